Source: an optimization exercise on an open RTL-to-GDS flow (aim: small area and a short achievable clock period). Production flows keep margins and buffers that such runs may drop. In this exercise RTL edits were held to simulation tests only and were not proved equivalent to the original. Runs are listed by start time; runs that overlapped did not see each other's results, and the first one shown may already differ from the original design. The series may have gaps, and a smaller design here may also do less where the tests do not look. The clock port is modelled as an ideal driver; clocking choices that lean on that would not hold on a real chip.

File: flow/config.mk
export PLATFORM = sky130hd
export DESIGN_NAME = risc16_dmem_resp
export DESIGN_NICKNAME = risc16_dmem_resp
export VERILOG_FILES = /design/flow/design.v
export SDC_FILE = /design/flow/constraint.sdc
export NUM_CORES = 4
export LEC_CHECK = 0
export CAP_MARGIN = 20
export CORE_MARGIN = 2
export CORE_UTILIZATION = 50
export SLEW_MARGIN = 20
File: flow/constraint.sdc
create_clock -name core_clock -period 5.5 [get_ports {clk}]
set_input_delay 1.1000 -clock core_clock [delete_from_list [all_inputs] [get_ports {clk}]]
set_output_delay 1.1000 -clock core_clock [all_outputs]
set_load 0.01 [all_outputs]
File: flow/design.v
package risc16_pkg;
    localparam int ADDR_W_DEF = 8;
    localparam int DATA_W_DEF = 16;
    localparam logic [2:0] OP_LW = 3'b101;
    localparam logic [2:0] OP_SW = 3'b100;
    typedef enum logic [1:0] {
        IDLE = 2'd0,
        WAIT = 2'd1,
        RESP = 2'd2
    } dmem_state_t;
endpackage
module risc16_ram256 #(
    parameter int ADDR_W = 8,
    parameter int DATA_W = 16
) (
    input  logic              clk,
    input  logic              we,
    input  logic [ADDR_W-1:0] waddr,
    input  logic [DATA_W-1:0] wdata,
    input  logic [ADDR_W-1:0] raddr,
    output logic [DATA_W-1:0] rdata
);
    logic [DATA_W-1:0] mem [2**ADDR_W];
    always_ff @(posedge clk) begin
        if (we) begin
            mem[waddr] <= wdata;
        end
    end
    assign rdata = mem[raddr];
endmodule
module risc16_dmem_resp #(
    parameter int WAIT_CYCLES = 2,
    parameter int ADDR_W      = risc16_pkg::ADDR_W_DEF,
    parameter int DATA_W      = risc16_pkg::DATA_W_DEF
) (
    input  logic              clk,
    input  logic              rst,
    input  logic              req_valid,
    output logic              req_ready,
    input  logic              req_we,
    input  logic [ADDR_W-1:0] req_addr,
    input  logic [DATA_W-1:0] req_wdata,
    output logic              rsp_valid,
    input  logic              rsp_ready,
    output logic [DATA_W-1:0] rsp_rdata,
    input  logic              ld_en,
    input  logic [ADDR_W-1:0] ld_addr,
    input  logic [DATA_W-1:0] ld_data,
    output logic              busy
);
    localparam logic [3:0] CNT_INIT = (WAIT_CYCLES > 0) ? 4'(WAIT_CYCLES - 1) : 4'd0;
    risc16_pkg::dmem_state_t state;
    logic [3:0]        cnt;
    logic              lat_we;
    logic [ADDR_W-1:0] lat_addr;
    logic [DATA_W-1:0] lat_wdata;
    logic              accept;
    logic              resp_entry;
    logic              eff_we;
    logic [ADDR_W-1:0] eff_addr;
    logic [DATA_W-1:0] eff_wdata;
    logic              ram_we;
    logic [ADDR_W-1:0] ram_waddr;
    logic [DATA_W-1:0] ram_wdata;
    logic [DATA_W-1:0] ram_rdata;
    assign req_ready = (state == risc16_pkg::IDLE) && !ld_en && !rst;
    assign accept    = req_valid && req_ready;
    assign busy      = (state != risc16_pkg::IDLE);
    always_comb begin
        eff_we     = lat_we;
        eff_addr   = lat_addr;
        eff_wdata  = lat_wdata;
        resp_entry = 1'b0;
        if (state == risc16_pkg::IDLE) begin
            eff_we     = req_we;
            eff_addr   = req_addr;
            eff_wdata  = req_wdata;
            resp_entry = accept && (WAIT_CYCLES == 0);
        end else if (state == risc16_pkg::WAIT) begin
            resp_entry = (cnt == 4'd0);
        end
        ram_we    = 1'b0;
        ram_waddr = eff_addr;
        ram_wdata = eff_wdata;
        if ((state == risc16_pkg::IDLE) && ld_en) begin
            ram_we    = 1'b1;
            ram_waddr = ld_addr;
            ram_wdata = ld_data;
        end else if (resp_entry && eff_we) begin
            ram_we = 1'b1;
        end
    end
    risc16_ram256 #(
        .ADDR_W (ADDR_W),
        .DATA_W (DATA_W)
    ) u_ram (
        .clk   (clk),
        .we    (ram_we),
        .waddr (ram_waddr),
        .wdata (ram_wdata),
        .raddr (eff_addr),
        .rdata (ram_rdata)
    );
    always_ff @(posedge clk or posedge rst) begin
        if (rst) begin
            state     <= risc16_pkg::IDLE;
            cnt       <= '0;
            lat_we    <= 1'b0;
            lat_addr  <= '0;
            lat_wdata <= '0;
            rsp_valid <= 1'b0;
            rsp_rdata <= '0;
        end else begin
            case (state)
                risc16_pkg::IDLE: begin
                    if (accept) begin
                        lat_we    <= req_we;
                        lat_addr  <= req_addr;
                        lat_wdata <= req_wdata;
                        if (WAIT_CYCLES == 0) begin
                            state     <= risc16_pkg::RESP;
                            rsp_valid <= 1'b1;
                            rsp_rdata <= eff_we ? eff_wdata : ram_rdata;
                        end else begin
                            state <= risc16_pkg::WAIT;
                            cnt   <= CNT_INIT;
                        end
                    end
                end
                risc16_pkg::WAIT: begin
                    if (cnt == 4'd0) begin
                        state     <= risc16_pkg::RESP;
                        rsp_valid <= 1'b1;
                        rsp_rdata <= eff_we ? eff_wdata : ram_rdata;
                    end else begin
                        cnt <= cnt - 4'd1;
                    end
                end
                risc16_pkg::RESP: begin
                    if (rsp_ready) begin
                        state     <= risc16_pkg::IDLE;
                        rsp_valid <= 1'b0;
                    end
                end
                default: begin
                    state     <= risc16_pkg::IDLE;
                    rsp_valid <= 1'b0;
                end
            endcase
        end
    end
endmodule
File: flow/run.sh
#!/bin/bash
# synth_recipe.tcl (not shown) runs the flow's synth.tcl, then flattens the netlist and writes it again
# the make line also repeats each setting of config.mk as NAME=value (left out here)
make -C /OpenROAD-flow-scripts/flow DESIGN_CONFIG=/design/flow/config.mk WORK_HOME=/design/flow/orfs CLKGATE_MAP_FILE= SYNTH_SCRIPT=/design/flow/synth_recipe.tcl finish
==> impl_metrics.tcl, run 1 <==
set metrics [dict create \
    status "complete, no violations" \
    detail-route-antenna-nets 0 \
    grt_pass1_vias 96100 \
    syn-cell-area_um2 163000 \
    synth_comb_area_leader "simple AND/OR/NAND/NOR gates" \
    min_period_ns 4.99 \
    met2_wirelength_um 226000 \
    period_share 0.907 \
    yosys.area_share.adder 0.0000765 \
    worstPathArrival_ns 5.87 \
    critPathCaptureType "flop" \
    core_area_um2 325000 \
    synth_warnings 2 \
    synthXorXnorAreaFrac 0.000375 \
    cts_tree "built" \
    top_layer "met5" \
    synth-simple-area-share 0.107 \
    finalMaxSlewViolations 0 \
    holdWs_ns 0.506 \
    endpoint "rsp_rdata[12]" \
    setup_violations 0 \
    synth_top_area_frac 0.752 \
    clkTransAtPathRegs_ns 0.06 \
    nets 11500 \
    synth-async-reset-ratio 0.0116 \
    vias_per_cell 6.27 \
    row_count 209 \
    drt_wl_total_um 496000 \
    r2r_cells 12 \
    place.detailed.hpwl_um 302000 \
    die_x_um 576 \
    drc 0 \
    ios 73 \
    synth_compound_area_frac 0.0603 \
    routed-wl-met3_um 49900 \
    hold_class "flop to flop" \
    yosys_most_used_dff "edfxtp_1" \
    skew_ns 0.0745 \
    slew_headroom 0.131 \
    avgSynthCellArea_um2 15.2 \
    crit_path_start "state[0]" \
    ys_seq_elements 4144 \
    synthTopCellsByArea "edfxtp_1 75%, nand2_1 5.4%, mux4_2 2.6%" \
    dieHeight_um 576 \
    syn_inst 10800 \
    yosysUniqueCellTypes 83 \
    clk_latency_ns 1.00 \
    cts_sinks 4144 \
    start_util 0.503 \
    synth_edf_count 4096 \
    antenna_found_initial 37 \
    root_buffer "clkbuf_16" \
    cp-start-kind "flop" \
    rrSetupSlack_ns 0.51 \
    worstSetupPathType "flop to flop" \
    timing.rr.end "rsp_rdata[12]" \
    tightest_slew_ns 1.30 \
    rsz0062_at_grt "no" \
    drive_gt1_frac 0.158 \
    die-area_um2 332000 \
    filler_cell_count 24900 \
    final_common_cell "edfxtp_1" \
    syn2layout_area_growth_pct 15.1 \
    grt_pass1_wl_um 705000 \
    gp_congestion 0.913 \
    io_buffers 72 \
    grt_max_degree 202 \
    htree_levels 5 \
    syn-num-nets 10800 \
    wl_met1_um 197000 \
    vias 101000 \
    muxShareOfSynthArea 0.0475 \
    max_freq_mhz 200 \
    max_cap_viol_count 0 \
    drt_iter0_markers 14000 \
    grt_usage 0.294 \
    required_ns 6.38 \
    post_drt_wl_per_cell_um 30.8 \
    synth_area_leader_cell "edfxtp_1" \
    numCtsBuffers 424 \
    crit_fanout 31 \
    r2r-start "state[0]" \
    yosysSeqAreaShare 0.760 \
    final_cell_mix "4096 x edfxtp_1, 2351 x nand2_1, 721 x buf_4" \
    drt_first_pass_iters 6 \
    clock_path_buffers 4 \
    gr-total-overflow 0 \
    finalHoldViolations 0 \
]
## timing repair
action,in CTS,in global routing
gates resized for setup,0,0
endpoints found under the hold margin,0,0
setup buffers,0,7
endpoints found under the setup margin,0,2
hold buffers,0,0
## kinds of logic after synthesis
group	count (synthesis)
compound gates	1373
xor+xnor	7
fa+ha+maj	1
buf+inv	742
flops	4144
mux	532
simple gates	3984
## cells in the mapped netlist (13+ instances only)
| cell | instances |
|---|---|
| a211oi_1 | 228 |
| a21o_1 | 13 |
| a21oi_1 | 238 |
| a221oi_1 | 43 |
| a22oi_1 | 44 |
| a31oi_1 | 271 |
| a32o_1 | 51 |
| a32oi_1 | 233 |
| and3_1 | 312 |
| buf_1 | 36 |
| buf_2 | 277 |
| buf_4 | 117 |
| buf_6 | 62 |
| clkbuf_1 | 239 |
| dfrtp_1 | 48 |
| edfxtp_1 | 4096 |
| mux2_2 | 31 |
| mux2i_1 | 309 |
| mux4_2 | 192 |
| nand2_1 | 2354 |
| nand2b_1 | 15 |
| nand3_1 | 692 |
| nand4_1 | 179 |
| nor2_1 | 295 |
| nor3_1 | 30 |
| nor4_1 | 29 |
| o211ai_1 | 21 |
| o21ai_0 | 76 |
| o22ai_1 | 15 |
| o31ai_1 | 24 |
| o41ai_1 | 30 |
| or3_1 | 26 |
## layout make-up
class	count	area [um2]	share of cell area
inverters	8	30.0	0.000160
flip-flops and latches	4144	124000	0.660
clock buffers	524	11200	0.0594
clock inverters	264	2610	0.0139
diodes	19	47.5	0.000253
well taps	4325	5410	0.0287
repair buffers	932	8900	0.0473
multi-input cells	5897	35900	0.191
## through the flow
step,util,TNS (ns),setup slack [ns],instance area [um2],std cells
6_report,0.580,0,0.512,188000,16100
5_1_grt,0.579,0,0.375,188000,16100
4_1_cts,0.579,0,0.170,188000,16100
3_5_place_dp,0.537,-2.80,-0.424,174000,15300
3_3_place_gp,0.537,-3.35,-0.444,174000,15300
2_1_floorplan,-,-2072.94,-1.23,164000,10800
## per-layer routing
layer / global-route usage / vias to the layer above
met5: 0 / -
met4: 0.123 / 10
met3: 0.0516 / 932
met2: 0.451 / 5739
met1: 0.420 / 51400
li1: - / 42900
## state kept, by name (all words and copies together), names as in the netlist
| signal | count |
|---|---|
| lat_wdata | 16 |
| u_ram.mem | 4096 |
| lat_addr | 8 |
| rsp_valid | 1 |
| state | 2 |
| cnt | 4 |
| rsp_rdata | 16 |
| lat_we | 1 |
## critical path, cell delays in order, from the launching register on
cell and delay [ns]:
dfrtp_1 0.94, or3b_1 0.39, nand2_8 0.28, nor2_4 0.63, buf_12 0.32, nand3_1 0.11, nand4_1 0.18, nand3_1 0.27
nor4_1 0.90, buf_4 0.26, a211oi_2 0.06, buf_4 0.18, a221o_1 0.26
## how the worst min path moves through the flow
stage / startpoint / to / slack (ns) / cells after the start
after floorplan: cnt[0] / cnt[0] / 0.47 / 1
after global placement: lat_wdata[6] / lat_wdata[6] / 0.49 / 1
after detailed placement: lat_wdata[10] / lat_wdata[10] / 0.49 / 1
after CTS: lat_wdata[9] / lat_wdata[9] / 0.51 / 1
after global routing: lat_wdata[0] / lat_wdata[0] / 0.52 / 1
final: lat_wdata[10] / lat_wdata[10] / 0.51 / 1
Power of run 1 is not shown: the default activity estimate is doubtful for this run.
==> run 2: changes to the inputs <==
==> flow/design.v (replaced) <==
package risc16_pkg;
    localparam int ADDR_W_DEF = 8;
    localparam int DATA_W_DEF = 16;
    localparam logic [2:0] OP_LW = 3'b101;
    localparam logic [2:0] OP_SW = 3'b100;
    typedef enum logic [1:0] {
        IDLE = 2'd0,
        WAIT = 2'd1,
        RESP = 2'd2
    } dmem_state_t;
endpackage
module risc16_ram256 (
    input  logic         clk,
    input  logic [255:0] wsel,
    input  logic         we,
    input  logic [15:0]  wdata,
    output logic [15:0]  rdata
);
    logic [15:0] word [256];
    for (genvar w = 0; w < 256; w++) begin : g_word
        always_ff @(posedge clk) begin
            if (we && wsel[w]) begin
                word[w] <= wdata;
            end
        end
    end
    always_comb begin
        rdata = '0;
        for (int w = 0; w < 256; w++) begin
            rdata = rdata | (word[w] & {16{wsel[w]}});
        end
    end
endmodule
module risc16_dmem_resp #(
    parameter int WAIT_CYCLES = 2,
    parameter int ADDR_W      = risc16_pkg::ADDR_W_DEF,
    parameter int DATA_W      = risc16_pkg::DATA_W_DEF
) (
    input  logic              clk,
    input  logic              rst,
    input  logic              req_valid,
    output logic              req_ready,
    input  logic              req_we,
    input  logic [ADDR_W-1:0] req_addr,
    input  logic [DATA_W-1:0] req_wdata,
    output logic              rsp_valid,
    input  logic              rsp_ready,
    output logic [DATA_W-1:0] rsp_rdata,
    input  logic              ld_en,
    input  logic [ADDR_W-1:0] ld_addr,
    input  logic [DATA_W-1:0] ld_data,
    output logic              busy
);
    logic        busy_q;    
    logic        wait1_q;   
    logic        wait2_q;   
    logic        valid_q;   
    logic        lat_we;
    logic        wr_pend;   
    logic [15:0] hi_sel;    
    logic [15:0] lo_sel;    
    logic [15:0] data_q;
    logic         idle;
    logic         accept;
    logic [7:0]   a_in;
    logic [255:0] wsel;
    logic         ram_we;
    logic [15:0]  ram_rdata;
    assign idle      = !busy_q;
    assign req_ready = idle && !ld_en && !rst;
    assign accept    = req_valid && idle && !ld_en;
    assign busy      = busy_q;
    assign rsp_valid = valid_q;
    assign rsp_rdata = data_q;
    always_ff @(posedge clk or posedge rst) begin
        if (rst) begin
            busy_q  <= 1'b0;
            wait1_q <= 1'b0;
            wait2_q <= 1'b0;
            valid_q <= 1'b0;
        end else begin
            wait1_q <= accept;
            wait2_q <= wait1_q;
            if (wait2_q) begin
                valid_q <= 1'b1;
            end else if (rsp_ready) begin
                valid_q <= 1'b0;
            end
            if (accept) begin
                busy_q <= 1'b1;
            end else if (valid_q && rsp_ready) begin
                busy_q <= 1'b0;
            end
        end
    end
    assign a_in = ld_en ? ld_addr : req_addr;
    always_ff @(posedge clk) begin
        wr_pend <= idle && ld_en;
        if (idle) begin
            lat_we <= req_we;
            hi_sel <= 16'd1 << a_in[7:4];
            lo_sel <= 16'd1 << a_in[3:0];
        end
        if (idle) begin
            data_q <= ld_en ? ld_data : req_wdata;
        end else if (wait2_q && !lat_we) begin
            data_q <= ram_rdata;
        end
    end
    for (genvar w = 0; w < 256; w++) begin : g_sel
        assign wsel[w] = hi_sel[w / 16] && lo_sel[w % 16];
    end
    assign ram_we = wr_pend || (wait2_q && lat_we);
    risc16_ram256 u_ram (
        .clk   (clk),
        .wsel  (wsel),
        .we    (ram_we),
        .wdata (data_q),
        .rdata (ram_rdata)
    );
endmodule
==> impl_metrics.tcl, run 2 <==
set metrics [dict create \
    rsz0062_at_grt "no" \
    cts_resized 0 \
    gp_congestion 0.934 \
    grt_pass1_wl_um 692000 \
    period_share 0.842 \
    finalMaxSlewViolations 0 \
    clock_path_buffers 4 \
    cp-start-kind "flop" \
    synth_area_leader_cell "edfxtp_1" \
    vias 91500 \
    worstPathArrival_ns 5.27 \
    antenna_found_initial 43 \
    synth-async-reset-ratio 0.000964 \
    yosysUniqueCellTypes 50 \
    status "complete, no violations" \
    top_register "u_ram.word" \
    final_cell_mix "4145 x edfxtp_1, 771 x a22oi_1, 692 x nand3_1" \
    drc 0 \
    largest_reg_flops 4096 \
    slew_headroom 0.178 \
    synth_warnings 3 \
    place.detailed.hpwl_um 307000 \
    ys_seq_elements 4150 \
    grt_pass1_vias 86200 \
    drt_first_pass_iters 10 \
    io_buffers 72 \
    dieHeight_um 559 \
    htree_levels 5 \
    syn2layout_area_growth_pct 13.0 \
    skew_ns 0.0884 \
    ios 73 \
    synth.most_common_cell "edfxtp_1" \
    synth_common_cells "4145 x edfxtp_1, 771 x a22oi_1, 692 x nand3_1, 568 x clkbuf_1, 466 x a22o_1" \
    grt_max_degree 201 \
    cts_setup_buffers 0 \
    cts_tree "built" \
    synth_edf_count 4145 \
    synth_top_area_frac 0.809 \
    critPathCaptureType "flop" \
    die_x_um 559 \
    cts_sinks 4150 \
    post_drt_wl_per_cell_um 38.2 \
    clkTransAtPathRegs_ns 0.06 \
    max_cap_viol_count 0 \
    detail-route-antenna-nets 0 \
    core_area_um2 306000 \
    crit_fanout 16 \
    hold_class "primary input to async pin" \
    final.setup.tns_ns 0 \
    clk_latency_ns 1.01 \
    required_ns 6.14 \
    postCtsHoldBufs 0 \
    syn-cell-area_um2 154000 \
    nets 8840 \
    vias_per_cell 6.91 \
    drt_wl_total_um 505000 \
    numCtsBuffers 417 \
    crit_path_start "lo_sel[0]" \
    syn-num-nets 8734 \
    synthTopCellsByArea "edfxtp_1 81%, a22oi_1 3.8%, a22o_1 2.7%" \
    syn_inst 8680 \
    grt_usage 0.318 \
    row_count 203 \
    yosysSeqAreaShare 0.810 \
    max_freq_mhz 216 \
    die-area_um2 312000 \
    drive_gt1_frac 0.106 \
    finalHoldViolations 0 \
    tightest_slew_ns 1.20 \
    gr-total-overflow 0 \
    root_buffer "clkbuf_16" \
    r2r-start "lo_sel[0]" \
    yosys_most_used_dff "edfxtp_1" \
    avgSynthCellArea_um2 17.7 \
    final_common_cell "edfxtp_1" \
    worstSetupPathType "flop to flop" \
    setup_violations 0 \
    start_util 0.503 \
    drt_iter0_markers 16400 \
    min_period_ns 4.63 \
]
## run 2: cell count changes after synthesis, sizes merged, moves of 257 or more
cell / before / now
a31oi: 271 / 14
buf: 495 / 148
a22o: 6 / 466
mux2i: 309 / 15
clkbuf: 239 / 568
a22oi: 44 / 771
nand2: 2356 / 75
## run 2: worst max-delay path, stage by stage, from the launching register on
cell and delay, ns:
edfxtp_1 0.49, inv_1 0.76, buf_4 0.40, o22a_1 0.16, nand4_1 0.23, nand4b_1 0.86
nor4_1 0.98, buf_4 0.28, a32oi_1 0.09
## run 2: layer usage
layer	vias to the layer above	GRT usage	routed length, um
li1	36800	-	-
met3	1001	0.0873	64600
met2	6497	0.481	228000
met1	47200	0.433	186000
met4	32	0.138	26100
met5	-	0	221
## run 2: cell type report
class,instances,area [um2]
inverters,24,90.1
multi-input cells,3790,26600
well taps,4100,5130
clock inverters,248,2620
repair buffers,403,4040
diodes,15,37.5
fillers,22900,132000
clock buffers,511,10900
flip-flops and latches,4150,125000
## run 2: kinds of logic after synthesis
family / synth area share
buffers and inverters: 0.0187
AO/OA/AOI/OAI: 0.106
flip-flops: 0.810
AND/OR/NAND/NOR: 0.0646
multiplexers: 0.000976
## run 2: final timing paths
kind	to	slack, ns	cells after the start
min	valid_q	0.35	2
min reg2reg	wait2_q	0.35	0
max	data_q[6]	0.87	8
max reg2reg	data_q[6]	0.87	8
min in group core_clock	wait2_q	0.35	0
max in group asynchronous	wait1_q	4.99	2
## run 2: per-stage QoR
step / worst slack, ns / utilization / cell area [um2] / instances / hold WS (ns)
finish: 0.869 / 0.568 / 174000 / 13200 / 0.354
global route: 1.04 / 0.568 / 174000 / 13200 / 0.354
CTS: 1.14 / 0.568 / 174000 / 13200 / 0.314
detailed placement: 1.18 / 0.524 / 160000 / 12500 / 0.340
global placement: 0.412 / 0.523 / 160000 / 12500 / 0.336
floorplan: 1.11 / - / 154000 / 8680 / 0.331
Power of run 2 is not shown: the default activity estimate is doubtful for this run.
==> run 3: changes to the inputs <==
--- a/flow/design.v
+++ b/flow/design.v
@@ -10,23 +10,68 @@
     } dmem_state_t;
 endpackage
+module risc16_word (
+    input  logic        clk,
+    input  logic        set,
+    input  logic        keep,
+    input  logic [15:0] d,
+    output logic [15:0] q
+);
+    always_ff @(posedge clk) begin
+        q <= (q & {16{keep}}) | (d & {16{set}});
+    end
+endmodule
+module risc16_rd3 (
+    input  logic        s0,
+    input  logic        s1,
+    input  logic        s2,
+    input  logic [15:0] q0,
+    input  logic [15:0] q1,
+    input  logic [15:0] q2,
+    output logic [15:0] yn
+);
+    assign yn = ~((q0 & {16{s0}}) | (q1 & {16{s1}}) | (q2 & {16{s2}}));
+endmodule
 module risc16_ram256 (
-    input  logic         clk,
-    input  logic [255:0] wsel,
-    input  logic         we,
-    input  logic [15:0]  wdata,
-    output logic [15:0]  rdata
+    input  logic        clk,
+    input  logic [15:0] hi,
+    input  logic [15:0] lo,
+    input  logic        we,
+    input  logic [15:0] wdata,
+    output logic [15:0] rdata
 );
-    logic [15:0] word [256];
+    localparam int NLEAF = 86;    
+    logic [255:0] rsel;
+    logic [255:0] wset;
+    logic [15:0]  whi;
+    logic [15:0]  q    [256];
+    logic [15:0]  yn   [NLEAF];
+    assign whi = hi & {16{we}};
     for (genvar w = 0; w < 256; w++) begin : g_word
-        always_ff @(posedge clk) begin
-            if (we && wsel[w]) begin
-                word[w] <= wdata;
-            end
-        end
+        assign rsel[w] = hi[w / 16] & lo[w % 16];
+        assign wset[w] = whi[w / 16] & lo[w % 16];
+        risc16_word u_word (
+            .clk  (clk),
+            .set  (wset[w]),
+            .keep (!wset[w]),
+            .d    (wdata),
+            .q    (q[w])
+        );
     end
+    for (genvar l = 0; l < NLEAF - 1; l++) begin : g_leaf
+        risc16_rd3 u_rd (
+            .s0 (rsel[3*l]),
+            .s1 (rsel[3*l+1]),
+            .s2 (rsel[3*l+2]),
+            .q0 (q[3*l]),
+            .q1 (q[3*l+1]),
+            .q2 (q[3*l+2]),
+            .yn (yn[l])
+        );
+    end
+    assign yn[NLEAF-1] = ~(q[255] & {16{rsel[255]}});
     always_comb begin
         rdata = '0;
-        for (int w = 0; w < 256; w++) begin
-            rdata = rdata | (word[w] & {16{wsel[w]}});
+        for (int l = 0; l < NLEAF; l++) begin
+            rdata = rdata | ~yn[l];
         end
     end
@@ -64,5 +109,4 @@
     logic         accept;
     logic [7:0]   a_in;
-    logic [255:0] wsel;
     logic         ram_we;
     logic [15:0]  ram_rdata;
@@ -108,11 +152,9 @@
         end
     end
-    for (genvar w = 0; w < 256; w++) begin : g_sel
-        assign wsel[w] = hi_sel[w / 16] && lo_sel[w % 16];
-    end
     assign ram_we = wr_pend || (wait2_q && lat_we);
     risc16_ram256 u_ram (
         .clk   (clk),
-        .wsel  (wsel),
+        .hi    (hi_sel),
+        .lo    (lo_sel),
         .we    (ram_we),
         .wdata (data_q),
--- a/flow/config.mk
+++ b/flow/config.mk
@@ -9,3 +9,5 @@
 export CORE_MARGIN = 2
 export CORE_UTILIZATION = 50
+export SETUP_SLACK_MARGIN = 2.3
 export SLEW_MARGIN = 20
+export SYNTH_HIERARCHICAL = 1
==> impl_metrics.tcl, run 3 <==
set metrics [dict create \
    status "complete, no violations" \
    place.detailed.hpwl_um 349000 \
    die-area_um2 315000 \
    ys_seq_elements 4150 \
    clock_path_buffers 4 \
    setup_ws_ns 1.54 \
    yosysUniqueCellTypes 40 \
    synth_warnings 12 \
    crit_fanout 10 \
    final.setup.tns_ns 0 \
    clkTransAtPathRegs_ns 0.06 \
    tightest_slew_ns 1.30 \
    vias_per_cell 7.34 \
    io_buffers 72 \
    grt_pass1_vias 113000 \
    rsz0062_at_grt "yes" \
    max_freq_mhz 253 \
    grt_usage 0.344 \
    synth_area_leader_cell "dfxtp_1" \
    gp_congestion 0.931 \
    synth_edf_count 49 \
    yosysSeqAreaShare 0.539 \
    worstSetupPathType "flop to flop" \
    cp-start-kind "flop" \
    final_common_cell "dfxtp_1" \
    postCtsHoldBufs 0 \
    synth.most_common_cell "dfxtp_1" \
    cts_sinks 4150 \
    finalMaxSlewViolations 0 \
    top_register "u_ram.g_word.u_word.q" \
    critPathBufInv 4 \
    min_period_ns 3.96 \
    synth-async-reset-ratio 0.000964 \
    root_buffer "clkbuf_16" \
    placed_area_um2 150000 \
    drt_iter0_markers 23200 \
    max_cap_viol_count 0 \
    drive_gt1_frac 0.132 \
    hold_class "primary input to async pin" \
    detail-route-antenna-nets 0 \
    start_util 0.502 \
    syn-cell-area_um2 155000 \
    final_cell_mix "4097 x dfxtp_1, 4096 x a22o_1, 1360 x a222oi_1" \
    vias 122000 \
    yosys_most_used_dff "dfxtp_1" \
    antenna_found_initial 57 \
    synth_common_cells "4097 x dfxtp_1, 4096 x a22o_1, 1360 x a222oi_1, 1196 x buf_6, 320 x nand4_1" \
    cts_tree "built" \
    critPathSlowestCell "a222oi_1" \
    post_drt_wl_per_cell_um 34.6 \
    core_area_um2 309000 \
    place_ws_ns 0.584 \
    drt_wl_total_um 574000 \
    syn2layout_area_growth_pct 8.41 \
    period_share 0.719 \
    required_ns 6.19 \
    clk_latency_ns 0.98 \
    htree_levels 5 \
    row_count 204 \
    die_x_um 561 \
    drt_first_pass_iters 11 \
    syn_inst 12400 \
    finalInstanceArea_um2 168000 \
    worstPathArrival_ns 4.65 \
    grt_max_degree 155 \
    cpMostUsedCell "buf_6" \
    avgSynthCellArea_um2 12.5 \
    critPathCaptureType "flop" \
    numCtsBuffers 421 \
    slew_headroom 0.131 \
    gr-total-overflow 0 \
    setup_violations 0 \
    cpLargestDelayFamily "simple AND/OR/NAND/NOR gates" \
    crit_chain "buf_4 > buf_6 > buf_16 > and2_4 > a222oi_1 > nand4_1 > nor4_4 > buf_6 > and4_4 > nand3_2 > nand2_1 > o21ai_0" \
    ios 73 \
    critPathMaxStageDelay_ns 0.74 \
    dieHeight_um 561 \
    nets 12100 \
    synthTopCellsByArea "dfxtp_1 53%, a22o_1 23%, a222oi_1 8.8%" \
    largest_reg_flops 4096 \
    syn-num-nets 12400 \
    skew_ns 0.0502 \
    finalHoldViolations 0 \
    synth_top_area_frac 0.529 \
    drc 0 \
    grt_pass1_wl_um 820000 \
]
## run 3: cell count changes in the layout (fill, tap and decap cells not counted), moves of 180 or more
cell,previous run,this run
dfxtp_1,1,4097
edfxtp_1,4145,49
a22o_1,466,4096
a222oi_1,222,1360
a22oi_1,771,14
nand3_1,692,22
inv_1,16,222
and3_1,193,0
buf_4,263,448
nand2_1,75,258
a221oi_1,180,0
## run 3: cells by family (layout without fill, tap and decap cells)
family	count (synthesis)	in the layout	synth area share
multiplexers	26	26	0.00172
other	0	39	0
AND/OR/NAND/NOR	1042	1050	0.0378
AO/OA/AOI/OAI	5522	5522	0.322
buffers and inverters	1648	1675	0.0990
flip-flops	4150	4150	0.539
## run 3: worst paths after layout
path | startpoint | endpoint | slack [ns] | cells after the start
setup / recovery | hi_sel[2] | data_q[5] | 1.54 | 12
hold / removal | rst | valid_q | 0.34 | 2
setup reg to reg | hi_sel[2] | data_q[5] | 1.54 | 12
hold reg to reg | wait1_q | wait2_q | 0.36 | 0
max in group asynchronous | rst | wait2_q | 5.01 | 2
min in group core_clock | wait1_q | wait2_q | 0.36 | 0
## run 3: final cells by class
type | count | area (um2)
Tap cell | 4120 | 5150
Clock inverter | 152 | 1960
Antenna cell | 39 | 97.6
Inverter | 260 | 1110
Timing Repair Buffer | 640 | 6160
Multi-Input combinational cell | 6598 | 57400
Fill cell | 25600 | 141000
Clock buffer | 623 | 12600
Sequential cell | 4150 | 83600
## run 3: Yosys stat by module, one instance, submodules excluded
module            area (um2)  times used
risc16_dmem_resp        2580           1
risc16_ram256           7100           1
risc16_word              505         256
risc16_rd3               188          85
## run 3: repair_timing
item	4_1_cts	5_1_grt
hold endpoints to repair	0	0
gates cloned	7	4
setup buffers	177	29
setup endpoints to repair	2953	104
gates resized for setup	537	51
pin swaps	289	86
## run 3: routing by layer
layer	GRT usage	up-vias	share of wire
met5	0	-	0.00030
met4	0.205	28	0.067
met1	0.471	61700	0.40
li1	-	50400	-
met2	0.497	8158	0.42
met3	0.0757	1446	0.11
## run 3: through the flow
stage | instances | utilization | hold slack [ns]
global route | 16600 | 0.544 | 0.353
detailed placement | 15500 | 0.485 | 0.350
finish | 16600 | 0.545 | 0.338
global placement | 15500 | 0.484 | 0.339
CTS | 16500 | 0.543 | 0.294
floorplan | 12400 | - | 0.331
## run 3: worst reg2reg max path: stages, from the launching register on
cell and delay, ns:
edfxtp_1 0.39, buf_4 0.15, buf_6 0.12, buf_16 0.14, and2_4 0.23, a222oi_1 0.74
nand4_1 0.54, nor4_4 0.53, buf_6 0.22, and4_4 0.34, nand3_2 0.10, nand2_1 0.10
o21ai_0 0.08
Power of run 3 is not shown: the default activity estimate is doubtful for this run.
==> run 4: changes to the inputs <==
--- a/flow/design.v
+++ b/flow/design.v
@@ -32,20 +32,19 @@
     assign yn = ~((q0 & {16{s0}}) | (q1 & {16{s1}}) | (q2 & {16{s2}}));
 endmodule
-module risc16_ram256 (
+module risc16_quarter (
     input  logic        clk,
-    input  logic [15:0] hi,
-    input  logic [15:0] lo,
-    input  logic        we,
+    input  logic [3:0]  hi,       
+    input  logic [3:0]  whi,      
+    input  logic [15:0] lo,       
     input  logic [15:0] wdata,
-    output logic [15:0] rdata
+    output logic [15:0] part      
 );
-    localparam int NLEAF = 86;    
-    logic [255:0] rsel;
-    logic [255:0] wset;
-    logic [15:0]  whi;
-    logic [15:0]  q    [256];
-    logic [15:0]  yn   [NLEAF];
-    assign whi = hi & {16{we}};
-    for (genvar w = 0; w < 256; w++) begin : g_word
+    localparam int NLEAF = 22;    
+    logic [63:0] rsel;
+    logic [63:0] wset;
+    logic [15:0] q  [64];
+    logic [15:0] yn [NLEAF];
+    logic [15:0] orv;
+    for (genvar w = 0; w < 64; w++) begin : g_word
         assign rsel[w] = hi[w / 16] & lo[w % 16];
         assign wset[w] = whi[w / 16] & lo[w % 16];
@@ -69,11 +68,40 @@
         );
     end
-    assign yn[NLEAF-1] = ~(q[255] & {16{rsel[255]}});
+    assign yn[NLEAF-1] = ~(q[63] & {16{rsel[63]}});
     always_comb begin
-        rdata = '0;
+        orv = '0;
         for (int l = 0; l < NLEAF; l++) begin
-            rdata = rdata | ~yn[l];
+            orv = orv | ~yn[l];
         end
     end
+    always_ff @(posedge clk) begin
+        part <= orv;
+    end
+endmodule
+module risc16_ram256 (
+    input  logic        clk,
+    input  logic [7:0]  addr,
+    input  logic        we,
+    input  logic [15:0] wdata,
+    output logic [15:0] rdata     
+);
+    logic [15:0] hi;
+    logic [15:0] whi;
+    logic [15:0] lo;
+    logic [15:0] part [4];
+    assign hi  = 16'd1 << addr[7:4];
+    assign lo  = 16'd1 << addr[3:0];
+    assign whi = hi & {16{we}};
+    for (genvar g = 0; g < 4; g++) begin : g_quarter
+        risc16_quarter u_q (
+            .clk   (clk),
+            .hi    (hi[4*g +: 4]),
+            .whi   (whi[4*g +: 4]),
+            .lo    (lo),
+            .wdata (wdata),
+            .part  (part[g])
+        );
+    end
+    assign rdata = part[0] | part[1] | part[2] | part[3];
 endmodule
 module risc16_dmem_resp #(
@@ -103,12 +131,10 @@
     logic        lat_we;
     logic        wr_pend;   
-    logic [15:0] hi_sel;    
-    logic [15:0] lo_sel;    
+    logic [7:0]  addr_q;
     logic [15:0] data_q;
-    logic         idle;
-    logic         accept;
-    logic [7:0]   a_in;
-    logic         ram_we;
-    logic [15:0]  ram_rdata;
+    logic        idle;
+    logic        accept;
+    logic        ram_we;
+    logic [15:0] ram_rdata;
     assign idle      = !busy_q;
     assign req_ready = idle && !ld_en && !rst;
@@ -138,13 +164,9 @@
         end
     end
-    assign a_in = ld_en ? ld_addr : req_addr;
     always_ff @(posedge clk) begin
         wr_pend <= idle && ld_en;
         if (idle) begin
             lat_we <= req_we;
-            hi_sel <= 16'd1 << a_in[7:4];
-            lo_sel <= 16'd1 << a_in[3:0];
-        end
-        if (idle) begin
+            addr_q <= ld_en ? ld_addr : req_addr;
             data_q <= ld_en ? ld_data : req_wdata;
         end else if (wait2_q && !lat_we) begin
@@ -155,6 +177,5 @@
     risc16_ram256 u_ram (
         .clk   (clk),
-        .hi    (hi_sel),
-        .lo    (lo_sel),
+        .addr  (addr_q),
         .we    (ram_we),
         .wdata (data_q),
--- a/flow/config.mk
+++ b/flow/config.mk
@@ -9,5 +9,5 @@
 export CORE_MARGIN = 2
 export CORE_UTILIZATION = 50
-export SETUP_SLACK_MARGIN = 2.3
+export SETUP_SLACK_MARGIN = 2.6
 export SLEW_MARGIN = 20
 export SYNTH_HIERARCHICAL = 1
==> impl_metrics.tcl, run 4 <==
set metrics [dict create \
    status "complete, no violations" \
    synth_edf_count 25 \
    detail-route-antenna-nets 0 \
    cts_sinks 4190 \
    synth.most_common_cell "dfxtp_1" \
    cts_tree "built" \
    reg_top3 "u_ram.g_quarter.u_q.g_word.u_word.q (4096), u_ram.g_quarter.u_q.part (64), data_q (16)" \
    clock_path_buffers 4 \
    clk_latency_ns 0.98 \
    drive_gt1_frac 0.173 \
    rrSetupSlack_ns 1.98 \
    cpLargestDelayFamily "simple AND/OR/NAND/NOR gates" \
    critPathBufInv 4 \
    placed_area_um2 149000 \
    drt_wl_total_um 566000 \
    synth_area_leader_cell "dfxtp_1" \
    tightest_slew_ns 1.25 \
    yosysUniqueCellTypes 36 \
    place.detailed.hpwl_um 329000 \
    syn-num-nets 12500 \
    yosys_most_used_dff "dfxtp_1" \
    nets 12300 \
    synth_common_cells "4161 x dfxtp_1, 4096 x a22o_1, 1344 x a222oi_1, 1197 x buf_6, 405 x nand2_1" \
    syn2layout_area_growth_pct 10.6 \
    gp_congestion 0.902 \
    dieHeight_um 562 \
    required_ns 6.35 \
    synthTopCellsByArea "dfxtp_1 54%, a22o_1 23%, buf_6 8.7%" \
    ys_seq_elements 4190 \
    die_x_um 562 \
    clkTransAtPathRegs_ns 0.06 \
    period_share 0.640 \
    slew_headroom 0.166 \
    drt_iter0_markers 21800 \
    critPathSlowestCell "a222oi_1" \
    antenna_found_initial 49 \
    root_buffer "clkbuf_16" \
    cpMostUsedCell "buf_12" \
    grt_usage 0.335 \
    fin_util 0.557 \
    hold_class "flop to flop" \
    final_common_cell "dfxtp_1" \
    final_cell_mix "4161 x dfxtp_1, 4096 x a22o_1, 1344 x a222oi_1" \
    ios 73 \
    syn_inst 12500 \
    cp-start-kind "flop" \
    vias 122000 \
    crit_chain "buf_6 > nand2b_4 > nor3_4 > buf_12 > and2_4 > buf_12 > buf_4 > a222oi_1 > nand4_1 > nor4_4 > nand2_1" \
    worstPathArrival_ns 4.37 \
    start_util 0.503 \
    crit_fanout 6 \
    finalMaxSlewViolations 0 \
    critPathMaxStageDelay_ns 0.85 \
    avgSynthCellArea_um2 12.5 \
    finalHoldViolations 0 \
    skew_ns 0.0536 \
    max_freq_mhz 284 \
    drc 0 \
    max_cap_viol_count 0 \
    core_area_um2 309000 \
    top_register "u_ram.g_quarter.u_q.g_word.u_word.q" \
    setup_violations 0 \
    numCtsBuffers 426 \
    finalInstanceArea_um2 172000 \
    gr-total-overflow 0 \
    post_drt_wl_per_cell_um 33.7 \
    syn-cell-area_um2 156000 \
    grt_pass1_vias 113000 \
    vias_per_cell 7.26 \
    worstSetupPathType "flop to flop" \
    critPathCaptureType "flop" \
    rsz0062_at_grt "yes" \
    grt_pass1_wl_um 805000 \
    largest_reg_flops 4096 \
    io_buffers 72 \
    grt_max_degree 144 \
    synth-async-reset-ratio 0.000955 \
    synth_warnings 14 \
    drt_first_pass_iters 13 \
    synth_top_area_frac 0.535 \
    min_period_ns 3.52 \
    htree_levels 5 \
    die-area_um2 316000 \
    yosysSeqAreaShare 0.541 \
    row_count 204 \
    final.setup.tns_ns 0 \
]
## run 4: changes by cell type after synthesis, moves of 17 or more
cell | previous run | this run
nand4_1 | 320 | 256
nor2_1 | 0 | 37
clkbuf_1 | 59 | 33
nand2_1 | 289 | 405
dfxtp_1 | 4097 | 4161
a211oi_2 | 9 | 40
nor4_1 | 82 | 65
and2_1 | 270 | 240
edfxtp_1 | 49 | 25
nand3_1 | 34 | 65
## run 4: kinds of logic after synthesis
group           count (synthesis)  synth area share
compound gates               5524             0.322
buf+inv                      1604            0.0980
mux                            24           0.00166
flops                        4190             0.541
simple gates                 1125            0.0379
## run 4: metrics by stage
| step | hold slack [ns] | worst slack, ns | cells |
|---|---|---|---|
| after global placement | 0.338 | 1.08 | 15500 |
| after global routing | 0.380 | 2.03 | 16800 |
| after detailed placement | 0.348 | 1.17 | 15500 |
| after CTS | 0.365 | 2.28 | 16600 |
| after floorplan | 0.331 | 0.156 | 12500 |
| final | 0.376 | 1.98 | 16800 |
## run 4: routing by layer
metal | global-route usage | up-vias | routed length, um
li1 | - | 50800 | -
met1 | 0.466 | 62000 | 230000
met2 | 0.485 | 7821 | 242000
met3 | 0.0814 | 1171 | 63900
met4 | 0.165 | 36 | 29600
met5 | 0 | - | 233
## run 4: area by class of cell
type                       count  area, um2
timing repair buffer         702       7510
sequential                  4190      84200
fill                       25300     137000
clock buffer                 621      12600
antenna                       33       82.6
clock inverter               174       2280
multi-input combinational   6688      58600
tap                         4120       5150
inverter                     260       1790
## run 4: path summary, 6_finish.rpt
| kind | start | to | cells after the start |
|---|---|---|---|
| max in group asynchronous | rst | valid_q | 2 |
| worst max register to register | addr_q[0] | u_ram.g_quarter[3].u_q.part[2] | 11 |
| worst max-delay path | addr_q[0] | u_ram.g_quarter[3].u_q.part[2] | 11 |
| worst min register to register | wait1_q | wait2_q | 0 |
| worst min-delay path | wait1_q | wait2_q | 0 |
| min in group asynchronous | rst | wait2_q | 2 |
## run 4: Yosys stat by module, one instance, submodules excluded
| module | cell area [um2] | cells | copies in the design | flip-flops and latches |
|---|---|---|---|---|
| risc16_quarter | 2160 | 366 | 4 | 16 |
| risc16_dmem_resp | 1410 | 105 | 1 | 30 |
| risc16_word | 505 | 36 | 256 | 16 |
| risc16_ram256 | 455 | 86 | 1 | 0 |
| risc16_rd3 | 188 | 19 | 84 | 0 |
## run 4: repair_timing
action,in CTS,in global routing
endpoints found under the setup margin,3246,2710
setup buffers,269,163
gates cloned,25,10
hold buffers,0,0
pin swaps,351,277
gates resized for setup,803,375
## run 4: worst register-to-register path: stages, from the launching register on
cell and delay [ns]:
edfxtp_1 0.50, buf_6 0.15, nand2b_4 0.17, nor3_4 0.08
buf_12 0.16, and2_4 0.28, buf_12 0.14, buf_4 0.14
a222oi_1 0.85, nand4_1 0.47, nor4_4 0.35, nand2_1 0.11
Power of run 4 is not shown: the default activity estimate is doubtful for this run.
==> run 5: changes to the inputs <==
==> flow/design.v (replaced) <==
package risc16_pkg;
    localparam int ADDR_W_DEF = 8;
    localparam int DATA_W_DEF = 16;
    localparam logic [2:0] OP_LW = 3'b101;
    localparam logic [2:0] OP_SW = 3'b100;
    typedef enum logic [1:0] {
        IDLE = 2'd0,
        WAIT = 2'd1,
        RESP = 2'd2
    } dmem_state_t;
endpackage
module risc16_word (
    input  logic        clk,
    input  logic        set,
    input  logic        keep,
    input  logic [15:0] d,
    output logic [15:0] q
);
    always_ff @(posedge clk) begin
        q <= (q & {16{keep}}) | (d & {16{set}});
    end
endmodule
module risc16_rd3 (
    input  logic        s0,
    input  logic        s1,
    input  logic        s2,
    input  logic [15:0] q0,
    input  logic [15:0] q1,
    input  logic [15:0] q2,
    output logic [15:0] yn
);
    assign yn = ~((q0 & {16{s0}}) | (q1 & {16{s1}}) | (q2 & {16{s2}}));
endmodule
module risc16_half (
    input  logic        clk,
    input  logic [31:0] sel,      
    input  logic        we,       
    input  logic [15:0] wdata,
    output logic [15:0] part_n    
);
    localparam int NLEAF = 11;    
    logic [31:0] wset;
    logic [15:0] q  [32];
    logic [15:0] yn [NLEAF];
    logic [15:0] andv;
    for (genvar w = 0; w < 32; w++) begin : g_word
        assign wset[w] = we & sel[w];
        risc16_word u_word (
            .clk  (clk),
            .set  (wset[w]),
            .keep (!wset[w]),
            .d    (wdata),
            .q    (q[w])
        );
    end
    for (genvar l = 0; l < NLEAF - 1; l++) begin : g_leaf
        risc16_rd3 u_rd (
            .s0 (sel[3*l]),
            .s1 (sel[3*l+1]),
            .s2 (sel[3*l+2]),
            .q0 (q[3*l]),
            .q1 (q[3*l+1]),
            .q2 (q[3*l+2]),
            .yn (yn[l])
        );
    end
    assign yn[NLEAF-1] = ~((q[30] & {16{sel[30]}}) | (q[31] & {16{sel[31]}}));
    always_comb begin
        andv = '1;
        for (int l = 0; l < NLEAF; l++) begin
            andv = andv & yn[l];
        end
    end
    always_ff @(posedge clk) begin
        part_n <= andv;
    end
endmodule
module risc16_ram256 (
    input  logic        clk,
    input  logic [63:0] sel,       
    input  logic [3:0]  quarter,   
    input  logic [3:0]  we,        
    input  logic [15:0] wdata,
    output logic [15:0] rdata      
);
    logic [15:0] part_n [8];
    for (genvar h = 0; h < 8; h++) begin : g_half
        risc16_half u_h (
            .clk    (clk),
            .sel    (sel[32*(h%2) +: 32]),
            .we     (we[h/2]),
            .wdata  (wdata),
            .part_n (part_n[h])
        );
    end
    always_comb begin
        rdata = '0;
        for (int g = 0; g < 4; g++) begin
            rdata = rdata | (~(part_n[2*g] & part_n[2*g+1]) & {16{quarter[g]}});
        end
    end
endmodule
module risc16_dmem_resp #(
    parameter int WAIT_CYCLES = 2,
    parameter int ADDR_W      = risc16_pkg::ADDR_W_DEF,
    parameter int DATA_W      = risc16_pkg::DATA_W_DEF
) (
    input  logic              clk,
    input  logic              rst,
    input  logic              req_valid,
    output logic              req_ready,
    input  logic              req_we,
    input  logic [ADDR_W-1:0] req_addr,
    input  logic [DATA_W-1:0] req_wdata,
    output logic              rsp_valid,
    input  logic              rsp_ready,
    output logic [DATA_W-1:0] rsp_rdata,
    input  logic              ld_en,
    input  logic [ADDR_W-1:0] ld_addr,
    input  logic [DATA_W-1:0] ld_data,
    output logic              busy
);
    logic        busy_q;     
    logic        busy_o;     
    logic        wait1_q;    
    logic        wait2_q;    
    logic        valid_q;    
    logic        valid_o;    
    logic        lat_we;
    logic [3:0]  ld_wr;      
    logic [3:0]  st_wr;      
    logic [63:0] sel_q;      
    logic [3:0]  quarter_q;  
    logic [15:0] wdata_q;    
    logic [15:0] rsp_q;      
    logic        idle;
    logic        accept;
    logic [7:0]  a_in;
    logic [15:0] ram_rdata;
    assign idle      = !busy_q;
    assign req_ready = !busy_o && !ld_en && !rst;
    assign accept    = req_valid && idle && !ld_en;
    assign busy      = busy_o;
    assign rsp_valid = valid_o;
    assign rsp_rdata = rsp_q;
    always_ff @(posedge clk or posedge rst) begin
        if (rst) begin
            busy_q  <= 1'b0;
            busy_o  <= 1'b0;
            wait1_q <= 1'b0;
            wait2_q <= 1'b0;
            valid_q <= 1'b0;
            valid_o <= 1'b0;
            st_wr   <= '0;
        end else begin
            wait1_q <= accept;
            wait2_q <= wait1_q;
            st_wr   <= quarter_q & {4{wait1_q && lat_we}};
            if (wait2_q) begin
                valid_q <= 1'b1;
            end else if (rsp_ready) begin
                valid_q <= 1'b0;
            end
            if (wait2_q) begin
                valid_o <= 1'b1;
            end else if (rsp_ready) begin
                valid_o <= 1'b0;
            end
            if (accept) begin
                busy_q <= 1'b1;
            end else if (valid_q && rsp_ready) begin
                busy_q <= 1'b0;
            end
            if (req_valid && !busy_o && !ld_en) begin
                busy_o <= 1'b1;
            end else if (valid_o && rsp_ready) begin
                busy_o <= 1'b0;
            end
        end
    end
    assign a_in = ld_en ? ld_addr : req_addr;
    always_ff @(posedge clk) begin
        ld_wr <= (4'd1 << ld_addr[7:6]) & {4{idle && ld_en}};
        if (idle) begin
            lat_we    <= req_we;
            sel_q     <= 64'd1 << a_in[5:0];
            quarter_q <= 4'd1 << a_in[7:6];
            wdata_q   <= ld_en ? ld_data : req_wdata;
            rsp_q     <= req_wdata;
        end else if (wait2_q && !lat_we) begin
            rsp_q     <= ram_rdata;
        end
    end
    risc16_ram256 u_ram (
        .clk     (clk),
        .sel     (sel_q),
        .quarter (quarter_q),
        .we      (ld_wr | st_wr),
        .wdata   (wdata_q),
        .rdata   (ram_rdata)
    );
endmodule
--- a/flow/config.mk
+++ b/flow/config.mk
@@ -8,6 +8,6 @@
 export CAP_MARGIN = 20
 export CORE_MARGIN = 2
-export CORE_UTILIZATION = 50
-export SETUP_SLACK_MARGIN = 2.6
+export CORE_UTILIZATION = 40
+export SETUP_SLACK_MARGIN = 2.8
 export SLEW_MARGIN = 20
 export SYNTH_HIERARCHICAL = 1
==> impl_metrics.tcl, run 5 <==
set metrics [dict create \
    postCtsHoldBufs 0 \
    synth.most_common_cell "dfxtp_1" \
    avgSynthCellArea_um2 12.8 \
    cpLargestDelayFamily "simple AND/OR/NAND/NOR gates" \
    critPathBufInv 1 \
    nets 12000 \
    slew_headroom 0.107 \
    drc 0 \
    rsz0062_at_grt "yes" \
    largest_reg_flops 4096 \
    critPathCaptureType "flop" \
    syn2layout_area_growth_pct 7.38 \
    root_buffer "clkbuf_16" \
    worstPathArrival_ns 3.95 \
    yosysUniqueCellTypes 47 \
    final.setup.tns_ns 0 \
    setup_violations 0 \
    cts_tree "built" \
    drt_wl_total_um 522000 \
    post_drt_wl_per_cell_um 29.7 \
    tightest_slew_ns 1.34 \
    crit_chain "or2_2 > nand2_1 > inv_1 > a22o_1" \
    synthTopCellsByArea "dfxtp_1 53%, a22o_1 23%, buf_6 8.6%" \
    yosysSeqAreaShare 0.552 \
    ys_seq_elements 4338 \
    antenna_found_initial 30 \
    synth-async-reset-ratio 0.00207 \
    crit_fanout 17 \
    max_cap_viol_count 0 \
    syn-num-nets 12500 \
    critPathSlowestCell "or2_2" \
    fin_util 0.432 \
    synth_common_cells "4228 x dfxtp_1, 4112 x a22o_1, 1280 x a222oi_1, 1213 x buf_6, 403 x nand2_1" \
    clkTransAtPathRegs_ns 0.06 \
    syn-cell-area_um2 159000 \
    core_area_um2 396000 \
    grt_pass1_wl_um 745000 \
    reg_top3 "u_ram.g_half.u_h.g_word.u_word.q (4096), u_ram.g_half.u_h.part_n (128), sel_q (64)" \
    drive_gt1_frac 0.132 \
    status "complete, no violations" \
    synth_warnings 14 \
    drt_iter0_markers 18200 \
    syn_inst 12500 \
    htree_levels 5 \
    yosys_most_used_dff "dfxtp_1" \
    row_count 231 \
    min_period_ns 3.07 \
    ios 73 \
    finalMaxSlewViolations 0 \
    gr-total-overflow 0 \
    filler_cell_count 36200 \
    cp-start-kind "flop" \
    drt_first_pass_iters 12 \
    clock_path_buffers 4 \
    die_x_um 635 \
    vias 115000 \
    max_freq_mhz 325 \
    synth_top_area_frac 0.531 \
    vias_per_cell 6.56 \
    critPathMaxStageDelay_ns 0.71 \
    synth_edf_count 101 \
    final_cell_mix "4227 x dfxtp_1, 4112 x a22o_1, 1280 x a222oi_1" \
    top_register "u_ram.g_half.u_h.g_word.u_word.q" \
    detail-route-antenna-nets 0 \
    die-area_um2 403000 \
    grt_usage 0.239 \
    grt_pass1_vias 106000 \
    start_util 0.402 \
    synth_area_leader_cell "dfxtp_1" \
    gp_congestion 0.834 \
    hold_class "primary input to async pin" \
    numCtsBuffers 421 \
    place.detailed.hpwl_um 302000 \
    final_common_cell "dfxtp_1" \
    cts_sinks 4338 \
    dieHeight_um 635 \
    finalHoldViolations 0 \
    worstSetupPathType "flop to flop" \
    skew_ns 0.0699 \
    period_share 0.559 \
    clk_latency_ns 0.97 \
    required_ns 6.38 \
    grt_max_degree 138 \
    io_buffers 72 \
]
run 5: logic make-up (layout without fill, tap and decap cells):
kind of cell           Yosys count  in the layout  share of synthesized area
buffers and inverters         1603           1437                     0.0962
and+or+nand+nor                896            903                     0.0312
other                            0             10                          0
muxes                           38             38                    0.00266
DFF                           4338           4338                      0.552
AOI/OAI and AO/OA             5602           5602                      0.318
run 5: path summary, 6_finish.rpt:
path | endpoint | slack (ns) | depth (start not counted) | from
worst max-delay path | u_ram.g_half[7].u_h.g_word[20].u_word.q[5] | 2.43 | 4 | ld_wr[3]
worst min-delay path | wait1_q | 0.29 | 2 | rst
worst max register to register | u_ram.g_half[7].u_h.g_word[20].u_word.q[5] | 2.43 | 4 | ld_wr[3]
worst min register to register | wait2_q | 0.45 | 0 | wait1_q
max in group asynchronous | busy_o | 4.91 | 2 | rst
min in group core_clock | wait2_q | 0.45 | 0 | wait1_q
run 5: per-stage QoR:
stage                     instance area [um2]  cells  hold slack [ns]  setup slack (ns)
after floorplan                        159000  12500            0.386             0.814
after global placement                 155000  16700            0.445              2.03
after detailed placement               155000  16700            0.451              2.03
after CTS                              170000  17500            0.257              2.53
after global routing                   171000  17600            0.300              2.44
final                                  171000  17600            0.286              2.43
run 5: area by class of cell:
type | count | area [um2] | area share
antenna | 10 | 25.0 | 0.000146
clock buffer | 602 | 12300 | 0.0719
clock inverter | 164 | 1880 | 0.0110
inverter | 267 | 1670 | 0.00973
multi-input combinational | 6543 | 56700 | 0.332
sequential | 4338 | 87900 | 0.514
tap | 5242 | 6560 | 0.0383
timing repair buffer | 404 | 4050 | 0.0237
run 5: layer usage:
metal  global-route usage  vias up  share of wire
met5                    0        -       0.000038
met2                0.365     5453           0.44
met1                0.338    58600           0.43
met3               0.0357      827          0.083
li1                     -    50300              -
met4               0.0927        2          0.044
run 5: timing repair:
action                                   CTS  global route
gates cloned                               2             9
setup buffers                             26            52
endpoints found under the setup margin  2721          2611
hold endpoints to repair                   0             0
resized for setup                        235           204
pin swaps                                 11            21
run 5: Yosys stat by module (local to each module, per instance):
module            cell area, um2  flip-flops and latches  cells
risc16_dmem_resp            4750                     114    320
risc16_word                  505                      16     36
risc16_half                 1190                      16    167
risc16_rd3                   188                       0     19
risc16_ram256                632                       0     85
run 5: worst reg2reg max path: stages (launching register included):
cell	delay, ns
dfxtp_1	0.70
or2_2	0.73
nand2_1	0.65
inv_1	0.68
a22o_1	0.22
Power of run 5 is not shown: the default activity estimate is doubtful for this run.
==> run 6: changes to the inputs <==
--- a/flow/design.v
+++ b/flow/design.v
@@ -21,4 +21,18 @@
     end
 endmodule
+module risc16_wset (
+    input  logic we,
+    input  logic sel,
+    output logic set
+);
+    assign set = we & sel;
+endmodule
+module risc16_wkeep (
+    input  logic we,
+    input  logic sel,
+    output logic keep
+);
+    assign keep = ~(we & sel);
+endmodule
 module risc16_rd3 (
     input  logic        s0,
@@ -41,13 +55,23 @@
     localparam int NLEAF = 11;    
     logic [31:0] wset;
+    logic [31:0] wkeep;
     logic [15:0] q  [32];
     logic [15:0] yn [NLEAF];
     logic [15:0] andv;
     for (genvar w = 0; w < 32; w++) begin : g_word
-        assign wset[w] = we & sel[w];
+        risc16_wset u_set (
+            .we  (we),
+            .sel (sel[w]),
+            .set (wset[w])
+        );
+        risc16_wkeep u_keep (
+            .we   (we),
+            .sel  (sel[w]),
+            .keep (wkeep[w])
+        );
         risc16_word u_word (
             .clk  (clk),
             .set  (wset[w]),
-            .keep (!wset[w]),
+            .keep (wkeep[w]),
             .d    (wdata),
             .q    (q[w])
@@ -80,5 +104,5 @@
     input  logic [63:0] sel,       
     input  logic [3:0]  quarter,   
-    input  logic [3:0]  we,        
+    input  logic [7:0]  we,        
     input  logic [15:0] wdata,
     output logic [15:0] rdata      
@@ -89,5 +113,5 @@
             .clk    (clk),
             .sel    (sel[32*(h%2) +: 32]),
-            .we     (we[h/2]),
+            .we     (we[h]),
             .wdata  (wdata),
             .part_n (part_n[h])
@@ -128,6 +152,7 @@
     logic        valid_o;    
     logic        lat_we;
-    logic [3:0]  ld_wr;      
-    logic [3:0]  st_wr;      
+    logic [7:0]  ld_wr;      
+    logic [7:0]  st_wr;      
+    logic [7:0]  half_q;     
     logic [63:0] sel_q;      
     logic [3:0]  quarter_q;  
@@ -156,5 +181,5 @@
             wait1_q <= accept;
             wait2_q <= wait1_q;
-            st_wr   <= quarter_q & {4{wait1_q && lat_we}};
+            st_wr   <= half_q & {8{wait1_q && lat_we}};
             if (wait2_q) begin
                 valid_q <= 1'b1;
@@ -181,9 +206,10 @@
     assign a_in = ld_en ? ld_addr : req_addr;
     always_ff @(posedge clk) begin
-        ld_wr <= (4'd1 << ld_addr[7:6]) & {4{idle && ld_en}};
+        ld_wr <= (8'd1 << ld_addr[7:5]) & {8{idle && ld_en}};
         if (idle) begin
             lat_we    <= req_we;
             sel_q     <= 64'd1 << a_in[5:0];
             quarter_q <= 4'd1 << a_in[7:6];
+            half_q    <= 8'd1 << a_in[7:5];
             wdata_q   <= ld_en ? ld_data : req_wdata;
             rsp_q     <= req_wdata;
==> flow/flow/run.sh (new file) <==
#!/bin/bash
# Layout flow: the standard flow (standard.sh) with one change to how the layout is
# made: clock_tree_synthesis uses clkbuf_16 only, clusters of up to 20 sinks within 60 um,
# and no dummy loads. Each ORFS step writes its own log under orfs/logs; the make output
# as a whole goes to standard.log in this folder.
set -euo pipefail
export CTS_ARGS="-sink_clustering_enable -repair_clock_nets -dont_use_dummy_load -buf_list sky130_fd_sc_hd__clkbuf_16 -sink_clustering_size 20 -sink_clustering_max_diameter 60"
bash standard.sh > standard.log 2>&1
==> flow/standard.sh (new file) <==
#!/bin/bash
# synth_recipe.tcl (not shown) runs the flow's synth.tcl, then flattens the netlist and writes it again
# the make line also repeats each setting of config.mk as NAME=value (left out here)
make -C /OpenROAD-flow-scripts/flow DESIGN_CONFIG=/design/flow/config.mk WORK_HOME=/design/flow/orfs CLKGATE_MAP_FILE= SYNTH_SCRIPT=/design/flow/synth_recipe.tcl "${@:-finish}"
--- a/flow/config.mk
+++ b/flow/config.mk
@@ -9,5 +9,5 @@
 export CORE_MARGIN = 2
 export CORE_UTILIZATION = 40
-export SETUP_SLACK_MARGIN = 2.8
+export SETUP_SLACK_MARGIN = 2.5
 export SLEW_MARGIN = 20
 export SYNTH_HIERARCHICAL = 1
removed: flow/run.sh
==> impl_metrics.tcl, run 6 <==
set metrics [dict create \
    place_ws_ns 2.07 \
    nets 11700 \
    setup_violations 0 \
    numCtsBuffers 269 \
    synth_common_cells "4232 x dfxtp_1, 4120 x a22o_1, 1344 x a222oi_1, 1216 x buf_6, 404 x nand2_1" \
    drt_first_pass_iters 15 \
    critPathCaptureType "output port" \
    crit_fanout 1 \
    final_common_cell "dfxtp_1" \
    post_drt_wl_per_cell_um 30.6 \
    gp_congestion 0.857 \
    drt_iter0_markers 18100 \
    critPathBufInv 1 \
    synth.most_common_cell "dfxtp_1" \
    synthTopCellsByArea "dfxtp_1 53%, a22o_1 22%, buf_6 8.5%" \
    vias_per_cell 6.74 \
    r2r_cells 3 \
    cp-start-kind "flop" \
    grt_usage 0.239 \
    clkTransAtPathRegs_ns 0.09 \
    max_freq_mhz 343 \
    io_buffers 72 \
    drc 0 \
    drt_wl_total_um 518000 \
    rrSetupSlack_ns 2.64 \
    avgSynthCellArea_um2 12.9 \
    final_cell_mix "4232 x dfxtp_1, 4120 x a22o_1, 1344 x a222oi_1" \
    antenna_found_initial 33 \
    critPathSlowestCell "clkdlybuf4s50_1" \
    grt_pass1_vias 105000 \
    largest_reg_flops 4096 \
    syn2layout_area_growth_pct 0.984 \
    grt_pass1_wl_um 751000 \
    timing.rr.end "u_ram.g_half[5].u_h.part_n[3]" \
    cts_sinks 4354 \
    crit_chain "clkdlybuf4s50_1" \
    tightest_slew_ns 1.17 \
    finalMaxSlewViolations 0 \
    fin_util 0.406 \
    setup_ws_ns 2.58 \
    synth_edf_count 109 \
    rsz0062_at_grt "no" \
    syn-cell-area_um2 161000 \
    final.setup.tns_ns 0 \
    register_area_um2 88300 \
    yosys_most_used_dff "dfxtp_1" \
    gr-total-overflow 0 \
    drive_gt1_frac 0.0583 \
    grt_max_degree 149 \
    finalHoldViolations 0 \
    yosysUniqueCellTypes 34 \
    holdWs_ns 0.403 \
    crit_path_start "rsp_q[7]" \
    skew_ns 0.0749 \
    ios 73 \
    core_area_um2 400000 \
    filler_cell_count 37500 \
    r2r-start "sel_q[48]" \
    top_register "u_ram.g_half.u_h.g_word.u_word.q" \
    postCtsHoldBufs 0 \
    dieHeight_um 638 \
    cp_num_cells 1 \
    max_cap_viol_count 0 \
    cts_tree "built" \
    status "complete, no violations" \
    die-area_um2 407000 \
    syn-num-nets 12500 \
    slew_headroom 0.221 \
    syn_inst 12500 \
    synth_top_area_frac 0.527 \
    place.detailed.hpwl_um 306000 \
    period_share 0.531 \
    hold_class "primary input to async pin" \
    reg_top3 "u_ram.g_half.u_h.g_word.u_word.q (4096), u_ram.g_half.u_h.part_n (128), sel_q (64)" \
    detail-route-antenna-nets 0 \
    ys_seq_elements 4354 \
    vias 114000 \
    die_x_um 638 \
    worstPathArrival_ns 1.82 \
    synth_area_leader_cell "dfxtp_1" \
    critPathMaxStageDelay_ns 0.59 \
    synth_warnings 14 \
    worstSetupPathType "flop to output port" \
    start_util 0.402 \
    endpoint "rsp_rdata[7]" \
    cts_setup_buffers 0 \
    multi_input_area_um2 58000 \
    min_period_ns 2.92 \
    cpLargestDelayFamily "buffers and inverters" \
    row_count 232 \
    clk_latency_ns 0.91 \
    required_ns 4.40 \
    synth-async-reset-ratio 0.00299 \
    yosysSeqAreaShare 0.549 \
]
## run 6: cells by family after synthesis
| logic type | share of synthesized area |
|---|---|
| AO/OA/AOI/OAI | 0.318 |
| flip-flops | 0.549 |
| buffers and inverters | 0.0897 |
| AND/OR/NAND/NOR | 0.0400 |
| multiplexers | 0.00250 |
## run 6: per-module statistics from Yosys (local to each module, per instance), a selection
module	flops+latches	area (um2)	times used	cells
risc16_wset	0	6.26	256	1
risc16_ram256	0	632	1	85
risc16_dmem_resp	130	5530	1	354
risc16_rd3	0	188	80	19
risc16_half	16	948	8	100
risc16_word	16	505	256	36
## run 6: worst reg2reg max path, cell delays in order (launching register included)
cell      delay [ns]
edfxtp_1        0.75
a222oi_1        0.77
nand4_1         0.58
nor4_1          0.59
## run 6: final cells by class
type	count	area share
flip-flops and latches	4354	0.544
multi-input cells	6783	0.358
clock buffers	269	0.0415
well taps	5265	0.0406
repair buffers	239	0.0159
diodes	13	0.000200
inverters	4	0.000116
## run 6: timing repair
| action | CTS | global route |
|---|---|---|
| resized for setup | 6 | 5 |
| pin swaps | 0 | 1 |
| endpoints found under the setup margin | 51 | 1 |
## run 6: how the worst min path moves through the flow
stage            start       end  slack [ns]  cells past startpoint
5_1_grt            rst    busy_o        0.40                      2
4_1_cts        wait2_q   valid_o        0.47                      2
3_5_place_dp   wait2_q   valid_o        0.44                      2
3_3_place_gp   wait2_q   valid_o        0.45                      2
6_report           rst  st_wr[0]        0.40                      2
2_1_floorplan  wait2_q   valid_o        0.42                      2
## run 6: metal layers
metal / vias to the layer above / global-route usage / wire length, um
li1: 49800 / - / -
met1: 58200 / 0.342 / 224000
met2: 5386 / 0.367 / 231000
met3: 729 / 0.0345 / 42800
met4: 0 / 0.0846 / 19900
met5: - / 0 / 0
## run 6: per-stage QoR
step | instances | cell area [um2]
floorplan | 12500 | 161000
global placement | 16600 | 156000
detailed placement | 16600 | 156000
CTS | 16900 | 162000
global route | 16900 | 162000
finish | 16900 | 162000
Power of run 6 is not shown: the default activity estimate is doubtful for this run.
==> run 7: changes to the inputs <==
==> flow/run.sh (new file) <==
#!/bin/bash
# synth_recipe.tcl (not shown) runs the flow's synth.tcl, then flattens the netlist and writes it again
# the make line also repeats each setting of config.mk as NAME=value (left out here)
make -C /OpenROAD-flow-scripts/flow DESIGN_CONFIG=/design/flow/config.mk WORK_HOME=/design/flow/orfs CLKGATE_MAP_FILE= SYNTH_SCRIPT=/design/flow/synth_recipe.tcl finish
--- a/flow/config.mk
+++ b/flow/config.mk
@@ -9,5 +9,8 @@
 export CORE_MARGIN = 2
 export CORE_UTILIZATION = 40
-export SETUP_SLACK_MARGIN = 2.5
+export CTS_BUF_LIST = sky130_fd_sc_hd__clkbuf_16
+export CTS_CLUSTER_DIAMETER = 60
+export CTS_CLUSTER_SIZE = 20
+export SETUP_SLACK_MARGIN = 2.85
 export SLEW_MARGIN = 20
 export SYNTH_HIERARCHICAL = 1
removed: flow/flow/run.sh
removed: flow/standard.sh
==> impl_metrics.tcl, run 7 <==
set metrics [dict create \
    synth_warnings 14 \
    yosysUniqueCellTypes 34 \
    die-area_um2 407000 \
    vias 115000 \
    routed-wl-met3_um 41100 \
    avgSynthCellArea_um2 12.9 \
    max_cap_viol_count 0 \
    reg_top3 "u_ram.g_half.u_h.g_word.u_word.q (4096), u_ram.g_half.u_h.part_n (128), sel_q (64)" \
    crit_chain "buf_6 > nor3_4 > buf_2" \
    clk_latency_ns 0.92 \
    cts_sinks 4354 \
    gr-total-overflow 0 \
    largest_reg_flops 4096 \
    cp-start-kind "primary input" \
    status "complete, no violations" \
    tightest_slew_ns 1.13 \
    die_x_um 638 \
    critPathCaptureType "output port" \
    critPathSlowestCell "buf_6" \
    io_buffers 72 \
    required_ns 4.40 \
    postCtsHoldBufs 0 \
    synth_area_leader_cell "dfxtp_1" \
    grt_max_degree 135 \
    grt_pass1_wl_um 759000 \
    nets 11800 \
    root_buffer "clkbuf_16" \
    wl_met1_um 228000 \
    placed_area_um2 156000 \
    final_common_cell "dfxtp_1" \
    drt_wl_total_um 526000 \
    r2r-start "sel_q[58]" \
    cts_tree "built" \
    slew_headroom 0.247 \
    period_share 0.498 \
    syn-cell-area_um2 161000 \
    finalMaxSlewViolations 0 \
    top_layer "met5" \
    yosys_most_used_dff "dfxtp_1" \
    syn-num-nets 12500 \
    grt_usage 0.243 \
    syn_inst 12500 \
    grt_pass1_vias 106000 \
    detail-route-antenna-nets 0 \
    dieHeight_um 638 \
    cpLargestDelayFamily "buffers and inverters" \
    synthTopCellsByArea "dfxtp_1 53%, a22o_1 22%, buf_6 8.5%" \
    critPathMaxStageDelay_ns 0.18 \
    synth_edf_count 109 \
    skew_ns 0.0733 \
    clock_path_buffers 4 \
    setup_violations 0 \
    fin_util 0.410 \
    critPathBufInv 2 \
    crit_path_start "ld_en" \
    final.setup.tns_ns 0 \
    htree_levels 5 \
    drc 0 \
    clkTransAtPathRegs_ns 0.09 \
    synth.most_common_cell "dfxtp_1" \
    finalHoldViolations 0 \
    min_period_ns 2.74 \
    hold_class "primary input to async pin" \
    row_count 232 \
    place.detailed.hpwl_um 308000 \
    core_area_um2 400000 \
    post_drt_wl_per_cell_um 30.8 \
    synth-async-reset-ratio 0.00299 \
    drive_gt1_frac 0.0705 \
    start_util 0.402 \
    finalInstanceArea_um2 164000 \
    yosysSeqAreaShare 0.549 \
    synth_top_area_frac 0.527 \
    drt_first_pass_iters 13 \
    worstPathArrival_ns 1.64 \
    synth_common_cells "4232 x dfxtp_1, 4120 x a22o_1, 1344 x a222oi_1, 1216 x buf_6, 404 x nand2_1" \
    numCtsBuffers 273 \
    gp_congestion 0.851 \
    ios 73 \
    met2_wirelength_um 237000 \
    rsz0062_at_grt "yes" \
    ys_seq_elements 4354 \
    worstSetupPathType "primary input to output port" \
    vias_per_cell 6.71 \
    syn2layout_area_growth_pct 2.01 \
    top_register "u_ram.g_half.u_h.g_word.u_word.q" \
    crit_fanout 26 \
    antenna_found_initial 33 \
    drt_iter0_markers 18700 \
    max_freq_mhz 365 \
    final_cell_mix "4232 x dfxtp_1, 4120 x a22o_1, 1344 x a222oi_1" \
]
-- run 7: changes by cell type in the layout (fill, tap and decap cells not counted), moves of 8 or more --
cell and delta:
inv_1 +31, nand2_1 -12, buf_2 +10, nand2_2 +12, inv_6 +16, buf_6 +8
clkinv_1 +10, clkbuf_16 +12, buf_4 +51, clkdlybuf4s50_1 -16, clkinv_2 +8
-- run 7: path summary, 6_finish.rpt --
check	depth (start not counted)	slack (ns)	to
max in group asynchronous	2	4.58	busy_o
min in group core_clock	2	0.48	valid_o
hold / removal	2	0.44	busy_q
setup reg to reg	4	2.78	u_ram.g_half[3].u_h.part_n[0]
hold reg to reg	2	0.48	valid_o
setup / recovery	3	2.76	req_ready
-- run 7: what timing repair did --
item,CTS,global route
gates cloned,0,2
pin swaps,7,15
setup buffers,33,14
setup endpoints to repair,233,197
gates resized for setup,77,23
-- run 7: final cells by class --
class                   instances  area (um2)
diodes                         12        30.0
clock buffers                 279        6980
clock inverters                93         800
fillers                     37600      236000
inverters                       4        18.8
multi-input cells            6783       58100
flip-flops and latches       4354       88300
well taps                    5265        6590
repair buffers                304        3140
-- run 7: metal layers --
layer,GRT usage,vias to the layer above
met5,0,-
met2,0.377,5233
met3,0.0303,775
li1,-,50100
met4,0.0825,6
met1,0.348,58700
-- run 7: kinds of logic after synthesis --
| family | synth area share |
|---|---|
| AO/OA/AOI/OAI | 0.318 |
| buffers and inverters | 0.0897 |
| flip-flops | 0.549 |
| multiplexers | 0.00250 |
| AND/OR/NAND/NOR | 0.0400 |
-- run 7: Yosys stat by module, one instance, submodules excluded --
module,cells,times used,area (um2),flip-flops and latches
risc16_wset,1,256,6.26,0
risc16_dmem_resp,354,1,5530,130
risc16_rd3,19,80,188,0
risc16_word,36,256,505,16
risc16_half,100,8,948,16
risc16_ram256,85,1,632,0
risc16_wkeep,1,256,3.75,0
-- run 7: metrics by stage --
stage / worst slack (ns) / hold slack [ns] / std cells
after global placement: 2.08 / 0.453 / 16700
final: 2.76 / 0.437 / 17100
after detailed placement: 2.10 / 0.454 / 16700
after global routing: 2.72 / 0.472 / 17100
after CTS: 2.71 / 0.447 / 17100
after floorplan: 0.814 / 0.424 / 12500
Power of run 7 is not shown: the default activity estimate is doubtful for this run.
==> run 8: changes to the inputs <==
==> flow/flow/run.sh (new file) <==
#!/bin/bash
# Layout flow: the standard flow (standard.sh) with one change to how the layout is
# made: clock_tree_synthesis uses clkbuf_16 only, clusters of up to 20 sinks within 60 um,
# and no dummy loads. Each ORFS step writes its own log under orfs/logs; the make output
# as a whole goes to standard.log in this folder.
set -euo pipefail
export CTS_ARGS="-sink_clustering_enable -repair_clock_nets -dont_use_dummy_load -buf_list sky130_fd_sc_hd__clkbuf_16 -sink_clustering_size 20 -sink_clustering_max_diameter 60"
bash standard.sh > standard.log 2>&1
==> flow/standard.sh (new file) <==
#!/bin/bash
# synth_recipe.tcl (not shown) runs the flow's synth.tcl, then flattens the netlist and writes it again
# the make line also repeats each setting of config.mk as NAME=value (left out here)
make -C /OpenROAD-flow-scripts/flow DESIGN_CONFIG=/design/flow/config.mk WORK_HOME=/design/flow/orfs CLKGATE_MAP_FILE= SYNTH_SCRIPT=/design/flow/synth_recipe.tcl "${@:-finish}"
--- a/flow/config.mk
+++ b/flow/config.mk
@@ -9,7 +9,4 @@
 export CORE_MARGIN = 2
 export CORE_UTILIZATION = 40
-export CTS_BUF_LIST = sky130_fd_sc_hd__clkbuf_16
-export CTS_CLUSTER_DIAMETER = 60
-export CTS_CLUSTER_SIZE = 20
 export SETUP_SLACK_MARGIN = 2.85
 export SLEW_MARGIN = 20
removed: flow/run.sh
==> impl_metrics.tcl, run 8 <==
set metrics [dict create \
    endpoint "u_ram.g_half[3].u_h.part_n[0]" \
    period_share 0.502 \
    cp-start-kind "flop" \
    vias_per_cell 6.76 \
    max_freq_mhz 362 \
    final_common_cell "dfxtp_1" \
    final.setup.tns_ns 0 \
    max_cap_viol_count 0 \
    synth_area_leader_cell "dfxtp_1" \
    syn-num-nets 12500 \
    place.detailed.hpwl_um 308000 \
    ios 73 \
    io_buffers 72 \
    slew_headroom 0.253 \
    postCtsHoldBufs 0 \
    worstPathArrival_ns 3.53 \
    top_register "u_ram.g_half.u_h.g_word.u_word.q" \
    muxShareOfSynthArea 0.00250 \
    die_x_um 638 \
    yosys_most_used_dff "dfxtp_1" \
    min_period_ns 2.76 \
    nets 11800 \
    drive_gt1_frac 0.0651 \
    synthTopCellsByArea "dfxtp_1 53%, a22o_1 22%, buf_6 8.5%" \
    synth_comb_area_leader "compound AO/OA/AOI/OAI gates" \
    status "complete, no violations" \
    crit_path_start "sel_q[58]" \
    synth-simple-area-share 0.0400 \
    detail-route-antenna-nets 0 \
    vias 115000 \
    tightest_slew_ns 1.12 \
    avgSynthCellArea_um2 12.9 \
    synth_edf_count 109 \
    drt_wl_total_um 526000 \
    synth.most_common_cell "dfxtp_1" \
    clk_latency_ns 0.92 \
    grt_usage 0.243 \
    synth_warnings 14 \
    start_util 0.402 \
    numCtsBuffers 273 \
    yosysSeqAreaShare 0.549 \
    crit_fanout 72 \
    synthXorXnorAreaFrac 0 \
    synth_top_area_frac 0.527 \
    syn-cell-area_um2 161000 \
    grt_pass1_vias 106000 \
    r2r-start "sel_q[58]" \
    gr-total-overflow 0 \
    critPathCaptureType "flop" \
    die-area_um2 407000 \
    cts_tree "built" \
    antenna_found_initial 35 \
    row_count 232 \
    reg_top3 "u_ram.g_half.u_h.g_word.u_word.q (4096), u_ram.g_half.u_h.part_n (128), sel_q (64)" \
    worstSetupPathType "flop to flop" \
    dieHeight_um 638 \
    finalHoldViolations 0 \
    clkTransAtPathRegs_ns 0.09 \
    gp_congestion 0.851 \
    grt_max_degree 135 \
    synth_common_cells "4232 x dfxtp_1, 4120 x a22o_1, 1344 x a222oi_1, 1216 x buf_6, 404 x nand2_1" \
    rrSetupSlack_ns 2.74 \
    required_ns 6.27 \
    filler_cell_count 37600 \
    hold_class "primary input to async pin" \
    drt_iter0_markers 18600 \
    drc 0 \
    drt_first_pass_iters 13 \
    synth_compound_area_frac 0.318 \
    skew_ns 0.117 \
    finalMaxSlewViolations 0 \
    r2r_cells 4 \
    post_drt_wl_per_cell_um 30.9 \
    syn2layout_area_growth_pct 1.42 \
    met2_wirelength_um 238000 \
    setup_violations 0 \
    grt_pass1_wl_um 759000 \
    timing.rr.end "u_ram.g_half[3].u_h.part_n[0]" \
    wl_met1_um 229000 \
    synth-async-reset-ratio 0.00299 \
    cts_sinks 4354 \
    ys_seq_elements 4354 \
    yosys.area_share.adder 0 \
    routed-wl-met3_um 39600 \
    top_layer "met5" \
    yosysUniqueCellTypes 34 \
    largest_reg_flops 4096 \
    core_area_um2 400000 \
    rsz0062_at_grt "yes" \
    syn_inst 12500 \
    final_cell_mix "4232 x dfxtp_1, 4120 x a22o_1, 1344 x a222oi_1" \
]
[run 8: changes by cell type in the layout (fill, tap and decap cells not counted), sizes merged]
cell	before	now
inv	58	3
clkinv	28	0
bufinv	7	0
clkbuf	281	275
buf	242	238
clkinvlp	4	1
dlygate4sd2	0	1
[run 8: how the worst min path moves through the flow]
stage | startpoint | end
after floorplan | wait2_q | valid_o
after global placement | wait2_q | valid_o
after detailed placement | wait2_q | valid_o
after CTS | half_q[3] | st_wr[3]
after global routing | half_q[3] | st_wr[3]
final | rst | busy_o
[run 8: cells by family after synthesis]
| group | count (synthesis) |
|---|---|
| DFF | 4354 |
| muxes | 36 |
| AOI/OAI and AO/OA | 5642 |
| buffers and inverters | 1350 |
| and+or+nand+nor | 1105 |
[run 8: worst max-delay path: stages (launching register included)]
cell	delay, ns
edfxtp_1	0.47
buf_12	0.21
a222oi_1	0.77
nand4_1	0.58
nor4_1	0.40
[run 8: what timing repair did]
action                                  in CTS  in global routing
gates resized for setup                     71                 20
gates cloned                                 0                  2
pin swaps                                    8                 15
endpoints found under the setup margin     236                 92
setup buffers                               31                 12
[run 8: final cells by class]
cell class,instances,area (um2),share of cell area
diodes,12,30.0,0.000184
clock buffers,273,6830,0.0419
inverters,4,18.8,0.000115
multi-input cells,6783,58100,0.356
flip-flops and latches,4354,88300,0.542
well taps,5265,6590,0.0404
repair buffers,301,3150,0.0193
[run 8: modules after synthesis (local to each module, per instance)]
module / flip-flops and latches / cells inside / area, um2
risc16_rd3: 0 / 19 / 188
risc16_dmem_resp: 130 / 354 / 5530
risc16_wset: 0 / 1 / 6.26
risc16_wkeep: 0 / 1 / 3.75
risc16_ram256: 0 / 85 / 632
risc16_half: 16 / 100 / 948
risc16_word: 16 / 36 / 505
[run 8: stage by stage]
stage | instances | util | hold WS [ns] | instance area, um2 | setup WS [ns]
floorplan | 12500 | - | 0.424 | 161000 | 0.814
global placement | 16700 | 0.389 | 0.453 | 156000 | 2.08
detailed placement | 16700 | 0.389 | 0.454 | 156000 | 2.10
CTS | 17000 | 0.407 | 0.464 | 163000 | 2.72
global route | 17000 | 0.408 | 0.475 | 163000 | 2.72
finish | 17000 | 0.408 | 0.452 | 163000 | 2.74
[run 8: layer usage]
layer	vias up	GRT usage
li1	49900	-
met2	5254	0.378
met5	-	0
met1	58900	0.348
met3	776	0.0299
met4	8	0.0808
Power of run 8 is not shown: the default activity estimate is doubtful for this run.
==> run 9: changes to the inputs <==
==> flow/run.sh (new file) <==
#!/bin/bash
# synth_recipe.tcl (not shown) runs the flow's synth.tcl, then flattens the netlist and writes it again
# the make line also repeats each setting of config.mk as NAME=value (left out here)
make -C /OpenROAD-flow-scripts/flow DESIGN_CONFIG=/design/flow/config.mk WORK_HOME=/design/flow/orfs CLKGATE_MAP_FILE= SYNTH_SCRIPT=/design/flow/synth_recipe.tcl finish
--- a/flow/config.mk
+++ b/flow/config.mk
@@ -9,5 +9,8 @@
 export CORE_MARGIN = 2
 export CORE_UTILIZATION = 40
-export SETUP_SLACK_MARGIN = 2.85
+export CTS_BUF_LIST = sky130_fd_sc_hd__clkbuf_16
+export CTS_CLUSTER_DIAMETER = 60
+export CTS_CLUSTER_SIZE = 24
+export SETUP_SLACK_MARGIN = 3.0
 export SLEW_MARGIN = 20
 export SYNTH_HIERARCHICAL = 1
removed: flow/flow/run.sh
removed: flow/standard.sh
==> impl_metrics.tcl, run 9 <==
set metrics [dict create \
    critPathCaptureType "output port" \
    row_count 232 \
    crit_fanout 3 \
    yosysSeqAreaShare 0.549 \
    crit_chain "nor3_4 > buf_2" \
    clock_path_buffers 4 \
    clkTransAtPathRegs_ns 0.10 \
    rsz0062_at_grt "yes" \
    gr-total-overflow 0 \
    filler_cell_count 37200 \
    postCtsHoldBufs 0 \
    die-area_um2 407000 \
    top_register "u_ram.g_half.u_h.g_word.u_word.q" \
    io_buffers 72 \
    post_drt_wl_per_cell_um 30.5 \
    grt_pass1_wl_um 758000 \
    syn_inst 12500 \
    synthTopCellsByArea "dfxtp_1 53%, a22o_1 22%, buf_6 8.5%" \
    hold_class "primary input to async pin" \
    use_met2 0.371 \
    vias_per_cell 6.70 \
    required_ns 4.40 \
    syn-num-nets 12500 \
    antenna_found_initial 43 \
    clk_latency_ns 0.97 \
    drive_gt1_frac 0.0847 \
    worstSetupPathType "flop to output port" \
    final_cell_mix "4232 x dfxtp_1, 4120 x a22o_1, 1344 x a222oi_1" \
    synth-async-reset-ratio 0.00299 \
    max_freq_mhz 360 \
    yosys_most_used_dff "dfxtp_1" \
    synth-simple-area-share 0.0400 \
    yosysUniqueCellTypes 34 \
    yosys.area_share.adder 0 \
    worstPathArrival_ns 1.68 \
    status "complete, no violations" \
    max_cap_viol_count 0 \
    final.setup.tns_ns 0 \
    dieHeight_um 638 \
    avgSynthCellArea_um2 12.9 \
    synth_comb_area_leader "compound AO/OA/AOI/OAI gates" \
    synth.most_common_cell "dfxtp_1" \
    muxShareOfSynthArea 0.00250 \
    synth_compound_area_frac 0.318 \
    cp-start-kind "flop" \
    synth_top_area_frac 0.527 \
    cts_sinks 4354 \
    dp.cells 16700 \
    root_buffer "clkbuf_16" \
    synth_warnings 14 \
    core_area_um2 400000 \
    final_common_cell "dfxtp_1" \
    drt_first_pass_iters 14 \
    die_x_um 638 \
    met1_usage 0.347 \
    grt_max_degree 150 \
    period_share 0.505 \
    syn2layout_area_growth_pct 3.13 \
    min_period_ns 2.78 \
    vias 115000 \
    cts_tree "built" \
    synth_area_leader_cell "dfxtp_1" \
    drt_iter0_markers 19000 \
    detail-route-antenna-nets 0 \
    synth_common_cells "4232 x dfxtp_1, 4120 x a22o_1, 1344 x a222oi_1, 1216 x buf_6, 404 x nand2_1" \
    slew_headroom 0.110 \
    critPathSlowestCell "dfrtp_2" \
    multi_input_area_um2 58200 \
    finalMaxSlewViolations 0 \
    nets 11800 \
    ios 73 \
    syn-cell-area_um2 161000 \
    final_cells 17200 \
    grt_usage 0.242 \
    holdWs_ns 0.331 \
    synthXorXnorAreaFrac 0 \
    drc 0 \
    grt-busiest-layer "met2" \
    htree_levels 5 \
    skew_ns 0.0782 \
    critPathBufInv 1 \
    largest_reg_flops 4096 \
    finalInstanceArea_um2 166000 \
    place.detailed.hpwl_um 308000 \
    numCtsBuffers 269 \
    grt_pass1_vias 106000 \
    cpLargestDelayFamily "flip-flops" \
    gp_congestion 0.845 \
    start_util 0.402 \
    finalHoldViolations 0 \
    ys_seq_elements 4354 \
    grt_use_met3 0.0320 \
    critPathMaxStageDelay_ns 0.44 \
    register_area_um2 88300 \
    setup_violations 0 \
    tightest_slew_ns 1.34 \
    drt_wl_total_um 526000 \
    synth_edf_count 109 \
    placed_area_um2 156000 \
    reg_top3 "u_ram.g_half.u_h.g_word.u_word.q (4096), u_ram.g_half.u_h.part_n (128), sel_q (64)" \
]
run 9: modules after synthesis (local to each module, per instance):
module	times used	area [um2]	cells inside
risc16_dmem_resp	1	5530	354
risc16_half	8	948	100
risc16_ram256	1	632	85
risc16_rd3	80	188	19
risc16_wkeep	256	3.75	1
risc16_word	256	505	36
risc16_wset	256	6.26	1
run 9: logic make-up (layout without fill, tap and decap cells):
| logic type | Yosys count | in the layout |
|---|---|---|
| AOI/OAI and AO/OA | 5642 | 5642 |
| other | 0 | 23 |
| muxes | 36 | 36 |
| buffers and inverters | 1350 | 809 |
| DFF | 4354 | 4354 |
| and+or+nand+nor | 1105 | 1105 |
run 9: final cells by class:
cell class	instances	share of cell area
flip-flops and latches	4354	0.533
multi-input cells	6783	0.351
clock buffers	274	0.0414
well taps	5265	0.0397
repair buffers	337	0.0214
clock inverters	193	0.0132
diodes	23	0.000347
inverters	4	0.000113
repair inverters	1	0.0000453
run 9: final timing paths:
check | start | end | slack (ns) | depth (start not counted)
max | busy_o | req_ready | 2.72 | 2
min | rst | st_wr[5] | 0.33 | 2
max reg2reg | sel_q[19] | u_ram.g_half[6].u_h.part_n[7] | 2.89 | 4
min reg2reg | u_ram.g_half[6].u_h.g_word[20].u_word.q[13] | u_ram.g_half[6].u_h.g_word[20].u_word.q[13] | 0.49 | 1
max in group asynchronous | rst | busy_o | 4.75 | 2
min in group core_clock | u_ram.g_half[6].u_h.g_word[20].u_word.q[13] | u_ram.g_half[6].u_h.g_word[20].u_word.q[13] | 0.49 | 1
run 9: per-layer routing:
metal,share of wire,vias up,routed length (um)
met5,0.000070,-,37
met2,0.45,5598,235000
met4,0.039,6,20400
li1,-,50200,-
met1,0.43,58800,227000
met3,0.082,754,43200
run 9: per-stage QoR:
step           utilization  worst slack, ns
2_1_floorplan            -            0.814
3_3_place_gp         0.389             1.97
3_5_place_dp         0.389             1.97
4_1_cts              0.414             2.61
5_1_grt              0.415             2.68
6_report             0.415             2.72
run 9: repair_timing:
item | 4_1_cts | 5_1_grt
setup buffers | 63 | 15
cloned | 4 | 2
gates resized for setup | 121 | 56
setup endpoints to repair | 1485 | 499
pin swaps | 18 | 27
run 9: worst reg2reg max path: stages (launching register included):
cell,delay (ns)
edfxtp_1,0.50
buf_4,0.33
a222oi_1,0.78
nand4_1,0.46
nor4_4,0.43
Power of run 9 is not shown: the default activity estimate is doubtful for this run.
==> run 10: changes to the inputs <==
--- a/flow/config.mk
+++ b/flow/config.mk
@@ -12,5 +12,5 @@
 export CTS_CLUSTER_DIAMETER = 60
 export CTS_CLUSTER_SIZE = 24
-export SETUP_SLACK_MARGIN = 3.0
+export SETUP_SLACK_MARGIN = 2.85
 export SLEW_MARGIN = 20
 export SYNTH_HIERARCHICAL = 1
==> impl_metrics.tcl, run 10 <==
set metrics [dict create \
    status "complete, no violations" \
    synth_common_cells "4232 x dfxtp_1, 4120 x a22o_1, 1344 x a222oi_1, 1216 x buf_6, 404 x nand2_1" \
    avgSynthCellArea_um2 12.9 \
    cp-start-kind "primary input" \
    hold_class "primary input to async pin" \
    synthXorXnorAreaFrac 0 \
    syn-num-nets 12500 \
    yosysSeqAreaShare 0.549 \
    r2r-start "sel_q[16]" \
    numCtsBuffers 239 \
    gr-total-overflow 0 \
    clk_latency_ns 0.98 \
    synth_compound_area_frac 0.318 \
    vias_per_cell 6.69 \
    finalHoldViolations 0 \
    grt_usage 0.242 \
    postCtsHoldBufs 0 \
    syn_inst 12500 \
    rsz0062_at_grt "yes" \
    start_util 0.402 \
    synth-async-reset-ratio 0.00299 \
    ios 73 \
    worstSetupPathType "primary input to output port" \
    yosys.area_share.adder 0 \
    synth_area_leader_cell "dfxtp_1" \
    grt_pass1_vias 106000 \
    placed_area_um2 156000 \
    syn2layout_area_growth_pct 1.78 \
    worstPathArrival_ns 1.65 \
    dp.cells 16700 \
    cts_sinks 4354 \
    die_x_um 638 \
    skew_ns 0.0546 \
    finalMaxSlewViolations 0 \
    critPathBufInv 2 \
    largest_reg_flops 4096 \
    tightest_slew_ns 1.18 \
    cp_num_cells 3 \
    detail-route-antenna-nets 0 \
    vias 114000 \
    finalInstanceArea_um2 164000 \
    reg_top3 "u_ram.g_half.u_h.g_word.u_word.q (4096), u_ram.g_half.u_h.part_n (128), sel_q (64)" \
    antenna_found_initial 37 \
    synth.most_common_cell "dfxtp_1" \
    rrSetupSlack_ns 2.78 \
    crit_chain "buf_6 > nor3_4 > buf_2" \
    syn-cell-area_um2 161000 \
    final.setup.tns_ns 0 \
    critPathCaptureType "output port" \
    synth_edf_count 109 \
    max_cap_viol_count 0 \
    htree_levels 4 \
    drive_gt1_frac 0.0718 \
    core_area_um2 400000 \
    fin_util 0.409 \
    cts_tree "built" \
    drc 0 \
    synth_top_area_frac 0.527 \
    drt_wl_total_um 524000 \
    critPathMaxStageDelay_ns 0.18 \
    top_register "u_ram.g_half.u_h.g_word.u_word.q" \
    critPathSlowestCell "nor3_4" \
    root_buffer "clkbuf_16" \
    endpoint "req_ready" \
    yosysUniqueCellTypes 34 \
    post_drt_wl_per_cell_um 30.6 \
    crit_fanout 27 \
    drt_iter0_markers 18700 \
    die-area_um2 407000 \
    place.detailed.hpwl_um 308000 \
    cpLargestDelayFamily "buffers and inverters" \
    synth_warnings 14 \
    period_share 0.500 \
    timing.rr.end "u_ram.g_half[2].u_h.part_n[14]" \
    setup_violations 0 \
    grt_max_degree 135 \
    final_cells 17100 \
    grt_pass1_wl_um 758000 \
    yosys_most_used_dff "dfxtp_1" \
    r2r_cells 4 \
    required_ns 4.40 \
    muxShareOfSynthArea 0.00250 \
    row_count 232 \
    final_cell_mix "4232 x dfxtp_1, 4120 x a22o_1, 1344 x a222oi_1" \
    max_freq_mhz 364 \
    drt_first_pass_iters 12 \
    dieHeight_um 638 \
    slew_headroom 0.211 \
    gp_congestion 0.851 \
    synth_comb_area_leader "compound AO/OA/AOI/OAI gates" \
    crit_path_start "ld_en" \
    final_common_cell "dfxtp_1" \
    io_buffers 72 \
    clock_path_buffers 4 \
    synthTopCellsByArea "dfxtp_1 53%, a22o_1 22%, buf_6 8.5%" \
    ys_seq_elements 4354 \
    clkTransAtPathRegs_ns 0.10 \
    nets 11700 \
    min_period_ns 2.75 \
    synth-simple-area-share 0.0400 \
]
==> run 10: through the flow <==
stage	hold slack, ns	setup WS (ns)
after global routing	0.413	2.70
after detailed placement	0.454	2.10
after floorplan	0.424	0.814
after global placement	0.453	2.08
final	0.369	2.75
after CTS	0.380	2.65
==> run 10: worst min path at each step <==
stage / to / slack (ns) / startpoint / cells after the start
finish: wait2_q / 0.37 / rst / 2
global route: wait2_q / 0.41 / rst / 2
CTS: wait2_q / 0.38 / rst / 2
detailed placement: valid_o / 0.45 / wait2_q / 2
global placement: valid_o / 0.45 / wait2_q / 2
floorplan: valid_o / 0.42 / wait2_q / 2
==> run 10: layout make-up <==
| cell class | instances | area [um2] |
|---|---|---|
| Antenna cell | 14 | 35.0 |
| Timing Repair Buffer | 303 | 3010 |
| Sequential cell | 4354 | 88300 |
| Inverter | 4 | 18.8 |
| Clock inverter | 141 | 1510 |
| Multi-Input combinational cell | 6783 | 58100 |
| Tap cell | 5265 | 6590 |
| Clock buffer | 241 | 6030 |
| Fill cell | 37600 | 236000 |
==> run 10: per-module statistics from Yosys, one instance, submodules excluded <==
module            flops+latches  times used
risc16_dmem_resp            130           1
risc16_half                  16           8
risc16_word                  16         256
risc16_wset                   0         256
risc16_ram256                 0           1
risc16_wkeep                  0         256
risc16_rd3                    0          80
==> run 10: per-layer routing <==
metal | up-vias | global-route usage | share of wire
li1 | 50000 | - | -
met1 | 58600 | 0.346 | 0.44
met2 | 5123 | 0.377 | 0.45
met3 | 716 | 0.0323 | 0.076
met4 | 4 | 0.0809 | 0.036
met5 | - | 0 | 0.000044
==> run 10: timing repair <==
item / CTS / global route
resized for setup: 87 / 14
endpoints found under the setup margin: 242 / 96
setup buffers: 34 / 14
pin swaps: 7 / 11
==> run 10: cells by family after synthesis <==
| kind of cell | count (synthesis) |
|---|---|
| flip-flops | 4354 |
| multiplexers | 36 |
| AO/OA/AOI/OAI | 5642 |
| buffers and inverters | 1350 |
| AND/OR/NAND/NOR | 1105 |
Power of run 10 is not shown: the default activity estimate is doubtful for this run.

[re-timing with driven ports]
No port has a modelled driver above. Below, the same layouts with a new extraction and two added sets of constraints.
Step 1 assumes that a clkbuf_16 drives the clock port and a buf_2 every other input.
Step 2, shift: input delay + t, output delay - t, t = (earliest + latest rising clock arrival at the registers) / 2. This alone moves slack from input paths to output paths.
Slacks: ideal / step 1 / step 2; pairs: ideal / step 1.
run	t, ns	slack for setup (ns)	latest minus earliest clock arrival (ns)	worst data-port slew with drivers (ns)	pins driven straight from the clock port
run 1	1.079	0.512 / 0.401 / -0.507	0.074 / 0.075	0.20	1
run 2	1.067	0.869 / 0.869 / 0.869	0.102 / 0.102	0.06	1
run 3	1.058	1.545 / 1.545 / 1.545	0.054 / 0.055	0.14	1
run 4	1.070	1.981 / 1.981 / 1.981	0.063 / 0.063	0.05	1
run 5	1.043	2.427 / 2.427 / 1.909	0.077 / 0.076	0.35	1
run 6	0.973	2.581 / 2.476 / 2.006	0.097 / 0.098	0.19	1
run 7	0.993	2.764 / 2.669 / 1.944	0.075 / 0.075	0.17	1
run 8	0.970	2.738 / 2.652 / 1.990	0.122 / 0.122	0.18	1
run 9	1.052	2.724 / 2.606 / 1.966	0.091 / 0.091	0.13	1
run 10	1.058	2.750 / 2.648 / 1.946	0.063 / 0.062	0.17	1
With both steps, setup timing fails in run 1, where it was met with ideal ports. The setup slack of run 1, which loses most, moves by -0.111 ns with the drivers and by -1.019 ns with both steps.
